What follows belongs to an exercise in optimizing a design on an open flow for small area, a short achievable clock period and few clock cycles per item; a production flow would make more cautious choices. Where RTL was checked, it was by simulation tests only, not by an equivalence proof against the original. The runs stand in the order in which they began. Some may have run side by side, so a run need not build on the results above it, and the first need not be the original design. Not every run is shown, and edits may drop behaviour that the tests do not exercise. For runs 2 and 3, only the layout was checked, not whether the RTL still works.

==> flow/design.v <==
package vpa_pkg;
    localparam int NumEntries = 16;
    localparam int AddrBits   = 16;
    localparam int SizeBits   = AddrBits + 1;
    localparam int IdxBits    = $clog2(NumEntries);
    localparam int CntBits    = $clog2(NumEntries + 1);
    localparam int LimitBits  = 16;
    localparam int EntBits    = AddrBits + SizeBits + 1;
    typedef enum logic [1:0] {
        ST_OK      = 2'd0,
        ST_NOFIT   = 2'd1,
        ST_FULL    = 2'd2,
        ST_BADADDR = 2'd3
    } status_t;
    typedef enum logic [1:0] {
        FIT_FIRST = 2'd0,
        FIT_BEST  = 2'd1,
        FIT_WORST = 2'd2,
        FIT_RSVD  = 2'd3
    } fit_t;
    localparam logic KIND_ALLOC = 1'b0;
    localparam logic KIND_FREE  = 1'b1;
    typedef enum logic [2:0] {
        S_IDLE,
        S_SCAN,
        S_DECIDE,
        S_SHIFT,
        S_MERGE,
        S_DONE
    } state_t;
    typedef enum logic [2:0] {
        OP_HOLD,    
        OP_ROT,     
        OP_INS,     
        OP_DEL,     
        OP_CLR      
    } cell_op_t;
    typedef struct packed {
        cell_op_t            op;
        logic [IdxBits-1:0]  idx;       
        logic [AddrBits-1:0] ins_base;
        logic [SizeBits-1:0] ins_size;
        logic                ins_free;
        logic                wr_en;     
        logic [SizeBits-1:0] wr_size;
        logic                wr_free;
    } cell_ctl_t;
    typedef struct packed {
        logic [AddrBits-1:0] base;
        logic [SizeBits-1:0] size;
        logic                free;
    } entry_t;
endpackage
module vpa_cell (
    input  logic                                  aclk,
    input  logic                                  aresetn,
    input  logic [vpa_pkg::IdxBits-1:0]           my_idx,
    input  vpa_pkg::entry_t                       rst_val,
    input  vpa_pkg::cell_ctl_t                    ctl,
    input  vpa_pkg::entry_t                       left_in,
    input  vpa_pkg::entry_t                       right_in,
    input  vpa_pkg::entry_t                       ring_in,
    output vpa_pkg::entry_t                       ent
);
    vpa_pkg::entry_t ent_reg;
    vpa_pkg::entry_t ent_next;
    always_comb begin
        ent_next = ent_reg;
        unique case (ctl.op)
            vpa_pkg::OP_HOLD: ;
            vpa_pkg::OP_ROT:  ent_next = ring_in;
            vpa_pkg::OP_INS: begin
                if (my_idx > ctl.idx) begin
                    ent_next = left_in;
                end
                if (my_idx == ctl.idx) begin
                    ent_next.base = ctl.ins_base;
                    ent_next.size = ctl.ins_size;
                    ent_next.free = ctl.ins_free;
                end
            end
            vpa_pkg::OP_DEL: begin
                if (my_idx >= ctl.idx) begin
                    ent_next = right_in;
                end
            end
            vpa_pkg::OP_CLR: ent_next = '0;
            default: ;
        endcase
        if (ctl.wr_en && my_idx == ctl.idx && ctl.op == vpa_pkg::OP_HOLD) begin
            ent_next.size = ctl.wr_size;
            ent_next.free = ctl.wr_free;
        end
    end
    always_ff @(posedge aclk) begin
        if (!aresetn) begin
            ent_reg <= rst_val;
        end else begin
            ent_reg <= ent_next;
        end
    end
    assign ent = ent_reg;
endmodule
module vpa_table (
    input  logic                       aclk,
    input  logic                       aresetn,
    input  vpa_pkg::cell_ctl_t         ctl,
    output logic [vpa_pkg::NumEntries*vpa_pkg::EntBits-1:0] ents
);
    localparam vpa_pkg::entry_t ZeroEnt = '0;
    for (genvar g = 0; g < vpa_pkg::NumEntries; g++) begin : g_cell
        vpa_pkg::entry_t rst_val;
        vpa_pkg::entry_t left_in;
        vpa_pkg::entry_t right_in;
        vpa_pkg::entry_t ring_in;
        always_comb begin
            rst_val = ZeroEnt;
            if (g == 0) begin
                rst_val.size = vpa_pkg::SizeBits'(1) << vpa_pkg::AddrBits;
                rst_val.free = 1'b1;
            end
        end
        assign left_in  = ents[((g + vpa_pkg::NumEntries - 1) % vpa_pkg::NumEntries)*vpa_pkg::EntBits +: vpa_pkg::EntBits];
        assign right_in = (g == vpa_pkg::NumEntries - 1) ? ZeroEnt
                        : ents[((g + 1) % vpa_pkg::NumEntries)*vpa_pkg::EntBits +: vpa_pkg::EntBits];
        assign ring_in  = ents[((g + 1) % vpa_pkg::NumEntries)*vpa_pkg::EntBits +: vpa_pkg::EntBits];
        vpa_cell u_cell (
            .aclk     (aclk),
            .aresetn  (aresetn),
            .my_idx   (vpa_pkg::IdxBits'(g)),
            .rst_val  (rst_val),
            .ctl      (ctl),
            .left_in  (left_in),
            .right_in (right_in),
            .ring_in  (ring_in),
            .ent      (ents[g*vpa_pkg::EntBits +: vpa_pkg::EntBits])
        );
    end
endmodule
module variable_partition_allocator_core (
    input  logic        aclk,
    input  logic        aresetn,
    input  logic        s_tvalid,
    output logic        s_tready,
    input  logic [39:0] s_tdata,    
    input  logic        s_tuser,    
    output logic        m_tvalid,
    input  logic        m_tready,
    output logic [39:0] m_tdata,    
    input  logic        psel,
    input  logic        penable,
    input  logic        pwrite,
    input  logic [2:0]  paddr,
    input  logic [31:0] pwdata,
    output logic [31:0] prdata,
    output logic        pready
);
    localparam int N  = vpa_pkg::NumEntries;
    localparam int IB = vpa_pkg::IdxBits;
    localparam int CB = vpa_pkg::CntBits;
    localparam int AB = vpa_pkg::AddrBits;
    localparam int SB = vpa_pkg::SizeBits;
    localparam logic [2:0] AddrPolicy = 3'd0;
    localparam logic [2:0] AddrLimit  = 3'd4;
    logic [1:0]                    policy_reg;
    logic [vpa_pkg::LimitBits-1:0] limit_reg;
    logic                          cfg_wr;
    assign pready = 1'b1;
    assign cfg_wr = psel && penable && pwrite;
    always_ff @(posedge aclk) begin
        if (!aresetn) begin
            policy_reg <= vpa_pkg::FIT_FIRST;
            limit_reg  <= '0;
        end else if (cfg_wr) begin
            if (paddr == AddrPolicy) policy_reg <= pwdata[1:0];
            if (paddr == AddrLimit)  limit_reg  <= pwdata[vpa_pkg::LimitBits-1:0];
        end
    end
    always_comb begin
        prdata = '0;
        if (paddr == AddrPolicy) prdata = {30'd0, policy_reg};
        if (paddr == AddrLimit)  prdata = {16'd0, limit_reg};
    end
    vpa_pkg::cell_ctl_t ctl;
    logic [N*vpa_pkg::EntBits-1:0] ents;
    vpa_table u_table (
        .aclk    (aclk),
        .aresetn (aresetn),
        .ctl     (ctl),
        .ents    (ents)
    );
    vpa_pkg::state_t state_reg, state_next;
    logic            kind_reg;
    logic [SB-1:0]   req_reg;
    logic [AB-1:0]   faddr_reg;
    logic [CB-1:0]   count_reg, count_next;
    logic [CB-1:0]   step_reg, step_next;       
    logic            found_reg, found_next;
    logic [IB-1:0]   pick_reg, pick_next;
    logic [SB-1:0]   psize_reg, psize_next;
    logic [AB-1:0]   pbase_reg, pbase_next;
    logic            pfree_reg, pfree_next;
    logic [1:0]      res_st_reg, res_st_next;
    logic [AB-1:0]   res_a_reg, res_a_next;
    logic [SB-1:0]   res_s_reg, res_s_next;
    logic            ovalid_reg;
    logic [39:0]     odata_reg;
    logic            load_out;
    vpa_pkg::entry_t head;
    logic            live;
    logic            cand;
    logic            better;
    logic [SB-1:0]   leftover;
    logic [SB-1:0]   merged;
    logic            mdel_left, mdel_right;
    assign head = ents[vpa_pkg::EntBits-1:0];
    assign live = step_reg < count_reg;
    always_comb begin
        cand   = live && head.free && (head.size >= req_reg);
        better = 1'b0;
        unique case (policy_reg)
            vpa_pkg::FIT_BEST:  better = head.size < psize_reg;
            vpa_pkg::FIT_WORST: better = head.size > psize_reg;
            default:            better = 1'b0;
        endcase
    end
    assign leftover = psize_reg - req_reg;
    logic [IB-1:0] idx_p1;
    assign idx_p1 = pick_reg + IB'(1);
    vpa_pkg::entry_t ent_pl, ent_pk, ent_pr;
    assign ent_pl = ents[(pick_reg - IB'(1))*vpa_pkg::EntBits +: vpa_pkg::EntBits];
    assign ent_pk = ents[pick_reg*vpa_pkg::EntBits +: vpa_pkg::EntBits];
    assign ent_pr = ents[idx_p1*vpa_pkg::EntBits +: vpa_pkg::EntBits];
    assign mdel_left  = (pick_reg != '0) && ent_pl.free;
    assign mdel_right = ({1'b0, pick_reg} + CB'(1) < count_reg) && ent_pr.free;
    assign merged = mdel_left ? ent_pl.size + ent_pk.size
                              : ent_pk.size + ent_pr.size;
    assign s_tready = (state_reg == vpa_pkg::S_IDLE);
    assign load_out = (state_reg == vpa_pkg::S_DONE) && (!ovalid_reg || m_tready);
    always_comb begin
        state_next = state_reg;
        unique case (state_reg)
            vpa_pkg::S_IDLE:   if (s_tvalid) state_next = vpa_pkg::S_SCAN;
            vpa_pkg::S_SCAN:   if (step_reg == CB'(N - 1)) state_next = vpa_pkg::S_DECIDE;
            vpa_pkg::S_DECIDE: begin
                if (kind_reg == vpa_pkg::KIND_FREE && found_reg && !pfree_reg) begin
                    state_next = vpa_pkg::S_MERGE;
                end else if (kind_reg == vpa_pkg::KIND_ALLOC && found_reg
                             && req_reg != '0 && leftover > SB'(limit_reg)
                             && count_reg < CB'(N)) begin
                    state_next = vpa_pkg::S_SHIFT;
                end else begin
                    state_next = vpa_pkg::S_DONE;
                end
            end
            vpa_pkg::S_SHIFT:  state_next = vpa_pkg::S_DONE;
            vpa_pkg::S_MERGE:  if (!mdel_left && !mdel_right) state_next = vpa_pkg::S_DONE;
            vpa_pkg::S_DONE:   if (load_out) state_next = vpa_pkg::S_IDLE;
            default:           state_next = vpa_pkg::S_IDLE;
        endcase
    end
    always_comb begin
        ctl         = '0;
        ctl.op      = vpa_pkg::OP_HOLD;
        count_next  = count_reg;
        step_next   = step_reg;
        found_next  = found_reg;
        pick_next   = pick_reg;
        psize_next  = psize_reg;
        pbase_next  = pbase_reg;
        pfree_next  = pfree_reg;
        res_st_next = res_st_reg;
        res_a_next  = res_a_reg;
        res_s_next  = res_s_reg;
        unique case (state_reg)
            vpa_pkg::S_IDLE: begin
                step_next  = '0;
                found_next = 1'b0;
            end
            vpa_pkg::S_SCAN: begin
                ctl.op    = vpa_pkg::OP_ROT;
                step_next = step_reg + CB'(1);
                if (kind_reg == vpa_pkg::KIND_ALLOC) begin
                    if (cand && (!found_reg || better)) begin
                        found_next = 1'b1;
                        pick_next  = step_reg[IB-1:0];
                        psize_next = head.size;
                        pbase_next = head.base;
                        pfree_next = head.free;
                    end
                end else if (live && !found_reg && head.base == faddr_reg) begin
                    found_next = 1'b1;
                    pick_next  = step_reg[IB-1:0];
                    pfree_next = head.free;
                end
            end
            vpa_pkg::S_DECIDE: begin
                res_st_next = vpa_pkg::ST_OK;
                res_a_next  = '0;
                res_s_next  = '0;
                if (kind_reg == vpa_pkg::KIND_FREE) begin
                    if (!found_reg || pfree_reg) begin
                        res_st_next = vpa_pkg::ST_BADADDR;
                    end else begin
                        ctl.wr_en   = 1'b1;
                        ctl.idx     = pick_reg;
                        ctl.wr_size = ent_pk.size;
                        ctl.wr_free = 1'b1;
                    end
                end else if (!found_reg || req_reg == '0) begin
                    res_st_next = vpa_pkg::ST_NOFIT;
                end else if (leftover <= SB'(limit_reg)) begin
                    ctl.wr_en   = 1'b1;
                    ctl.idx     = pick_reg;
                    ctl.wr_size = psize_reg;
                    ctl.wr_free = 1'b0;
                    res_a_next  = pbase_reg;
                    res_s_next  = psize_reg;
                end else if (count_reg >= CB'(N)) begin
                    res_st_next = vpa_pkg::ST_FULL;
                end else begin
                    ctl.wr_en   = 1'b1;
                    ctl.idx     = pick_reg;
                    ctl.wr_size = req_reg;
                    ctl.wr_free = 1'b0;
                    res_a_next  = pbase_reg;
                    res_s_next  = req_reg;
                end
            end
            vpa_pkg::S_SHIFT: begin
                ctl.op       = vpa_pkg::OP_INS;
                ctl.idx      = idx_p1;
                ctl.ins_base = pbase_reg + req_reg[AB-1:0];
                ctl.ins_size = leftover;
                ctl.ins_free = 1'b1;
                count_next   = count_reg + CB'(1);
            end
            vpa_pkg::S_MERGE: begin
                if (mdel_left) begin
                    ctl.wr_en   = 1'b1;
                    ctl.idx     = pick_reg - IB'(1);
                    ctl.wr_size = merged;
                    ctl.wr_free = 1'b1;
                    pick_next   = pick_reg - IB'(1);
                    psize_next  = '1;   
                end else if (mdel_right) begin
                    ctl.wr_en   = 1'b1;
                    ctl.idx     = pick_reg;
                    ctl.wr_size = merged;
                    ctl.wr_free = 1'b1;
                    psize_next  = '0;
                end
                if (psize_reg == '1) begin
                    ctl       = '0;
                    ctl.op    = vpa_pkg::OP_DEL;
                    ctl.idx   = idx_p1;
                    count_next = count_reg - CB'(1);
                    psize_next = '0;
                    pick_next  = pick_reg;
                end else if (psize_reg == SB'(1)) begin
                    ctl       = '0;
                    ctl.op    = vpa_pkg::OP_DEL;
                    ctl.idx   = idx_p1;
                    count_next = count_reg - CB'(1);
                    psize_next = '0;
                    pick_next  = pick_reg;
                end else if (!mdel_left && mdel_right) begin
                    psize_next = SB'(1);
                end
            end
            vpa_pkg::S_DONE: ;
            default: ;
        endcase
    end
    logic merge_busy;
    assign merge_busy = (psize_reg == '1) || (psize_reg == SB'(1));
    always_ff @(posedge aclk) begin
        if (!aresetn) begin
            state_reg  <= vpa_pkg::S_IDLE;
            count_reg  <= CB'(1);
            step_reg   <= '0;
            found_reg  <= 1'b0;
            ovalid_reg <= 1'b0;
            psize_reg  <= '0;
        end else begin
            if (state_reg == vpa_pkg::S_MERGE && merge_busy) begin
                state_reg <= vpa_pkg::S_MERGE;
            end else if (state_reg == vpa_pkg::S_DECIDE
                         && state_next == vpa_pkg::S_MERGE) begin
                state_reg <= vpa_pkg::S_MERGE;
            end else begin
                state_reg <= state_next;
            end
            count_reg <= count_next;
            step_reg  <= step_next;
            found_reg <= found_next;
            psize_reg <= (state_reg == vpa_pkg::S_DECIDE
                          && state_next == vpa_pkg::S_MERGE) ? '0 : psize_next;
            if (load_out) begin
                ovalid_reg <= 1'b1;
            end else if (m_tready) begin
                ovalid_reg <= 1'b0;
            end
        end
    end
    always_ff @(posedge aclk) begin
        if (s_tvalid && s_tready) begin
            kind_reg  <= s_tuser;
            req_reg   <= s_tdata[SB-1:0];
            faddr_reg <= s_tdata[SB+AB-1:SB];
        end
        pick_reg   <= pick_next;
        pbase_reg  <= pbase_next;
        pfree_reg  <= pfree_next;
        res_st_reg <= res_st_next;
        res_a_reg  <= res_a_next;
        res_s_reg  <= res_s_next;
        if (load_out) begin
            odata_reg <= {5'd0, res_s_reg, res_a_reg, res_st_reg};
        end
    end
    assign m_tvalid = ovalid_reg;
    assign m_tdata  = odata_reg;
endmodule
==> flow/run.sh <==
#!/bin/bash
# synth_recipe.tcl (not shown) runs the flow's synth.tcl, then flattens the netlist and writes it again
# the make line also repeats each setting of config.mk as NAME=value (left out here)
make -C /OpenROAD-flow-scripts/flow DESIGN_CONFIG=/design/flow/config.mk WORK_HOME=/design/flow/orfs CLKGATE_MAP_FILE= SYNTH_SCRIPT=/design/flow/synth_recipe.tcl finish
==> flow/config.mk <==
export PLATFORM = sky130hd
export DESIGN_NAME = variable_partition_allocator_core
export DESIGN_NICKNAME = variable_partition_allocator_core
export VERILOG_FILES = /design/flow/design.v
export SDC_FILE = /design/flow/constraint.sdc
export NUM_CORES = 4
export LEC_CHECK = 0
export CAP_MARGIN = 20
export CORE_MARGIN = 2
export CORE_UTILIZATION = 40
export SLEW_MARGIN = 20
==> flow/constraint.sdc <==
create_clock -name core_clock -period 11.0 [get_ports {aclk}]
set_input_delay 2.2000 -clock core_clock [delete_from_list [all_inputs] [get_ports {aclk}]]
set_output_delay 2.2000 -clock core_clock [all_outputs]
set_load 0.01 [all_outputs]
==> results.txt, run 1 <==
Setup violations, final = 0
vias in the first global route = 70472
number of placed instances, taps included = 10269
GPL Wtd Cong = 1.10
total track usage = 0.472
CP Depth = 34
CTS root buf = clkbuf_16
drt drc = 0
final hold vios = 0
H-tree levels = 3
max-cap viol count = 0
cts bufs inserted = 96
status = timing/DRC/antenna clean
Area growth, synth to finish = 9.56%
Clock Pin Slew Worst Setup and Hold Paths = 0.06 ns
R2R setup slack = 0.19 ns
top cell type's share of synthesized area = 0.173
Max Root-Sink Buffers = 3
Final Critical Period = 10.81 ns
drt pass-1 iters = 7
largest net degree at the start of global routing = 185
Die Area = 175000 um^2
Least-Margin Pin Slew = 1.33 ns
sequential cell area fraction in the yosys report = 0.227
instance count of the mapped netlist = 8546
Setup TNS = 0 ns
hold_sp = res_s_reg[4]$_SDFFCE_PP0P_
Synth Flop Type = dfxtp_1
RSZ-0062 raised after global routing = no
drt total wl = 430 mm
Hold Crit Depth = 0
crit path launch = pick_reg[3]$_DFFE_PP_
first-pass GRT wire length = 585 mm
post-CTS resize count = 0
Post-CTS Setup Inserts = 0
hpwl dp = 303 mm
CP max FO = 23
worst hold path type = register to register
CP endpoint kind = register
port buffer count = 112
Layout Utilization = 0.440
Synth area leader = dfxtp_1
Max stage delay on crit path = 0.95 ns
worst skew pair latency = 0.79 ns
die height = 419 um
Critical Path Start Type = register
synth cell count leaders = o21ai_0, nand2_1, a21oi_1, nor2_1, mux2i_1
CP most frequent cell = a21oi_1
DR WL/cell = 41.0 um
Synth Area per Inst = 8.05 um^2
CTS tree = built
Mapped Area = 68800 um^2
max reg flops = 544
Crit path max-delay family = compound AO/OA/AOI/OAI gates
post-route insts no fill = 10481
DIE WIDTH = 419 um
Tcrit/Tclk final = 0.983
most common cell in the netlist = o21ai_0
Async SR Flop Fraction = 0
Post-synth EDFFs = 125
CP max-delay cell = edfxtp_1
reg2reg path depth = 34
initial antenna violation count = 43
hold buffer count at CTS = 0
share of layout cells above drive strength 1 = 0.144
Slew HR = 0.109
main area contributors after synthesis = dfxtp_1, mux4_2, mux2i_1
initial core utilization = 0.402
Max Fclk = 92.5 MHz
critical path class = register to register
vias per inst = 7.53
critical path buffer and inverter count = 4
Detailed Route Iter0 Violations = 14027
reg2reg start = pick_reg[3]$_DFFE_PP_
Clock Skew = 0.0417 ns
Sink Count = 719
fin nets = 8347
Routed Antenna Nets = 0
CP arrival = 11.50 ns
detailed-route via count = 78937
Distinct cells, synth = 107
warnings from Yosys = 3
I/O pins = 158
CP required = 11.70 ns
Synth Register Bits = 719
global-route congestion overflow total = 0
placeable core area = 171000 um^2
max-slew violations = 0
Rows = 152
stage by stage:
stage          instance area (um^2)  hold WS, ns  worst slack [ns]
6_report                      75300        0.415             0.192
5_1_grt                       75300        0.423             0.187
4_1_cts                       75200        0.417             0.876
3_5_place_dp                  71800        0.405             0.919
3_3_place_gp                  71700        0.401             0.900
2_1_floorplan                 68900        0.400            0.0404
cells in the final DEF, fill, tap and decap left out, types with 111 or more instances in the layout:
master | synthesis | final
mux4_2 | 359 | 359
a22oi_1 | 123 | 122
nor2_1 | 810 | 783
mux2i_1 | 680 | 680
clkdlybuf4s50_1 | 0 | 111
nand2_1 | 846 | 844
buf_4 | 85 | 265
edfxtp_1 | 125 | 125
nand3_1 | 126 | 124
o21ai_0 | 892 | 879
a21oi_1 | 838 | 831
a211oi_1 | 267 | 267
nor3_1 | 136 | 129
mux2_2 | 171 | 171
o211ai_1 | 143 | 143
ha_1 | 122 | 118
dfxtp_1 | 594 | 594
a31oi_1 | 147 | 146
a221oi_1 | 240 | 240
cell type report:
class | count | area (um^2)
fill | 17137 | 95800
tap | 2233 | 2790
timing repair buffer | 413 | 3820
multi-input combinational | 6802 | 49200
clock buffer | 123 | 2680
antenna | 29 | 72.6
clock inverter | 57 | 716
inverter | 105 | 429
sequential | 719 | 15600
metal layers:
| layer | global-route usage | routed length, um | vias up |
|---|---|---|---|
| met1 | 0.582 | 154000 | 38354 |
| met4 | 0.372 | 43000 | 47 |
| met3 | 0.197 | 65000 | 1907 |
| met2 | 0.643 | 167000 | 6921 |
| li1 | - | - | 31708 |
| met5 | 0 | 345 | - |
final timing paths:
kind,to
worst max-delay path,u_table.g_cell[0].u_cell.ent_reg[13]$_SDFFE_PN0P_
worst min-delay path,odata_reg[22]$_DFFE_PP_
worst min register to register,odata_reg[22]$_DFFE_PP_
worst max register to register,u_table.g_cell[0].u_cell.ent_reg[13]$_SDFFE_PN0P_
logic make-up after synthesis:
| logic type | after synthesis | share of synthesized area |
|---|---|---|
| AOI/OAI and AO/OA | 3138 | 0.286 |
| xor gates and xnor gates | 62 | 0.00800 |
| DFF | 719 | 0.227 |
| other | 2 | 0.000109 |
| muxes | 1210 | 0.245 |
| adders and majority gates | 127 | 0.0237 |
| buffers and inverters | 1045 | 0.0680 |
| and+or+nand+nor | 2243 | 0.142 |
Testbench counts, summed over its fixed seeds: cycles 98,657, items 4,800.
Power of run 1 is not shown: the default activity estimate is doubtful for this run.
==> run 2: changes to the inputs <==
==> flow/design.v (replaced) <==
module variable_partition_allocator_core (
    input  logic        aclk,
    input  logic        aresetn,
    input  logic        s_tvalid,
    output logic        s_tready,
    input  logic [39:0] s_tdata,    
    input  logic        s_tuser,    
    output logic        m_tvalid,
    input  logic        m_tready,
    output logic [39:0] m_tdata,    
    input  logic        psel,
    input  logic        penable,
    input  logic        pwrite,
    input  logic [2:0]  paddr,
    input  logic [31:0] pwdata,
    output logic [31:0] prdata,
    output logic        pready
);
    localparam int N  = 16;
    localparam int AB = 16;
    localparam int SB = 17;
    localparam logic [2:0] AddrPolicy = 3'd0;
    localparam logic [2:0] AddrLimit  = 3'd4;
    function automatic logic lt17(input logic [16:0] a, input logic [16:0] b);
        logic r;
        r = 1'b0;
        for (int i = 0; i < 17; i++) r = (!a[i] && b[i]) || (!(a[i] && !b[i]) && r);
        lt17 = r;
    endfunction
    function automatic logic lt18(input logic [17:0] a, input logic [17:0] b);
        logic r;
        r = 1'b0;
        for (int i = 0; i < 18; i++) r = (!a[i] && b[i]) || (!(a[i] && !b[i]) && r);
        lt18 = r;
    endfunction
    logic [1:0]  policy_reg;
    logic [15:0] limit_reg;
    logic        cfg_wr;
    assign pready = 1'b1;
    assign cfg_wr = psel && penable && pwrite;
    always_ff @(posedge aclk) begin
        if (!aresetn) begin
            policy_reg <= 2'd0;
            limit_reg  <= '0;
        end else if (cfg_wr) begin
            if (paddr == AddrPolicy) policy_reg <= pwdata[1:0];
            if (paddr == AddrLimit)  limit_reg  <= pwdata[15:0];
        end
    end
    always_comb begin
        prdata = '0;
        if (paddr == AddrPolicy) prdata = {30'd0, policy_reg};
        if (paddr == AddrLimit)  prdata = {16'd0, limit_reg};
    end
    logic          rv;         
    logic          kind_r;
    logic [SB-1:0] arg_r;      
    logic          ov;
    logic [34:0]   odata;
    logic          adv;        
    logic          take;
    assign adv      = rv && (!ov || m_tready);
    assign s_tready = !rv || !ov || m_tready;
    assign take     = s_tvalid && s_tready;
    logic [N-1:0][AB-1:0] base_q;    
    logic [N-1:0][SB-1:0] size_q;
    logic [N-1:0]         free_q;
    wire [SB-1:0] req_s = arg_r;
    wire [AB-1:0] req_a = arg_r[AB-1:0];
    logic          first;
    logic [SB-1:0] wmask;
    logic [SB:0]   slim;      
    assign first = (policy_reg != 2'd1) && (policy_reg != 2'd2);
    assign wmask = {SB{policy_reg == 2'd2}};
    assign slim  = {1'b0, req_s} + {2'b0, limit_reg};
    logic [N-1:0]         cand;
    logic [N-1:0]         nosplit;
    logic [N-1:0][SB-1:0] key;
    for (genvar g = 0; g < N; g++) begin : g_cand
        assign cand[g]    = free_q[g] && !lt17(size_q[g], req_s) && (req_s != '0);
        assign nosplit[g] = !lt18(slim, {1'b0, size_q[g]});
        assign key[g]     = size_q[g] ^ wmask;
    end
    logic [N-1:0][N-1:0]  bt1;
    logic [N-1:0]         win1;       
    logic [3:0]           gv;         
    logic [3:0][SB-1:0]   gkey;
    for (genvar j = 0; j < N; j++) begin : g_b1j
        for (genvar i = 0; i < N; i++) begin : g_b1i
            if (j > i && j / 4 == i / 4) begin : g_c
                assign bt1[j][i] = !first && lt17(key[j], key[i]);
            end else begin : g_n
                assign bt1[j][i] = 1'b0;
            end
        end
    end
    always_comb begin
        for (int a = 0; a < N; a++) begin
            win1[a] = cand[a];
            for (int b = (a / 4) * 4; b < (a / 4) * 4 + 4; b++) begin
                if (b < a && cand[b] && !bt1[a][b]) win1[a] = 1'b0;
                if (b > a && cand[b] && bt1[b][a])  win1[a] = 1'b0;
            end
        end
        for (int q = 0; q < 4; q++) begin
            gv[q]   = |cand[4*q +: 4];
            gkey[q] = '0;
            for (int a = 4 * q; a < 4 * q + 4; a++) begin
                if (win1[a]) gkey[q] = gkey[q] | key[a];
            end
        end
    end
    logic [3:0][3:0] bt2;
    logic [3:0]      win2;
    for (genvar j = 0; j < 4; j++) begin : g_b2j
        for (genvar i = 0; i < 4; i++) begin : g_b2i
            if (j > i) begin : g_c
                assign bt2[j][i] = !first && lt17(gkey[j], gkey[i]);
            end else begin : g_n
                assign bt2[j][i] = 1'b0;
            end
        end
    end
    always_comb begin
        for (int a = 0; a < 4; a++) begin
            win2[a] = gv[a];
            for (int b = 0; b < 4; b++) begin
                if (b < a && gv[b] && !bt2[a][b]) win2[a] = 1'b0;
                if (b > a && gv[b] && bt2[b][a])  win2[a] = 1'b0;
            end
        end
    end
    logic [N-1:0]  sel;       
    logic          found;
    for (genvar g = 0; g < N; g++) begin : g_sel
        assign sel[g] = win1[g] && win2[g/4];
    end
    assign found = |gv;
    logic [SB-1:0] pz;     
    logic [AB-1:0] pb;     
    logic [SB-1:0] lft;
    logic          exact;
    logic          full;
    always_comb begin
        pz = '0;
        pb = '0;
        for (int i = 0; i < N; i++) begin
            if (sel[i]) begin
                pz = pz | size_q[i];
                pb = pb | base_q[i];
            end
        end
    end
    assign lft   = pz - req_s;
    assign exact = |(sel & nosplit);
    assign full  = base_q[N-1] != '0;
    logic [N-1:0] hit;
    logic [N-1:0] mleft, mright;
    assign hit[0] = req_a == '0;
    for (genvar g = 1; g < N; g++) begin : g_hit
        assign hit[g] = (base_q[g] == req_a) && (req_a != '0);
    end
    for (genvar g = 0; g < N; g++) begin : g_nb
        if (g == 0) begin : g_l0
            assign mleft[g] = 1'b0;
        end else begin : g_l
            assign mleft[g] = hit[g] && free_q[g-1];
        end
        if (g == N - 1) begin : g_rN
            assign mright[g] = 1'b0;
        end else begin : g_r
            assign mright[g] = hit[g] && free_q[g+1];
        end
    end
    logic          f_ok;
    logic          any_l, any_r;
    logic [SB-1:0] s_p, s_l, s_r, merged;
    assign f_ok  = (|hit) && !(|(hit & free_q));
    assign any_l = |mleft;
    assign any_r = |mright;
    always_comb begin
        s_p = '0;
        s_l = '0;
        s_r = '0;
        for (int i = 0; i < N; i++) begin
            if (hit[i]) s_p = s_p | size_q[i];
        end
        for (int i = 1; i < N; i++) begin
            if (mleft[i]) s_l = s_l | size_q[i-1];
        end
        for (int i = 0; i < N - 1; i++) begin
            if (mright[i]) s_r = s_r | size_q[i+1];
        end
    end
    assign merged = s_p + s_l + s_r;
    logic          do_split, do_exact, do_free;
    logic [N-1:0]  pos;       
    logic [N-1:0]  gt;        
    logic [1:0]    gap;
    assign do_split = adv && !kind_r && found && !exact && !full;
    assign do_exact = adv && !kind_r && found && exact;
    assign do_free  = adv && kind_r && f_ok;
    assign gap      = {1'b0, any_l} + {1'b0, any_r};
    always_comb begin
        if (kind_r) pos = any_l ? (hit >> 1) : hit;
        else        pos = sel;
        for (int i = 0; i < N; i++) begin
            gt[i] = 1'b0;
            for (int j = 0; j < i; j++) gt[i] = gt[i] | pos[j];
        end
    end
    logic [N-1:1][AB-1:0] base_r;
    assign base_q = {base_r, AB'(0)};
    for (genvar g = 0; g < N; g++) begin : g_ent
        wire [AB-1:0] b_m1 = (g >= 2)    ? base_q[(g+N-1)%N] : '0;
        wire [SB-1:0] s_m1 = (g >= 1)    ? size_q[(g+N-1)%N] : '0;
        wire          f_m1 = (g >= 1)    ? free_q[(g+N-1)%N] : 1'b0;
        wire [AB-1:0] b_p1 = (g + 1 < N) ? base_q[(g+1)%N]   : '0;
        wire [SB-1:0] s_p1 = (g + 1 < N) ? size_q[(g+1)%N]   : '0;
        wire          f_p1 = (g + 1 < N) ? free_q[(g+1)%N]   : 1'b0;
        wire [AB-1:0] b_p2 = (g + 2 < N) ? base_q[(g+2)%N]   : '0;
        wire [SB-1:0] s_p2 = (g + 2 < N) ? size_q[(g+2)%N]   : '0;
        wire          f_p2 = (g + 2 < N) ? free_q[(g+2)%N]   : 1'b0;
        wire          ins  = (g >= 1) && do_split && pos[(g+N-1)%N];
        wire          shr  = (g >= 1) && do_split && gt[(g+N-1)%N] && !pos[(g+N-1)%N];
        logic [AB-1:0] b_n;
        logic [SB-1:0] s_n;
        logic          f_n;
        always_comb begin
            b_n = base_q[g];
            s_n = size_q[g];
            f_n = free_q[g];
            if (ins) begin
                b_n = pb + req_s[AB-1:0];
                s_n = lft;
                f_n = 1'b1;
            end else if (shr) begin
                b_n = b_m1;
                s_n = s_m1;
                f_n = f_m1;
            end else if (do_split && pos[g]) begin
                s_n = req_s;
                f_n = 1'b0;
            end else if (do_exact && pos[g]) begin
                f_n = 1'b0;
            end else if (do_free && pos[g]) begin
                s_n = merged;
                f_n = 1'b1;
            end else if (do_free && gt[g] && gap == 2'd1) begin
                b_n = b_p1;
                s_n = s_p1;
                f_n = f_p1;
            end else if (do_free && gt[g] && gap == 2'd2) begin
                b_n = b_p2;
                s_n = s_p2;
                f_n = f_p2;
            end
        end
        if (g == 0) begin : g_e0
            always_ff @(posedge aclk) begin
                if (!aresetn) begin
                    size_q[g] <= SB'(1) << AB;
                    free_q[g] <= 1'b1;
                end else begin
                    size_q[g] <= s_n;
                    free_q[g] <= f_n;
                end
            end
        end else begin : g_e
            always_ff @(posedge aclk) begin
                if (!aresetn) begin
                    base_r[g] <= '0;
                    free_q[g] <= 1'b0;
                end else begin
                    base_r[g] <= b_n;
                    free_q[g] <= f_n;
                end
            end
            always_ff @(posedge aclk) size_q[g] <= s_n;
        end
    end
    logic [1:0]    res_st;
    logic [AB-1:0] res_a;
    logic [SB-1:0] res_s;
    always_comb begin
        res_st = 2'd0;
        res_a  = '0;
        res_s  = '0;
        if (kind_r) begin
            if (!f_ok) res_st = 2'd3;
        end else if (!found) begin
            res_st = 2'd1;
        end else if (exact) begin
            res_a = pb;
            res_s = pz;
        end else if (full) begin
            res_st = 2'd2;
        end else begin
            res_a = pb;
            res_s = req_s;
        end
    end
    always_ff @(posedge aclk) begin
        if (!aresetn) begin
            rv <= 1'b0;
            ov <= 1'b0;
        end else begin
            if (take)     rv <= 1'b1;
            else if (adv) rv <= 1'b0;
            if (adv)           ov <= 1'b1;
            else if (m_tready) ov <= 1'b0;
        end
    end
    always_ff @(posedge aclk) begin
        if (take) begin
            kind_r <= s_tuser;
            arg_r  <= s_tuser ? {1'b0, s_tdata[32:17]} : s_tdata[16:0];
        end
        if (adv) odata <= {res_s, res_a, res_st};
    end
    assign m_tvalid = ov;
    assign m_tdata  = {5'd0, odata};
endmodule
==> run 2 against run 1 <==
Net effect:
- the run now fails in 5_1_grt
- synthesized area is 18% higher
- synthesized cell count is 31% higher
==> results.txt, run 2 <==
Synth Area per Inst = 7.21 um^2 (-10%)
DIE WIDTH = 454 um (+8.3%)
I/O pins = 158 (unchanged)
instance count of the mapped netlist = 11205 (+31%)
die height = 454 um (+8.3%)
cts bufs inserted = 82 (-15%)
number of placed instances, taps included = 14769 (+44%)
port buffer count = 112 (unchanged)
Mapped Area = 80800 um^2 (+18%)
warnings from Yosys = 1 (-2)
largest net degree at the start of global routing = 83
hpwl dp = 528 mm (+74%)
most common cell in the netlist = clkbuf_1
Max Root-Sink Buffers = 3 (unchanged)
sequential cell area fraction in the yosys report = 0.187 (-0.0405)
Sink Count = 601 (-16%)
main area contributors after synthesis = edfxtp_1, dfxtp_1, a21oi_1
Synth Flop Type = edfxtp_1
vias in the first global route = 118029
Post-synth EDFFs = 308 (+150%)
status = stopped before the end
CTS root buf = clkbuf_16
Stop stage = 5_1_grt
hold buffer count at CTS = 0 (unchanged)
initial core utilization = 0.404 (+0.00177)
Rows = 164 (+7.9%)
total track usage = 0.708
GPL Wtd Cong = 1.29 (+17%)
first error = [ERROR GRT-0116] Global routing finished with congestion. Check the congestion regions in the DRC Viewer.
first-pass GRT wire length = 1030 mm
H-tree levels = 3 (unchanged)
Async SR Flop Fraction = 0 (unchanged)
global-route congestion overflow total = 26
top cell type's share of synthesized area = 0.114 (-0.0585)
synth cell count leaders = clkbuf_1, nand2_1, nor2_1, a21oi_1, o21ai_0
Synth Register Bits = 601 (-16%)
Distinct cells, synth = 130 (+21%)
Synth area leader = edfxtp_1
==> run 2: per-stage QoR <==
| step | setup WS, ns | util | area, um^2 | hold WS (ns) |
|---|---|---|---|---|
| floorplan | 1.22 | - | 80900 | 0.449 |
| global placement | -0.399 | 0.490 | 98000 | 0.482 |
| detailed placement | -0.426 | 0.490 | 98100 | 0.480 |
| CTS | 0.000193 | 0.505 | 101000 | 0.488 |
==> run 2: logic make-up after synthesis <==
| family | Yosys count | synth area share |
|---|---|---|
| other | 2 | 0.0000929 |
| adders and majority gates | 232 | 0.0333 |
| buffers and inverters | 1701 | 0.0876 |
| DFF | 601 | 0.187 |
| AOI/OAI and AO/OA | 4450 | 0.393 |
| and+or+nand+nor | 3456 | 0.209 |
| xor gates and xnor gates | 367 | 0.0398 |
| muxes | 396 | 0.0498 |
==> run 2: repair_timing <==
action                                  4_1_cts
gates resized for setup                      69
endpoints found under the hold margin         0
pin swaps                                    17
endpoints found under the setup margin       70
setup buffers                                 6
==> run 2: routing by layer <==
layer  overflow  track usage
met1          1        0.731
met2         11        0.862
met3          1        0.541
met4         13        0.674
met5          0        0.320
==> run 2: worst max-delay path by stage <==
stage	from	end	slack, ns
floorplan	policy_reg[0]$_SDFFE_PN0P_	base_r[127]$_SDFFE_PN0P_	1.22
global placement	arg_r[4]$_DFFE_PP_	size_q[254]$_DFFE_PP_	-0.40
detailed placement	arg_r[4]$_DFFE_PP_	size_q[203]$_DFFE_PP_	-0.43
CTS	arg_r[4]$_DFFE_PP_	size_q[203]$_DFFE_PP_	0.0002
==> run 3: changes to the inputs <==
==> flow/design.v (replaced) <==
module variable_partition_allocator_core (
    input  logic        aclk,
    input  logic        aresetn,
    input  logic        s_tvalid,
    output logic        s_tready,
    input  logic [39:0] s_tdata,    
    input  logic        s_tuser,    
    output logic        m_tvalid,
    input  logic        m_tready,
    output logic [39:0] m_tdata,    
    input  logic        psel,
    input  logic        penable,
    input  logic        pwrite,
    input  logic [2:0]  paddr,
    input  logic [31:0] pwdata,
    output logic [31:0] prdata,
    output logic        pready
);
    localparam int N  = 16;
    localparam int AB = 16;
    localparam int SB = 17;
    localparam logic [2:0] AddrPolicy = 3'd0;
    localparam logic [2:0] AddrLimit  = 3'd4;
    function automatic logic lt16(input logic [15:0] a, input logic [15:0] b);
        logic r;
        r = 1'b0;
        for (int i = 0; i < 16; i++) r = (!a[i] && b[i]) || (!(a[i] && !b[i]) && r);
        lt16 = r;
    endfunction
    logic [1:0]  policy_reg;
    logic [15:0] limit_reg;
    logic        cfg_wr;
    assign pready = 1'b1;
    assign cfg_wr = psel && penable && pwrite;
    always_ff @(posedge aclk) begin
        if (!aresetn) begin
            policy_reg <= 2'd0;
            limit_reg  <= '0;
        end else if (cfg_wr) begin
            if (paddr == AddrPolicy) policy_reg <= pwdata[1:0];
            if (paddr == AddrLimit)  limit_reg  <= pwdata[15:0];
        end
    end
    always_comb begin
        prdata = '0;
        if (paddr == AddrPolicy) prdata = {30'd0, policy_reg};
        if (paddr == AddrLimit)  prdata = {16'd0, limit_reg};
    end
    logic          rv;         
    logic          kind_r;
    logic [SB-1:0] arg_r;      
    logic          ov;
    logic [34:0]   odata;
    logic          adv;        
    logic          take;
    assign adv      = rv && (!ov || m_tready);
    assign s_tready = !rv || !ov || m_tready;
    assign take     = s_tvalid && s_tready;
    logic [N-1:1][AB-1:0] base_r;
    logic [N:0][AB-1:0]   base_q;    
    logic [N-1:0]         free_q;
    logic [N-1:0][AB-1:0] em1;       
    assign base_q = {AB'(0), base_r, AB'(0)};
    for (genvar g = 0; g < N; g++) begin : g_size
        assign em1[g] = base_q[g+1] + ~base_q[g];
    end
    wire [SB-1:0] req_s = arg_r;
    wire [AB-1:0] req_a = arg_r[AB-1:0];
    logic          s_nz;
    logic [SB-1:0] sm1;
    logic [SB:0]   slm;
    logic          first;
    logic [AB-1:0] wmask;
    assign s_nz  = req_s != '0;
    assign sm1   = req_s - SB'(1);
    assign slm   = {1'b0, req_s} + {2'b0, limit_reg} - (SB+1)'(1);
    assign first = (policy_reg != 2'd1) && (policy_reg != 2'd2);
    assign wmask = {AB{policy_reg == 2'd2}};
    logic [N-1:0]         cand;
    logic [N-1:0]         nosplit;
    logic [N-1:0][AB-1:0] key;
    for (genvar g = 0; g < N; g++) begin : g_cand
        assign cand[g]    = free_q[g] && s_nz && !sm1[SB-1] && !lt16(em1[g], sm1[AB-1:0]);
        assign nosplit[g] = (slm[SB:AB] != '0) || !lt16(slm[AB-1:0], em1[g]);
        assign key[g]     = em1[g] ^ wmask;
    end
    logic [N-1:0][N-1:0]  bt1;
    logic [N-1:0]         win1;       
    logic [3:0]           gv;         
    logic [3:0][AB-1:0]   gkey;
    for (genvar j = 0; j < N; j++) begin : g_b1j
        for (genvar i = 0; i < N; i++) begin : g_b1i
            if (j > i && j / 4 == i / 4) begin : g_c
                assign bt1[j][i] = !first && lt16(key[j], key[i]);
            end else begin : g_n
                assign bt1[j][i] = 1'b0;
            end
        end
    end
    always_comb begin
        for (int a = 0; a < N; a++) begin
            win1[a] = cand[a];
            for (int b = (a / 4) * 4; b < (a / 4) * 4 + 4; b++) begin
                if (b < a && cand[b] && !bt1[a][b]) win1[a] = 1'b0;
                if (b > a && cand[b] && bt1[b][a])  win1[a] = 1'b0;
            end
        end
        for (int q = 0; q < 4; q++) begin
            gv[q]   = |cand[4*q +: 4];
            gkey[q] = '0;
            for (int a = 4 * q; a < 4 * q + 4; a++) begin
                if (win1[a]) gkey[q] = gkey[q] | key[a];
            end
        end
    end
    logic [3:0][3:0] bt2;
    logic [3:0]      win2;
    for (genvar j = 0; j < 4; j++) begin : g_b2j
        for (genvar i = 0; i < 4; i++) begin : g_b2i
            if (j > i) begin : g_c
                assign bt2[j][i] = !first && lt16(gkey[j], gkey[i]);
            end else begin : g_n
                assign bt2[j][i] = 1'b0;
            end
        end
    end
    always_comb begin
        for (int a = 0; a < 4; a++) begin
            win2[a] = gv[a];
            for (int b = 0; b < 4; b++) begin
                if (b < a && gv[b] && !bt2[a][b]) win2[a] = 1'b0;
                if (b > a && gv[b] && bt2[b][a])  win2[a] = 1'b0;
            end
        end
    end
    logic [N-1:0]  sel;       
    logic          found;
    for (genvar g = 0; g < N; g++) begin : g_sel
        assign sel[g] = win1[g] && win2[g/4];
    end
    assign found = |gv;
    logic [AB-1:0] pe;     
    logic [AB-1:0] pb;     
    logic          exact;
    logic          full;
    always_comb begin
        pe = '0;
        pb = '0;
        for (int i = 0; i < N; i++) begin
            if (sel[i]) begin
                pe = pe | em1[i];
                pb = pb | base_q[i];
            end
        end
    end
    assign exact = |(sel & nosplit);
    assign full  = base_r[N-1] != '0;
    logic [N-1:0] hit;
    logic [N-1:0] mleft, mright;
    assign hit[0] = req_a == '0;
    for (genvar g = 1; g < N; g++) begin : g_hit
        assign hit[g] = (base_r[g] == req_a) && (req_a != '0);
    end
    assign mleft[0]    = 1'b0;
    assign mright[N-1] = 1'b0;
    for (genvar g = 1; g < N; g++) begin : g_ml
        assign mleft[g] = hit[g] && free_q[g-1];
    end
    for (genvar g = 0; g < N - 1; g++) begin : g_mr
        assign mright[g] = hit[g] && free_q[g+1];
    end
    logic f_ok;
    logic any_l, any_r;
    assign f_ok  = (|hit) && !(|(hit & free_q));
    assign any_l = |mleft;
    assign any_r = |mright;
    logic          do_split, do_exact, do_free;
    logic [N-1:0]  pos;       
    logic [N-1:0]  gt;        
    logic [AB-1:0] nbase;
    assign do_split = adv && !kind_r && found && !exact && !full;
    assign do_exact = adv && !kind_r && found && exact;
    assign do_free  = adv && kind_r && f_ok;
    assign nbase    = pb + req_s[AB-1:0];
    always_comb begin
        if (kind_r) pos = any_l ? (hit >> 1) : hit;
        else        pos = sel;
        for (int i = 0; i < N; i++) begin
            gt[i] = 1'b0;
            for (int j = 0; j < i; j++) gt[i] = gt[i] | pos[j];
        end
    end
    wire sh1 = do_free && (any_l != any_r);
    wire sh2 = do_free && any_l && any_r;
    for (genvar g = 0; g < N; g++) begin : g_ent
        wire [AB-1:0] b_m1 = (g >= 1) ? base_q[(g+N-1)%N] : '0;
        wire          f_m1 = (g >= 1)    ? free_q[(g+N-1)%N] : 1'b0;
        wire [AB-1:0] b_p1 = base_q[g+1];
        wire          f_p1 = (g + 1 < N) ? free_q[(g+1)%N]   : 1'b0;
        wire [AB-1:0] b_p2 = (g + 2 < N) ? base_q[g+2]       : '0;
        wire          f_p2 = (g + 2 < N) ? free_q[(g+2)%N]   : 1'b0;
        wire          ins  = (g >= 1) && do_split && pos[(g+N-1)%N];
        wire          shr  = (g >= 1) && do_split && gt[(g+N-1)%N] && !pos[(g+N-1)%N];
        logic [AB-1:0] b_n;
        logic          f_n;
        always_comb begin
            b_n = base_q[g];
            f_n = free_q[g];
            if (ins) begin
                b_n = nbase;
                f_n = 1'b1;
            end else if (shr) begin
                b_n = b_m1;
                f_n = f_m1;
            end else if ((do_split || do_exact) && pos[g]) begin
                f_n = 1'b0;
            end else if (do_free && pos[g]) begin
                f_n = 1'b1;
            end else if (sh1 && gt[g]) begin
                b_n = b_p1;
                f_n = f_p1;
            end else if (sh2 && gt[g]) begin
                b_n = b_p2;
                f_n = f_p2;
            end
        end
        if (g == 0) begin : g_e0
            always_ff @(posedge aclk) begin
                if (!aresetn) free_q[g] <= 1'b1;
                else          free_q[g] <= f_n;
            end
        end else begin : g_e
            always_ff @(posedge aclk) begin
                if (!aresetn) begin
                    base_r[g] <= '0;
                    free_q[g] <= 1'b0;
                end else begin
                    base_r[g] <= b_n;
                    free_q[g] <= f_n;
                end
            end
        end
    end
    logic [1:0]    res_st;
    logic [AB-1:0] res_a;
    logic [SB-1:0] res_s;
    always_comb begin
        res_st = 2'd0;
        res_a  = '0;
        res_s  = '0;
        if (kind_r) begin
            if (!f_ok) res_st = 2'd3;
        end else if (!found) begin
            res_st = 2'd1;
        end else if (exact) begin
            res_a = pb;
            res_s = {1'b0, pe} + SB'(1);
        end else if (full) begin
            res_st = 2'd2;
        end else begin
            res_a = pb;
            res_s = req_s;
        end
    end
    always_ff @(posedge aclk) begin
        if (!aresetn) begin
            rv <= 1'b0;
            ov <= 1'b0;
        end else begin
            if (take)     rv <= 1'b1;
            else if (adv) rv <= 1'b0;
            if (adv)           ov <= 1'b1;
            else if (m_tready) ov <= 1'b0;
        end
    end
    always_ff @(posedge aclk) begin
        if (take) begin
            kind_r <= s_tuser;
            arg_r  <= s_tuser ? {1'b0, s_tdata[32:17]} : s_tdata[16:0];
        end
        if (adv) odata <= {res_s, res_a, res_st};
    end
    assign m_tvalid = ov;
    assign m_tdata  = {5'd0, odata};
endmodule
--- a/flow/config.mk
+++ b/flow/config.mk
@@ -5,7 +5,8 @@
 export SDC_FILE = /design/flow/constraint.sdc
 export NUM_CORES = 4
 export LEC_CHECK = 0
+export ABC_AREA = 1
 export CAP_MARGIN = 20
 export CORE_MARGIN = 2
-export CORE_UTILIZATION = 40
+export CORE_UTILIZATION = 30
 export SLEW_MARGIN = 20
==> run 3 against run 2 <==
Net effect:
- now clean on timing, DRC and antenna
- synthesized cell count grew 0.71%
- synthesized area shrank 24%
==> results.txt, run 3 <==
CP Depth = 62
initial antenna violation count = 23
Crit path max-delay family = compound AO/OA/AOI/OAI gates
worst skew pair latency = 0.64 ns
Max Fclk = 94.8 MHz
synth cell count leaders = nand2_1, inv_1, nand3_1, a21oi_1, o21ai_0
max reg flops = 240
vias per inst = 5.80
DIE WIDTH = 457 um (+0.79%)
detailed-route via count = 83734
max-cap viol count = 0
critical path class = register to register
Synth area leader = nand2_1
CP most frequent cell = nand3_1
Synth Flop Type = dfxtp_1
hpwl dp = 348 mm (-34%)
CP arrival = 11.10 ns
Die Area = 209000 um^2
H-tree levels = 2 (-1)
max-slew violations = 0
CP required = 11.56 ns
Slew HR = 0.152
Clock Pin Slew Worst Setup and Hold Paths = 0.06 ns
critical path buffer and inverter count = 16
CP endpoint kind = register
largest net degree at the start of global routing = 130
Max Root-Sink Buffers = 3 (unchanged)
fin nets = 12082
global-route congestion overflow total = 0
GPL Wtd Cong = 1.16 (-9.9%)
Mapped Area = 61600 um^2 (-24%)
Tcrit/Tclk final = 0.959
hold buffer count at CTS = 0 (unchanged)
placeable core area = 204000 um^2
total track usage = 0.379
Post-synth EDFFs = 53 (-83%)
status = timing/DRC/antenna clean
Synth Register Bits = 329 (-45%)
drt total wl = 417 mm
leading cell type in the layout, fill and taps excluded = nand2_1
Sink Count = 329 (-45%)
CP max-delay cell = edfxtp_1
Area growth, synth to finish = 18.1%
Synth Area per Inst = 5.46 um^2 (-24%)
Setup TNS = 0 ns
CTS tree = built
Routed Antenna Nets = 0
Setup violations, final = 0
instance count of the mapped netlist = 11284 (+0.71%)
worst hold path type = register to register
I/O pins = 158 (unchanged)
warnings from Yosys = 1 (unchanged)
port buffer count = 112 (unchanged)
CTS root buf = clkbuf_16
Least-Margin Pin Slew = 1.26 ns
CP max FO = 15
main area contributors after synthesis = nand2_1, dfxtp_1, inv_1
drt pass-1 iters = 9
Rows = 166 (+1.2%)
hold slack = 0.481 ns
vias in the first global route = 73661
Critical Path Start Type = register
share of layout cells above drive strength 1 = 0.125
Max stage delay on crit path = 0.57 ns
placed cell areas = 69400 um^2 (-29%)
drt drc = 0
initial core utilization = 0.301 (-0.102)
most common cell in the netlist = nand2_1
Layout fillers = 23532
final hold vios = 0
Hold Crit Depth = 2
Clock Skew = 0.0307 ns
first-pass GRT wire length = 568 mm
post-route cell area = 72700 um^2
top cell type's share of synthesized area = 0.241 (+0.127)
sequential cell area fraction in the yosys report = 0.116 (-0.0714)
DR WL/cell = 28.9 um
Detailed Route Iter0 Violations = 12036
die height = 457 um (+0.79%)
commonest cells after routing, fill and taps aside = nand2_1, inv_1, nand3_1
Async SR Flop Fraction = 0 (unchanged)
Distinct cells, synth = 85 (-35%)
cts bufs inserted = 43 (-48%)
Final Critical Period = 10.55 ns
reg2reg path depth = 62
-- run 3: tightest hold or removal path: stages, from the launching register on --
cell     delay [ns]
dfxtp_1        0.29
inv_1          0.08
a21oi_1        0.06
-- run 3: kinds of logic after synthesis --
logic type / share of synthesized area
muxes: 0.00293
other: 0.000122
DFF: 0.116
xor gates and xnor gates: 0.0549
buffers and inverters: 0.134
adders and majority gates: 0.0599
and+or+nand+nor: 0.401
AOI/OAI and AO/OA: 0.231
-- run 3: through the flow --
| stage | setup slack [ns] | cells | utilization |
|---|---|---|---|
| after CTS | 0.256 | 14408 | 0.347 |
| after floorplan | 1.29 | 11304 | - |
| after global routing | -0.0504 | 14439 | 0.356 |
| after global placement | 0.322 | 14329 | 0.340 |
| final | 0.454 | 14445 | 0.356 |
| after detailed placement | 0.292 | 14329 | 0.340 |
-- run 3: per-layer routing --
metal / part of all wire / vias up / track usage / wire length, um
met1: 0.40 / 38826 / 0.494 / 165000
met3: 0.13 / 1247 / 0.114 / 54400
met5: 0.00040 / - / 0 / 169
met4: 0.090 / 20 / 0.267 / 37400
met2: 0.38 / 5606 / 0.527 / 160000
li1: - / 38035 / - / -
-- run 3: what timing repair did --
| item | 4_1_cts | 5_1_grt |
|---|---|---|
| setup buffers | 0 | 28 |
| resized for setup | 0 | 362 |
| endpoints found under the setup margin | 0 | 93 |
-- run 3: layout make-up --
cell class	instances	area [um^2]	share of cell area
Clock inverter	23	280	0.00386
Tap cell	2688	3360	0.0463
Antenna cell	6	15.0	0.000207
Clock buffer	56	1230	0.0169
Inverter	1556	5890	0.0811
Multi-Input combinational cell	8951	47700	0.656
Timing Repair Buffer	836	7050	0.0970
Sequential cell	329	7140	0.0983
-- run 3: final timing paths --
path	slack, ns	from	endpoint
worst max-delay path	0.45	arg_r[0]$_DFFE_PP_	base_r[14]$_SDFFE_PN0P_
worst min-delay path	0.48	limit_reg[1]$_SDFFE_PN0P_	limit_reg[1]$_SDFFE_PN0P_
worst max register to register	0.45	arg_r[0]$_DFFE_PP_	base_r[14]$_SDFFE_PN0P_
worst min register to register	0.48	limit_reg[1]$_SDFFE_PN0P_	limit_reg[1]$_SDFFE_PN0P_
Power of run 3 is not shown: the default activity estimate is doubtful for this run.
==> run 4: changes to the inputs <==
--- a/flow/design.v
+++ b/flow/design.v
@@ -64,30 +64,28 @@
     for (genvar g = 0; g < N; g++) begin : g_size
         assign em1[g] = base_q[g+1] + ~base_q[g];
     end
-    wire [SB-1:0] req_s = arg_r;
+    wire [SB-1:0] sm1   = arg_r;             
     wire [AB-1:0] req_a = arg_r[AB-1:0];
-    logic          s_nz;
-    logic [SB-1:0] sm1;
     logic [SB:0]   slm;
     logic          first;
     logic [AB-1:0] wmask;
-    assign s_nz  = req_s != '0;
-    assign sm1   = req_s - SB'(1);
-    assign slm   = {1'b0, req_s} + {2'b0, limit_reg} - (SB+1)'(1);
+    assign slm   = {1'b0, sm1} + {2'b0, limit_reg};
     assign first = (policy_reg != 2'd1) && (policy_reg != 2'd2);
     assign wmask = {AB{policy_reg == 2'd2}};
     logic [N-1:0]         cand;
-    logic [N-1:0]         nosplit;
     logic [N-1:0][AB-1:0] key;
     for (genvar g = 0; g < N; g++) begin : g_cand
-        assign cand[g]    = free_q[g] && s_nz && !sm1[SB-1] && !lt16(em1[g], sm1[AB-1:0]);
-        assign nosplit[g] = (slm[SB:AB] != '0) || !lt16(slm[AB-1:0], em1[g]);
+        assign cand[g]    = free_q[g] && !sm1[SB-1] && !lt16(em1[g], sm1[AB-1:0]);
         assign key[g]     = em1[g] ^ wmask;
     end
     logic [N-1:0][N-1:0]  bt1;
     logic [N-1:0]         win1;       
     logic [3:0]           gv;         
     logic [3:0][AB-1:0]   gkey;
+    logic [3:0][AB-1:0]   gem;        
+    logic [3:0][AB-1:0]   gb;         
+    logic [3:0][AB-1:0]   gnb;        
+    logic [3:0]           gns;        
     for (genvar j = 0; j < N; j++) begin : g_b1j
         for (genvar i = 0; i < N; i++) begin : g_b1i
             if (j > i && j / 4 == i / 4) begin : g_c
@@ -106,12 +104,21 @@
             end
         end
         for (int q = 0; q < 4; q++) begin
-            gv[q]   = |cand[4*q +: 4];
-            gkey[q] = '0;
+            gv[q]  = |cand[4*q +: 4];
+            gem[q] = '0;
+            gb[q]  = '0;
             for (int a = 4 * q; a < 4 * q + 4; a++) begin
-                if (win1[a]) gkey[q] = gkey[q] | key[a];
-            end
-        end
+                if (win1[a]) begin
+                    gem[q] = gem[q] | em1[a];
+                    gb[q]  = gb[q] | base_q[a];
+                end
+            end
+        end
+    end
+    for (genvar q = 0; q < 4; q++) begin : g_grp
+        assign gkey[q] = gem[q] ^ wmask;
+        assign gnb[q]  = gb[q] + sm1[AB-1:0] + AB'(1);
+        assign gns[q]  = (slm[SB:AB] != '0) || !lt16(slm[AB-1:0], gem[q]);
     end
     logic [3:0][3:0] bt2;
     logic [3:0]      win2;
@@ -141,19 +148,22 @@
     assign found = |gv;
     logic [AB-1:0] pe;     
     logic [AB-1:0] pb;     
+    logic [AB-1:0] nbase;  
     logic          exact;
     logic          full;
     always_comb begin
-        pe = '0;
-        pb = '0;
-        for (int i = 0; i < N; i++) begin
-            if (sel[i]) begin
-                pe = pe | em1[i];
-                pb = pb | base_q[i];
-            end
-        end
-    end
-    assign exact = |(sel & nosplit);
+        pe    = '0;
+        pb    = '0;
+        nbase = '0;
+        for (int q = 0; q < 4; q++) begin
+            if (win2[q]) begin
+                pe    = pe | gem[q];
+                pb    = pb | gb[q];
+                nbase = nbase | gnb[q];
+            end
+        end
+    end
+    assign exact = |(win2 & gns);
     assign full  = base_r[N-1] != '0;
     logic [N-1:0] hit;
     logic [N-1:0] mleft, mright;
@@ -177,11 +187,9 @@
     logic          do_split, do_exact, do_free;
     logic [N-1:0]  pos;       
     logic [N-1:0]  gt;        
-    logic [AB-1:0] nbase;
     assign do_split = adv && !kind_r && found && !exact && !full;
     assign do_exact = adv && !kind_r && found && exact;
     assign do_free  = adv && kind_r && f_ok;
-    assign nbase    = pb + req_s[AB-1:0];
     always_comb begin
         if (kind_r) pos = any_l ? (hit >> 1) : hit;
         else        pos = sel;
@@ -259,7 +267,7 @@
             res_st = 2'd2;
         end else begin
             res_a = pb;
-            res_s = req_s;
+            res_s = sm1 + SB'(1);
         end
     end
     always_ff @(posedge aclk) begin
@@ -276,7 +284,7 @@
     always_ff @(posedge aclk) begin
         if (take) begin
             kind_r <= s_tuser;
-            arg_r  <= s_tuser ? {1'b0, s_tdata[32:17]} : s_tdata[16:0];
+            arg_r  <= s_tuser ? {1'b0, s_tdata[32:17]} : s_tdata[16:0] - SB'(1);
         end
         if (adv) odata <= {res_s, res_a, res_st};
     end
==> run 4 against run 3 <==
Net effect:
- final area is 7.5% lower
- count of clock-buffer cells in the layout is 3 higher
- core utilization is 2.3 points lower
- sequential share of layout area is 0.75 points higher
- clock skew is 0.032 ns higher
- largest cell class unchanged
- wire length is 13% lower
- maximum frequency is 0.33% higher
- via count is 5.5% lower
- synthesized cell count is 0.77% lower
- synthesized area is 1.1% lower
- setup slack better by 0.035 ns
- highest routed layer unchanged
- global-route usage is 4.2 points lower
==> results.txt, run 4 <==
status = timing/DRC/antenna clean
Die Area = 207000 um^2 (-1.1%)
first-pass GRT wire length = 508 mm (-10%)
H-tree levels = 2 (unchanged)
critical path buffer and inverter count = 9 (-7)
CP max-delay cell = o21ai_0
global-route congestion overflow total = 0 (unchanged)
sequential cell area fraction in the yosys report = 0.117 (+0.00128)
die height = 455 um (-0.55%)
fin nets = 11629 (-3.7%)
Synth Register Bits = 329 (unchanged)
Final Critical Period = 10.51 ns (-0.0346 ns)
Synth Flop Type = dfxtp_1
Synth area leader = nand2_1
cts bufs inserted = 45 (+4.7%)
drt pass-1 iters = 9 (unchanged)
commonest cells after routing, fill and taps aside = nand2_1, inv_1, a21oi_1
vias per inst = 5.68 (-2.0%)
post-CTS resize count = 0 (unchanged)
Detailed Route Iter0 Violations = 11652 (-3.2%)
final hold vios = 0 (unchanged)
Setup TNS = 0 ns (unchanged)
drt drc = 0 (unchanged)
hold buffer count at CTS = 0 (unchanged)
main area contributors after synthesis = nand2_1, dfxtp_1, inv_1
Sink Count = 329 (unchanged)
CTS tree = built
Tcrit/Tclk final = 0.956 (-0.00314)
Synth Area per Inst = 5.44 um^2 (-0.33%)
RSZ-0062 raised after global routing = no
Setup violations, final = 0 (unchanged)
Post-CTS Setup Inserts = 0 (unchanged)
DIE WIDTH = 455 um (-0.55%)
Clock Pin Slew Worst Setup and Hold Paths = 0.07 ns (about the same)
top cell type's share of synthesized area = 0.242 (+0.000954)
CP most frequent cell = nand2_1
DR WL/cell = 26.2 um (-9.5%)
max reg flops = 240 (unchanged)
Least-Margin Pin Slew = 1.33 ns (+0.0680 ns)
share of layout cells above drive strength 1 = 0.0595 (-0.0650)
Crit path max-delay family = simple AND/OR/NAND/NOR gates
worst hold path type = register to register
detailed-route via count = 79132 (-5.5%)
Critical Path Start Type = register
largest net degree at the start of global routing = 95 (-27%)
GPL Wtd Cong = 1.13 (-2.6%)
CP endpoint kind = register
Rows = 165 (-0.60%)
CTS root buf = clkbuf_16
leading cell type in the layout, fill and taps excluded = nand2_1
placeable core area = 202000 um^2 (-1.2%)
Slew HR = 0.105 (-0.0469)
Max Fclk = 95.1 MHz (+0.33%)
I/O pins = 158 (unchanged)
warnings from Yosys = 1 (unchanged)
Max stage delay on crit path = 0.99 ns (+0.42 ns)
critical path class = register to register
vias in the first global route = 70013 (-5.0%)
max-slew violations = 0 (unchanged)
Routed Antenna Nets = 0 (unchanged)
most common cell in the netlist = nand2_1
total track usage = 0.337 (-0.0420)
max-cap viol count = 0 (unchanged)
port buffer count = 112 (unchanged)
worst skew pair latency = 0.70 ns (+0.06 ns)
Clock Skew = 0.0630 ns (+0.0323 ns)
synth cell count leaders = nand2_1, inv_1, a21oi_1, nand3_1, o21ai_0
initial core utilization = 0.302 (+0.000333)
CP arrival = 11.13 ns (+0.03 ns)
CP required = 11.62 ns (+0.06 ns)
Distinct cells, synth = 74 (-13%)
Max Root-Sink Buffers = 3 (unchanged)
Mapped Area = 60900 um^2 (-1.1%)
Async SR Flop Fraction = 0 (unchanged)
CP max FO = 33 (+18)
Area growth, synth to finish = 10.5%
drt total wl = 364 mm (-13%)
initial antenna violation count = 18 (-22%)
hpwl dp = 286 mm (-18%)
Post-synth EDFFs = 53 (unchanged)
instance count of the mapped netlist = 11197 (-0.77%)
Layout fillers = 23278 (-1.1%)
[run 4: final timing paths]
path | startpoint | endpoint | slack (ns) | cells after the start
max | base_r[176]$_SDFFE_PN0P_ | base_r[121]$_SDFFE_PN0P_ | 0.49 | 58
min | rv$_SDFFE_PN0P_ | ov$_SDFFE_PN0P_ | 0.47 | 2
max reg2reg | base_r[176]$_SDFFE_PN0P_ | base_r[121]$_SDFFE_PN0P_ | 0.49 | 58
min reg2reg | rv$_SDFFE_PN0P_ | ov$_SDFFE_PN0P_ | 0.47 | 2
[run 4: kinds of logic after synthesis]
group                    synth area share
XOR/XNOR                           0.0651
buffers and inverters               0.130
other                            0.000123
flip-flops                          0.117
AND/OR/NAND/NOR                     0.399
adder cells (fa/ha/maj)            0.0732
AO/OA/AOI/OAI                       0.216
[run 4: cell type report]
class                   count  area [um^2]  area share
multi-input cells        8941        46000       0.684
flip-flops and latches    329         7120       0.106
inverters                1497         5640      0.0838
repair buffers            386         3390      0.0504
well taps                2672         3340      0.0497
clock buffers              59         1300      0.0194
clock inverters            24          442     0.00657
diodes                     15         37.5    0.000558
[run 4: through the flow]
| step | utilization | hold slack (ns) | area, um^2 | worst slack, ns | std cells |
|---|---|---|---|---|---|
| after floorplan | - | 0.449 | 61000 | 3.80 | 11217 |
| after global placement | 0.324 | 0.471 | 65500 | 1.05 | 13822 |
| after detailed placement | 0.324 | 0.470 | 65500 | 0.992 | 13823 |
| after CTS | 0.333 | 0.478 | 67200 | 0.938 | 13906 |
| after global routing | 0.333 | 0.506 | 67200 | 0.0685 | 13910 |
| final | 0.333 | 0.473 | 67300 | 0.489 | 13923 |
[run 4: routing by layer]
metal | track usage | wire [um] | vias to the layer above
met1 | 0.418 | 138000 | 35941
met4 | 0.261 | 34800 | 12
li1 | - | - | 36649
met3 | 0.114 | 50000 | 1296
met5 | 0.00606 | 338 | -
met2 | 0.474 | 141000 | 5234
[run 4: tightest hold or removal path, cell delays in order (launching register included)]
cell     delay [ns]
dfxtp_1        0.31
inv_1          0.06
a21oi_1        0.06
Testbench counts for the RTL of run 4, summed over its fixed seeds: cycles 4,848, items 4,800.
Power of run 4 is not shown: the default activity estimate is doubtful for this run.
==> run 5: changes to the inputs <==
--- a/flow/config.mk
+++ b/flow/config.mk
@@ -9,4 +9,5 @@
 export CAP_MARGIN = 20
 export CORE_MARGIN = 2
 export CORE_UTILIZATION = 30
+export SETUP_SLACK_MARGIN = 2
 export SLEW_MARGIN = 20
==> run 5 against run 4 <==
Net effect:
- first-iteration DRC count increased by 2.9%
- core utilization rose by 1.7 points
- die area unchanged
- setup slack gained 1.7 ns
- maximum frequency up 19%
- non-clock buffer count is 134 higher
- global-route usage is 0.13 points higher
- highest routed layer unchanged
- clock skew is 0.0024 ns higher
- hold slack about the same
==> results.txt, run 5 <==
Max Root-Sink Buffers = 3 (unchanged)
warnings from Yosys = 1 (unchanged)
hold_sp = rv$_SDFFE_PN0P_
Clock Pin Slew Worst Setup and Hold Paths = 0.07 ns (about the same)
Synth area leader = nand2_1
leading cell type in the layout, fill and taps excluded = nand2_1
hold slack = 0.473 ns (-0.0000850 ns)
drt drc = 0 (unchanged)
Crit path max-delay family = simple AND/OR/NAND/NOR gates
crit path launch = base_r[162]$_SDFFE_PN0P_
max reg flops = 240 (unchanged)
commonest cells after routing, fill and taps aside = nand2_1, inv_1, a21oi_1
Hold Crit Depth = 2 (unchanged)
share of layout cells above drive strength 1 = 0.105 (+0.0455)
detailed-route via count = 80009 (+1.1%)
initial antenna violation count = 28 (+10)
placeable core area = 202000 um^2 (unchanged)
global-route congestion overflow total = 0 (unchanged)
Max Fclk = 114 MHz (+19%)
Final Critical Period = 8.80 ns (-1.71 ns)
CP arrival = 9.40 ns (-1.73 ns)
final hold vios = 0 (unchanged)
post-route insts no fill = 14060 (+0.98%)
Area growth, synth to finish = 16.1%
fin nets = 11767 (+1.2%)
worst hold path type = register to register
die height = 455 um (unchanged)
Critical Path Start Type = register
GPL Wtd Cong = 1.13 (unchanged)
DIE WIDTH = 455 um (unchanged)
Async SR Flop Fraction = 0 (unchanged)
hpwl dp = 286 mm (unchanged)
Synth Flop Type = dfxtp_1
Setup violations, final = 0 (unchanged)
CP Depth = 50 (-14%)
I/O pins = 158 (unchanged)
drt total wl = 368 mm (+1.1%)
Routed Antenna Nets = 0 (unchanged)
max-slew violations = 0 (unchanged)
H-tree levels = 2 (unchanged)
CP endpoint kind = register
vias per inst = 5.69 (+0.12%)
Sink Count = 329 (unchanged)
Synth Area per Inst = 5.44 um^2 (unchanged)
total track usage = 0.338 (+0.00132)
Mapped Area = 60900 um^2 (unchanged)
CTS root buf = clkbuf_16
reg2reg start = base_r[162]$_SDFFE_PN0P_
vias in the first global route = 70371 (+0.51%)
reg2reg path depth = 50 (-14%)
CTS tree = built
CP max-delay cell = ha_1
Post-synth EDFFs = 53 (unchanged)
status = timing/DRC/antenna clean
most common cell in the netlist = nand2_1
critical path buffer and inverter count = 7 (-2)
instance count of the mapped netlist = 11197 (unchanged)
CP required = 11.59 ns (-0.03 ns)
RSZ-0062 raised after global routing = yes
Clock Skew = 0.0654 ns (+0.00244 ns)
DR WL/cell = 26.2 um (about the same)
Slew HR = 0.173 (+0.0686)
Rows = 165 (unchanged)
largest net degree at the start of global routing = 95 (unchanged)
sequential cell area fraction in the yosys report = 0.117 (unchanged)
Setup TNS = 0 ns (unchanged)
first-pass GRT wire length = 510 mm (+0.36%)
Detailed Route Iter0 Violations = 11993 (+2.9%)
Layout Utilization = 0.350 (+0.0171)
Tcrit/Tclk final = 0.800 (-0.155)
port buffer count = 112 (unchanged)
top cell type's share of synthesized area = 0.242 (unchanged)
hold path endpoint = ov$_SDFFE_PN0P_
Max stage delay on crit path = 0.44 ns (-0.55 ns)
number of placed instances, taps included = 13823 (unchanged)
synth cell count leaders = nand2_1, inv_1, a21oi_1, nand3_1, o21ai_0
reg2reg end = base_r[205]$_SDFFE_PN0P_
main area contributors after synthesis = nand2_1, dfxtp_1, inv_1
drt pass-1 iters = 11 (+2)
CP max FO = 23 (-30%)
max-cap viol count = 0 (unchanged)
Die Area = 207000 um^2 (unchanged)
R2R setup slack = 2.20 ns (+1.71 ns)
cts bufs inserted = 45 (unchanged)
CP most frequent cell = nand2_1
Distinct cells, synth = 74 (unchanged)
Least-Margin Pin Slew = 1.23 ns (-0.102 ns)
critical path class = register to register
initial core utilization = 0.302 (unchanged)
Synth Register Bits = 329 (unchanged)
worst skew pair latency = 0.70 ns (about the same)
[run 5: cell types whose count changed in the layout (fill, tap and decap cells not counted), sizes merged, moves of 2 or more]
| cell | previous run | this run |
|---|---|---|
| buf | 275 | 405 |
| clkinvlp | 5 | 34 |
| nand3 | 774 | 776 |
| inv | 1487 | 1457 |
| clkbuf | 59 | 63 |
[run 5: how the worst max path moves through the flow]
stage	endpoint
CTS	base_r[225]$_SDFFE_PN0P_
global route	base_r[199]$_SDFFE_PN0P_
finish	base_r[205]$_SDFFE_PN0P_
floorplan	base_r[79]$_SDFFE_PN0P_
detailed placement	base_r[73]$_SDFFE_PN0P_
global placement	base_r[69]$_SDFFE_PN0P_
[run 5: timing repair]
action | CTS | global route
hold buffers | 0 | 0
gates cloned | 3 | 3
endpoints found under the setup margin | 287 | 287
setup buffers | 27 | 105
resized for setup | 104 | 482
pin swaps | 12 | 40
[run 5: worst min-delay path, stage by stage, from the launching register on]
cell     delay (ns)
dfxtp_1        0.31
inv_1          0.06
a21oi_1        0.06
[run 5: cells by family (layout without fill, tap and decap cells)]
kind of cell / count (synthesis) / in the layout / share of synthesized area
XOR/XNOR: 417 / 417 / 0.0651
buffers and inverters: 1947 / 2100 / 0.130
adder cells (fa/ha/maj): 346 / 346 / 0.0732
AO/OA/AOI/OAI: 2323 / 2323 / 0.216
AND/OR/NAND/NOR: 5833 / 5837 / 0.399
other: 2 / 36 / 0.000123
flip-flops: 329 / 329 / 0.117
[run 5: final cells by class]
type	instances	area, um^2
Inverter	1497	5830
Clock buffer	59	1300
Clock inverter	24	442
Tap cell	2672	3340
Fill cell	23045	131000
Antenna cell	14	35.0
Sequential cell	329	7220
Multi-Input combinational cell	8945	47900
Timing Repair Buffer	520	4650
[run 5: metal layers]
metal / vias up / global-route usage / share of wire
met5: - / 0 / 0.00045
met4: 24 / 0.261 / 0.094
met3: 1396 / 0.120 / 0.14
met2: 5308 / 0.477 / 0.39
met1: 36379 / 0.416 / 0.37
li1: 36902 / - / -
[run 5: stage by stage]
stage	area, um^2	setup WS [ns]
floorplan	61000	3.80
global placement	65500	1.05
detailed placement	65500	0.992
CTS	67900	2.01
global route	70700	1.86
finish	70700	2.20
Power of run 5 is not shown: the default activity estimate is doubtful for this run.
==> run 6: changes to the inputs <==
--- a/flow/design.v
+++ b/flow/design.v
@@ -53,7 +53,7 @@
     logic [34:0]   odata;
     logic          adv;        
     logic          take;
-    assign adv      = rv && (!ov || m_tready);
+    assign adv      = aresetn && rv && (!ov || m_tready);
     assign s_tready = !rv || !ov || m_tready;
     assign take     = s_tvalid && s_tready;
     logic [N-1:1][AB-1:0] base_r;
@@ -105,18 +105,18 @@
         end
         for (int q = 0; q < 4; q++) begin
             gv[q]  = |cand[4*q +: 4];
-            gem[q] = '0;
-            gb[q]  = '0;
+            gkey[q] = '0;
+            gb[q]   = '0;
             for (int a = 4 * q; a < 4 * q + 4; a++) begin
                 if (win1[a]) begin
-                    gem[q] = gem[q] | em1[a];
-                    gb[q]  = gb[q] | base_q[a];
+                    gkey[q] = gkey[q] | key[a];
+                    gb[q]   = gb[q] | base_q[a];
                 end
             end
         end
     end
     for (genvar q = 0; q < 4; q++) begin : g_grp
-        assign gkey[q] = gem[q] ^ wmask;
+        assign gem[q]  = gkey[q] ^ wmask;
         assign gnb[q]  = gb[q] + sm1[AB-1:0] + AB'(1);
         assign gns[q]  = (slm[SB:AB] != '0) || !lt16(slm[AB-1:0], gem[q]);
     end
@@ -184,68 +184,68 @@
     assign f_ok  = (|hit) && !(|(hit & free_q));
     assign any_l = |mleft;
     assign any_r = |mright;
-    logic          do_split, do_exact, do_free;
-    logic [N-1:0]  pos;       
-    logic [N-1:0]  gt;        
-    assign do_split = adv && !kind_r && found && !exact && !full;
-    assign do_exact = adv && !kind_r && found && exact;
-    assign do_free  = adv && kind_r && f_ok;
-    always_comb begin
-        if (kind_r) pos = any_l ? (hit >> 1) : hit;
-        else        pos = sel;
+    logic          do_free;
+    logic          a_go;        
+    logic          a_any;       
+    logic [3:0]    t_split;     
+    logic [N-1:0]  pre1;        
+    logic [N-1:0]  lo;          
+    logic [N-1:0]  gtf;         
+    assign do_free = adv && kind_r && f_ok;
+    assign a_go    = adv && !kind_r && !full;
+    assign a_any   = adv && !kind_r;
+    assign t_split = win2 & ~gns;
+    always_comb begin
         for (int i = 0; i < N; i++) begin
-            gt[i] = 1'b0;
-            for (int j = 0; j < i; j++) gt[i] = gt[i] | pos[j];
+            pre1[i] = 1'b0;
+            for (int j = (i / 4) * 4; j < i; j++) pre1[i] = pre1[i] | win1[j];
+        end
+        lo = any_l ? (hit >> 1) : hit;
+        for (int i = 0; i < N; i++) begin
+            gtf[i] = 1'b0;
+            for (int j = 0; j < i; j++) gtf[i] = gtf[i] | lo[j];
         end
     end
     wire sh1 = do_free && (any_l != any_r);
     wire sh2 = do_free && any_l && any_r;
     for (genvar g = 0; g < N; g++) begin : g_ent
-        wire [AB-1:0] b_m1 = (g >= 1) ? base_q[(g+N-1)%N] : '0;
-        wire          f_m1 = (g >= 1)    ? free_q[(g+N-1)%N] : 1'b0;
+        localparam int K = (g + N - 1) % N;    
+        localparam int G = K / 4;              
+        wire [AB-1:0] b_m1 = (g >= 1) ? base_q[K] : '0;
+        wire          f_m1 = (g >= 1)    ? free_q[K] : 1'b0;
         wire [AB-1:0] b_p1 = base_q[g+1];
         wire          f_p1 = (g + 1 < N) ? free_q[(g+1)%N]   : 1'b0;
         wire [AB-1:0] b_p2 = (g + 2 < N) ? base_q[g+2]       : '0;
         wire          f_p2 = (g + 2 < N) ? free_q[(g+2)%N]   : 1'b0;
-        wire          ins  = (g >= 1) && do_split && pos[(g+N-1)%N];
-        wire          shr  = (g >= 1) && do_split && gt[(g+N-1)%N] && !pos[(g+N-1)%N];
-        logic [AB-1:0] b_n;
-        logic          f_n;
+        logic below;    
         always_comb begin
-            b_n = base_q[g];
-            f_n = free_q[g];
-            if (ins) begin
-                b_n = nbase;
-                f_n = 1'b1;
-            end else if (shr) begin
-                b_n = b_m1;
-                f_n = f_m1;
-            end else if ((do_split || do_exact) && pos[g]) begin
-                f_n = 1'b0;
-            end else if (do_free && pos[g]) begin
-                f_n = 1'b1;
-            end else if (sh1 && gt[g]) begin
-                b_n = b_p1;
-                f_n = f_p1;
-            end else if (sh2 && gt[g]) begin
-                b_n = b_p2;
-                f_n = f_p2;
-            end
-        end
+            below = 1'b0;
+            for (int q = 0; q < G; q++) below = below | t_split[q];
+        end
+        wire          ins  = (g >= 1) && a_go && t_split[G] && win1[K];
+        wire          shr  = (g >= 1) && a_go && (below || (t_split[G] && pre1[K]));
+        wire          s1   = sh1 && gtf[g];
+        wire          s2   = sh2 && gtf[g];
+        wire          hold = aresetn && !(ins || shr || s1 || s2);
+        wire          fset = do_free && lo[g];
+        wire          fclr = a_any && win2[g/4] && win1[g] && (gns[g/4] || !full);
+        wire [AB-1:0] b_n = ({AB{ins}}  & nbase)
+                          | ({AB{shr}}  & b_m1)
+                          | ({AB{s1}}   & b_p1)
+                          | ({AB{s2}}   & b_p2)
+                          | ({AB{hold}} & base_q[g]);
+        wire          f_n = ins
+                          | (shr  && f_m1)
+                          | (s1   && f_p1)
+                          | (s2   && f_p2)
+                          | (hold && ((free_q[g] && !fclr) || fset))
+                          | (g == 0 && !aresetn);
         if (g == 0) begin : g_e0
-            always_ff @(posedge aclk) begin
-                if (!aresetn) free_q[g] <= 1'b1;
-                else          free_q[g] <= f_n;
-            end
+            always_ff @(posedge aclk) free_q[g] <= f_n;
         end else begin : g_e
             always_ff @(posedge aclk) begin
-                if (!aresetn) begin
-                    base_r[g] <= '0;
-                    free_q[g] <= 1'b0;
-                end else begin
-                    base_r[g] <= b_n;
-                    free_q[g] <= f_n;
-                end
+                base_r[g] <= b_n;
+                free_q[g] <= f_n;
             end
         end
     end
==> run 6 against run 5 <==
Net effect:
- first-iteration DRC count fell by 18%
- register-to-register slack got worse by 0.20 ns
- final area down 10%
- clock skew grew 0.018 ns
- wire length decreased by 13%
- sequential share of layout area increased by 1.0 points
- die area fell by 6.9%
- global-route usage is 2.3 points lower
- setup slack worse by 0.20 ns
- synthesized cell count is 11% lower
- flip-flop and latch count unchanged
==> results.txt, run 6 <==
Max Root-Sink Buffers = 3 (unchanged)
synth cell count leaders = nand2_1, inv_1, nand3_1, a21oi_1, nor2_1
Least-Margin Pin Slew = 1.42 ns (+0.192 ns)
CP endpoint kind = register
die height = 439 um (-3.5%)
Max stage delay on crit path = 1.10 ns (+0.66 ns)
Synth Area per Inst = 5.70 um^2 (+4.7%)
Distinct cells, synth = 84 (+14%)
vias per inst = 5.76 (+1.2%)
DR WL/cell = 25.6 um (-2.4%)
Sink Count = 329 (unchanged)
Tcrit/Tclk final = 0.819 (+0.0185)
Rows = 159 (-3.6%)
Clock Pin Slew Worst Setup and Hold Paths = 0.06 ns (about the same)
max-cap viol count = 0 (unchanged)
fin nets = 10420 (-11%)
max-slew violations = 0 (unchanged)
drt total wl = 321 mm (-13%)
GPL Wtd Cong = 1.09 (-3.8%)
H-tree levels = 2 (unchanged)
commonest cells after routing, fill and taps aside = nand2_1, inv_1, nand3_1
leading cell type in the layout, fill and taps excluded = nand2_1
DIE WIDTH = 439 um (-3.5%)
Die Area = 192000 um^2 (-6.9%)
Post-synth EDFFs = 53 (unchanged)
Final Critical Period = 9.01 ns (+0.204 ns)
Synth area leader = nand2_1
CP required = 11.54 ns (-0.05 ns)
CP max FO = 24 (+4.3%)
Layout fillers = 21483 (-6.8%)
critical path class = register to register
Setup violations, final = 0 (unchanged)
CP max-delay cell = nand4_1
port buffer count = 112 (unchanged)
Async SR Flop Fraction = 0 (unchanged)
Clock Skew = 0.0836 ns (+0.0182 ns)
initial antenna violation count = 26 (-7.1%)
detailed-route via count = 72234 (-9.7%)
CTS root buf = clkbuf_16
Synth Flop Type = dfxtp_1
Detailed Route Iter0 Violations = 9874 (-18%)
CP most frequent cell = nand2_1
drt pass-1 iters = 18 (+7)
largest net degree at the start of global routing = 97 (+2.1%)
CTS tree = built
Layout Utilization = 0.338 (-0.0128)
R2R setup slack = 1.99 ns (-0.20 ns)
most common cell in the netlist = nand2_1
cts bufs inserted = 44 (-2.2%)
Synth Register Bits = 329 (unchanged)
I/O pins = 158 (unchanged)
Setup TNS = 0 ns (unchanged)
CP arrival = 9.55 ns (+0.15 ns)
RSZ-0062 raised after global routing = yes
total track usage = 0.316 (-0.0225)
instance count of the mapped netlist = 9945 (-11%)
global-route congestion overflow total = 0 (unchanged)
first-pass GRT wire length = 451 mm (-12%)
share of layout cells above drive strength 1 = 0.0788 (-0.0263)
Max Fclk = 111 MHz (-2.3%)
initial core utilization = 0.302 (about the same)
final hold vios = 0 (unchanged)
main area contributors after synthesis = nand2_1, dfxtp_1, nand3_1
warnings from Yosys = 1 (unchanged)
max reg flops = 240 (unchanged)
worst hold path type = register to register
drt drc = 0 (unchanged)
hold slack = 0.486 ns (+0.0127 ns)
Routed Antenna Nets = 0 (unchanged)
top cell type's share of synthesized area = 0.219 (-0.0232)
status = timing/DRC/antenna clean
Critical Path Start Type = register
placeable core area = 188000 um^2 (-7.0%)
worst skew pair latency = 0.70 ns (about the same)
hpwl dp = 244 mm (-15%)
vias in the first global route = 65248 (-7.3%)
Mapped Area = 56700 um^2 (-7.0%)
sequential cell area fraction in the yosys report = 0.126 (+0.00875)
Area growth, synth to finish = 11.9%
Slew HR = 0.0515 (-0.122)
## run 6: what timing repair did
action	in CTS	in global routing
gates cloned	1	3
setup buffers	7	33
pin swaps	4	14
endpoints found under the setup margin	280	290
hold buffers	0	0
resized for setup	17	148
## run 6: cell type report
cell class | instances | area [um^2] | share of cell area
timing repair buffer | 323 | 3020 | 0.0477
multi-input combinational | 7960 | 43400 | 0.685
clock buffer | 65 | 1340 | 0.0212
tap | 2495 | 3120 | 0.0492
inverter | 1333 | 5100 | 0.0805
sequential | 329 | 7130 | 0.112
clock inverter | 15 | 166 | 0.00263
antenna | 21 | 52.6 | 0.000829
## run 6: layer usage
metal,share of wire,routed length [um],track usage
met1,0.37,117000,0.377
met4,0.098,31400,0.251
met2,0.40,127000,0.454
met5,0.00068,218,0
met3,0.14,45000,0.117
## run 6: kinds of logic (layout without fill, tap and decap cells)
kind of cell | count (synthesis) | after routing | synth area share
AOI/OAI and AO/OA | 1775 | 1775 | 0.190
xor gates and xnor gates | 478 | 478 | 0.0811
adders and majority gates | 347 | 347 | 0.0790
buffers and inverters | 1678 | 1736 | 0.121
DFF | 329 | 329 | 0.126
other | 2 | 43 | 0.000133
and+or+nand+nor | 5336 | 5338 | 0.403
## run 6: critical path: cells and delay by family, from the launching register on
| kind | cells | cell delay (ns) |
|---|---|---|
| flops | 1 | 0.36 |
| buf+inv | 6 | 1.47 |
| simple gates | 17 | 5.61 |
| compound gates | 4 | 1.04 |
| fa+ha+maj | 1 | 0.26 |
## run 6: path summary, 6_finish.rpt
check / start / endpoint / cells past startpoint
worst max-delay path: arg_r[0]$_DFFE_PP_ / base_r[193]$_DFF_P_ / 28
worst min-delay path: limit_reg[10]$_SDFFE_PN0P_ / limit_reg[10]$_SDFFE_PN0P_ / 2
worst min register to register: limit_reg[10]$_SDFFE_PN0P_ / limit_reg[10]$_SDFFE_PN0P_ / 2
worst max register to register: arg_r[0]$_DFFE_PP_ / base_r[193]$_DFF_P_ / 28
## run 6: per-stage QoR
| stage | instances | instance area [um^2] | setup WS, ns |
|---|---|---|---|
| after floorplan | 9965 | 56700 | 3.84 |
| after global placement | 12391 | 60500 | 1.59 |
| after detailed placement | 12391 | 60500 | 1.54 |
| after CTS | 12479 | 62200 | 1.98 |
| after global routing | 12522 | 63300 | 1.90 |
| final | 12541 | 63400 | 1.99 |
Testbench counts for the RTL of run 6, summed over its fixed seeds: cycles 4,848, items 4,800.
Power of run 6 is not shown: the default activity estimate is doubtful for this run.
==> run 7: changes to the inputs <==
--- a/flow/config.mk
+++ b/flow/config.mk
@@ -9,5 +9,5 @@
 export CAP_MARGIN = 20
 export CORE_MARGIN = 2
 export CORE_UTILIZATION = 30
-export SETUP_SLACK_MARGIN = 2
+export SETUP_SLACK_MARGIN = 3
 export SLEW_MARGIN = 20
==> run 7 against run 6 <==
Net effect:
- register-to-register slack improved by 0.86 ns
- flip-flop and latch count stayed put
- critical path depth rose by 3
- sequential share of layout area fell by 0.69 points
- clock skew increased by 0.0010 ns
- largest cell class unchanged
==> results.txt, run 7 <==
status = timing/DRC/antenna clean
hpwl dp = 244 mm (unchanged)
Max stage delay on crit path = 0.75 ns (-0.35 ns)
Clock Skew = 0.0846 ns (+0.00100 ns)
drt drc = 0 (unchanged)
Simple-Gate Fraction of Synth Area = 0.403 (unchanged)
Routed Antenna Nets = 0 (unchanged)
CP max FO = 24 (unchanged)
commonest cells after routing, fill and taps aside = nand2_1, inv_1, nand3_1
CP required = 11.54 ns (about the same)
vias in the first global route = 65976 (+1.1%)
Distinct cells, synth = 84 (unchanged)
final worst setup slack = 2.86 ns (+0.865 ns)
Rows = 159 (unchanged)
max-slew violations = 0 (unchanged)
warnings from Yosys = 1 (unchanged)
Clock Pin Slew Worst Setup and Hold Paths = 0.06 ns (about the same)
Slew HR = 0.123 (+0.0719)
Compound-Gate Fraction of Synth Area = 0.190 (unchanged)
vias per inst = 5.80 (+0.71%)
most common cell in the netlist = nand2_1
pre-CTS WS = 1.54 ns (unchanged)
initial core utilization = 0.302 (unchanged)
largest net degree at the start of global routing = 57 (-41%)
cts bufs inserted = 44 (unchanged)
Max Fclk = 123 MHz (+11%)
CP arrival = 8.68 ns (-0.87 ns)
R2R setup slack = 2.86 ns (+0.86 ns)
main area contributors after synthesis = nand2_1, dfxtp_1, nand3_1
Least-Margin Pin Slew = 1.30 ns (-0.117 ns)
Sink Count = 329 (unchanged)
multiplexer share of the synthesized area = 0 (unchanged)
reg2reg end = base_r[209]$_DFF_P_
I/O pins = 158 (unchanged)
global-route congestion overflow total = 0 (unchanged)
hold path endpoint = limit_reg[10]$_SDFFE_PN0P_
Layout Utilization = 0.368 (+0.0300)
leading cell type in the layout, fill and taps excluded = nand2_1
Synth area leader = nand2_1
instance count of the mapped netlist = 9945 (unchanged)
synth cell count leaders = nand2_1, inv_1, nand3_1, a21oi_1, nor2_1
total track usage = 0.320 (+0.00401)
sequential cell area fraction in the yosys report = 0.126 (unchanged)
DR WL/cell = 26.0 um (+1.6%)
Post-synth EDFFs = 53 (unchanged)
placeable core area = 188000 um^2 (unchanged)
port buffer count = 112 (unchanged)
Area growth, synth to finish = 21.8%
drt pass-1 iters = 19 (+1)
critical path class = register to register
largest family of logic cells by synthesized area = simple AND/OR/NAND/NOR gates
Tcrit/Tclk final = 0.740 (-0.0786)
die height = 439 um (unchanged)
CTS tree = built
Final Critical Period = 8.14 ns (-0.865 ns)
CP endpoint kind = register
CTS root buf = clkbuf_16
H-tree levels = 2 (unchanged)
worst hold path type = register to register
Setup violations, final = 0 (unchanged)
worst skew pair latency = 0.70 ns (about the same)
reg2reg path depth = 31 (+11%)
reg2reg start = arg_r[0]$_DFFE_PP_
drt total wl = 333 mm (+3.7%)
Detailed Route Iter0 Violations = 10283 (+4.1%)
Adder-Cell Fraction of Synth Area = 0.0790 (unchanged)
hold_sp = limit_reg[10]$_SDFFE_PN0P_
detailed-route via count = 74285 (+2.8%)
first-pass GRT wire length = 456 mm (+1.2%)
Max Root-Sink Buffers = 3 (unchanged)
fin nets = 10684 (+2.5%)
Hold Crit Depth = 2 (unchanged)
Critical Path Start Type = register
Async SR Flop Fraction = 0 (unchanged)
initial antenna violation count = 25 (-3.8%)
Mapped Area = 56700 um^2 (unchanged)
final hold vios = 0 (unchanged)
Setup TNS = 0 ns (unchanged)
max-cap viol count = 0 (unchanged)
share of layout cells above drive strength 1 = 0.158 (+0.0788)
Die Area = 192000 um^2 (unchanged)
GPL Wtd Cong = 1.09 (unchanged)
DIE WIDTH = 439 um (unchanged)
RSZ-0062 raised after global routing = yes
Synth Flop Type = dfxtp_1
Synth Area per Inst = 5.70 um^2 (unchanged)
grt met2 use = 0.458 (+0.00483)
met3 usage = 0.121 (+0.00392)
met1 GRT Util = 0.379 (+0.00277)
XOR/XNOR Fraction of Synth Area = 0.0811 (unchanged)
top cell type's share of synthesized area = 0.219 (unchanged)
CP most frequent cell = nand2_1
max reg flops = 240 (unchanged)
Synth Register Bits = 329 (unchanged)
gr busiest metal = met2
hold slack = 0.487 ns (+0.00119 ns)
CP max-delay cell = nor4_2
==> run 7: stage by stage <==
step / std cells / cell area, um^2
floorplan: 9965 / 56700
global placement: 12391 / 60500
detailed placement: 12391 / 60500
CTS: 12557 / 64200
global route: 12787 / 69000
finish: 12806 / 69000
==> run 7: cell families after synthesis <==
| group | count (synthesis) |
|---|---|
| fa+ha+maj | 347 |
| xor+xnor | 478 |
| flops | 329 |
| buf+inv | 1678 |
| other cells | 2 |
| compound gates | 1775 |
| simple gates | 5336 |
==> run 7: how the worst max path moves through the flow <==
| stage | start | endpoint | cells past startpoint |
|---|---|---|---|
| 6_report | arg_r[0]$_DFFE_PP_ | base_r[209]$_DFF_P_ | 31 |
| 5_1_grt | base_r[113]$_DFF_P_ | base_r[159]$_DFF_P_ | 56 |
| 4_1_cts | base_r[176]$_DFF_P_ | base_r[190]$_DFF_P_ | 60 |
| 3_5_place_dp | base_r[32]$_DFF_P_ | base_r[15]$_DFF_P_ | 53 |
| 3_3_place_gp | base_r[32]$_DFF_P_ | base_r[166]$_DFF_P_ | 58 |
| 2_1_floorplan | base_r[192]$_DFF_P_ | base_r[79]$_DFF_P_ | 58 |
==> run 7: final cells by class <==
type | instances | area [um^2]
diodes | 22 | 55.1
clock buffers | 65 | 1340
flip-flops and latches | 329 | 7280
well taps | 2495 | 3120
inverters | 1333 | 5390
repair buffers | 574 | 5590
repair inverters | 7 | 61.3
fillers | 20863 | 119000
multi-input cells | 7966 | 46000
clock inverters | 15 | 166
==> run 7: timing repair <==
| action | in CTS | in global routing |
|---|---|---|
| gates resized for setup | 270 | 714 |
| cloned | 6 | 22 |
| endpoints found under the setup margin | 290 | 290 |
| endpoints found under the hold margin | 0 | 0 |
| setup buffers | 80 | 202 |
| pin swaps | 41 | 107 |
| hold buffers | 0 | 0 |
==> run 7: per-layer routing <==
| metal | routed length (um) | part of all wire |
|---|---|---|
| met2 | 130000 | 0.39 |
| met5 | 373 | 0.0011 |
| met3 | 48700 | 0.15 |
| met4 | 34600 | 0.10 |
| met1 | 119000 | 0.36 |
==> run 7: worst max-delay path, delay by kind of cell, from the launching register on <==
kind	cells	cell delay [ns]
AO/OA/AOI/OAI	4	0.78
adder cells (fa/ha/maj)	1	0.30
buffers and inverters	9	2.50
flip-flops	1	0.33
AND/OR/NAND/NOR	17	3.97
Power of run 7 is not shown: the default activity estimate is doubtful for this run.
==> run 8: changes to the inputs <==
--- a/flow/config.mk
+++ b/flow/config.mk
@@ -9,5 +9,5 @@
 export CAP_MARGIN = 20
 export CORE_MARGIN = 2
 export CORE_UTILIZATION = 30
-export SETUP_SLACK_MARGIN = 3
+export SETUP_SLACK_MARGIN = 3.5
 export SLEW_MARGIN = 20
==> run 8 against run 7 <==
Net effect:
- still clean on timing, DRC and antenna
- global-route usage increased by 0.60 points
- critical path depth increased by 20
- synthesized area unchanged
- wire length increased by 3.4%
- final cell count increased by 2.0%
- core utilization increased by 2.9 points
- die area unchanged
- register-to-register slack improved by 0.33 ns
- first-iteration DRC count increased by 6.8%
- setup slack improved by 0.33 ns
- count of clock-buffer cells in the layout unchanged
- critical path type unchanged
- critical endpoint is now base_r[191]$_DFF_P_
==> results.txt, run 8 <==
status = timing/DRC/antenna clean
Max Root-Sink Buffers = 3 (unchanged)
vias per inst = 5.87 (+1.3%)
Area growth, synth to finish = 31.4%
Post-synth EDFFs = 53 (unchanged)
Layout fillers = 20215 (-3.1%)
max reg flops = 240 (unchanged)
final worst setup slack = 3.18 ns (+0.328 ns)
total track usage = 0.326 (+0.00603)
Die Area = 192000 um^2 (unchanged)
sequential cell area fraction in the yosys report = 0.126 (unchanged)
top cell type's share of synthesized area = 0.219 (unchanged)
RSZ-0062 raised after global routing = yes
port buffer count = 112 (unchanged)
fin nets = 10939 (+2.4%)
initial antenna violation count = 26 (+4.0%)
synth cell count leaders = nand2_1, inv_1, nand3_1, a21oi_1, nor2_1
final hold vios = 0 (unchanged)
cts bufs inserted = 44 (unchanged)
Synth Register Bits = 329 (unchanged)
CP max FO = 9 (-63%)
Max Fclk = 128 MHz (+4.2%)
die height = 439 um (unchanged)
Setup TNS = 0 ns (unchanged)
CP most frequent cell = nor2_1
Synth area leader = nand2_1
placeable core area = 188000 um^2 (unchanged)
pre-CTS WS = 1.54 ns (unchanged)
Async SR Flop Fraction = 0 (unchanged)
global-route congestion overflow total = 0 (unchanged)
max-slew violations = 0 (unchanged)
vias in the first global route = 67318 (+2.0%)
drt pass-1 iters = 19 (unchanged)
commonest cells after routing, fill and taps aside = nand2_1, inv_1, nand3_1
Clock Pin Slew Worst Setup and Hold Paths = 0.07 ns (about the same)
worst hold path type = register to register
Routed Antenna Nets = 0 (unchanged)
Max stage delay on crit path = 0.45 ns (-0.30 ns)
CTS root buf = clkbuf_16
most common cell in the netlist = nand2_1
drt drc = 0 (unchanged)
drt total wl = 344 mm (+3.4%)
CP max-delay cell = ha_1
Least-Margin Pin Slew = 1.30 ns (-0.00487 ns)
Critical Path Start Type = register
detailed-route via count = 76723 (+3.3%)
GPL Wtd Cong = 1.09 (unchanged)
first-pass GRT wire length = 465 mm (+1.8%)
instance count of the mapped netlist = 9945 (unchanged)
Setup violations, final = 0 (unchanged)
I/O pins = 158 (unchanged)
largest net degree at the start of global routing = 58 (+1.8%)
Synth Area per Inst = 5.70 um^2 (unchanged)
main area contributors after synthesis = nand2_1, dfxtp_1, nand3_1
initial core utilization = 0.302 (unchanged)
DR WL/cell = 26.3 um (+1.4%)
Clock Skew = 0.0779 ns (-0.00672 ns)
Sink Count = 329 (unchanged)
Tcrit/Tclk final = 0.710 (-0.0298)
worst skew pair latency = 0.70 ns (about the same)
CP required = 11.59 ns (+0.05 ns)
max-cap viol count = 0 (unchanged)
Final Critical Period = 7.82 ns (-0.328 ns)
share of layout cells above drive strength 1 = 0.217 (+0.0589)
Mapped Area = 56700 um^2 (unchanged)
DIE WIDTH = 439 um (unchanged)
Rows = 159 (unchanged)
Layout Utilization = 0.396 (+0.0289)
CP arrival = 8.41 ns (-0.27 ns)
CP endpoint kind = register
CTS tree = built
hpwl dp = 244 mm (unchanged)
post-route insts no fill = 13062 (+2.0%)
warnings from Yosys = 1 (unchanged)
Distinct cells, synth = 84 (unchanged)
H-tree levels = 2 (unchanged)
Synth Flop Type = dfxtp_1
Detailed Route Iter0 Violations = 10978 (+6.8%)
number of placed instances, taps included = 12391 (unchanged)
Slew HR = 0.127 (+0.00328)
critical path class = register to register
leading cell type in the layout, fill and taps excluded = nand2_1
==> run 8: cell count changes in the layout (fill, tap and decap cells not counted), sizes merged <==
cell,change
buf,+246
inv,-14
clkinvlp,+12
clkinv,+6
bufbuf,+3
clkbuf,+3
nand3,-2
bufinv,+1
diode,+1
==> run 8: per-layer routing <==
metal | global-route usage | vias to the layer above | part of all wire
met5 | 0.00323 | - | 0.00038
met4 | 0.262 | 18 | 0.11
met3 | 0.128 | 1917 | 0.15
met2 | 0.467 | 5656 | 0.39
met1 | 0.384 | 35026 | 0.35
li1 | - | 34106 | -
==> run 8: final timing paths <==
check	from	to	slack [ns]	cells after the start
worst max register to register	base_r[43]$_DFF_P_	base_r[191]$_DFF_P_	3.18	51
worst max-delay path	base_r[43]$_DFF_P_	base_r[191]$_DFF_P_	3.18	51
worst min register to register	limit_reg[10]$_SDFFE_PN0P_	limit_reg[10]$_SDFFE_PN0P_	0.48	2
worst min-delay path	limit_reg[10]$_SDFFE_PN0P_	limit_reg[10]$_SDFFE_PN0P_	0.48	2
==> run 8: cells by family after synthesis <==
group / count (synthesis) / share of synthesized area
fa+ha+maj: 347 / 0.0790
simple gates: 5336 / 0.403
compound gates: 1775 / 0.190
other cells: 2 / 0.000133
flops: 329 / 0.126
buf+inv: 1678 / 0.121
xor+xnor: 478 / 0.0811
==> run 8: per-stage QoR <==
step | hold slack (ns) | instance area, um^2
after floorplan | 0.449 | 56700
after global placement | 0.477 | 60500
after detailed placement | 0.478 | 60500
after CTS | 0.486 | 67500
after global routing | 0.509 | 74400
final | 0.485 | 74400
==> run 8: area by class of cell <==
type / instances / area, um^2 / area share
Multi-Input combinational cell: 7964 / 48200 / 0.648
Timing Repair Buffer: 826 / 8480 / 0.114
Sequential cell: 329 / 7380 / 0.0992
Inverter: 1333 / 5530 / 0.0743
Tap cell: 2495 / 3120 / 0.0419
Clock buffer: 65 / 1340 / 0.0180
Clock inverter: 15 / 166 / 0.00224
Timing Repair inverter: 12 / 113 / 0.00151
Antenna cell: 23 / 57.6 / 0.000773
==> run 8: worst max-delay path: cells and delay by family (launching register included) <==
family                   cells  cell delay (ns)
AND/OR/NAND/NOR             22             2.15
XOR/XNOR                     4             0.89
flip-flops                   1             0.42
AO/OA/AOI/OAI               14             2.04
adder cells (fa/ha/maj)      2             0.79
buffers and inverters        9             1.38
==> run 8: repair_timing <==
item / in CTS / in global routing
pin swaps: 102 / 183
gates cloned: 12 / 25
gates resized for setup: 729 / 958
setup buffers: 239 / 289
hold buffers: 0 / 0
setup endpoints to repair: 290 / 290
hold endpoints to repair: 0 / 0
Power of run 8 is not shown: the default activity estimate is doubtful for this run.
==> run 9: changes to the inputs <==
--- a/flow/config.mk
+++ b/flow/config.mk
@@ -9,5 +9,5 @@
 export CAP_MARGIN = 20
 export CORE_MARGIN = 2
 export CORE_UTILIZATION = 30
-export SETUP_SLACK_MARGIN = 3.5
+export SETUP_SLACK_MARGIN = 2.5
 export SLEW_MARGIN = 20
==> run 9 against run 8 <==
Net effect:
- non-clock buffer count is 414 lower
- synthesized cell count unchanged
- synthesized area is the same
- wire length decreased by 6.1%
- setup slack got worse by 0.47 ns
==> results.txt, run 9 <==
Tcrit/Tclk final = 0.753 (+0.0427)
CP most frequent cell = nand2_1
Max stage delay on crit path = 0.55 ns (+0.10 ns)
hpwl dp = 244 mm (unchanged)
die height = 439 um (unchanged)
Async SR Flop Fraction = 0 (unchanged)
largest net degree at the start of global routing = 97 (+67%)
Synth Register Bits = 329 (unchanged)
Area growth, synth to finish = 15.2%
Routed Antenna Nets = 0 (unchanged)
max-cap viol count = 0 (unchanged)
sequential cell area fraction in the yosys report = 0.126 (unchanged)
main area contributors after synthesis = nand2_1, dfxtp_1, nand3_1
final hold vios = 0 (unchanged)
DR WL/cell = 25.6 um (-2.8%)
vias in the first global route = 65444 (-2.8%)
first-pass GRT wire length = 452 mm (-2.7%)
CTS root buf = clkbuf_16
number of placed instances, taps included = 12391 (unchanged)
Distinct cells, synth = 84 (unchanged)
Sink Count = 329 (unchanged)
Post-synth EDFFs = 53 (unchanged)
vias per inst = 5.75 (-2.1%)
worst skew pair latency = 0.71 ns (about the same)
Final Critical Period = 8.28 ns (+0.469 ns)
Layout fillers = 21317 (+5.5%)
Max Fclk = 121 MHz (-5.7%)
drt total wl = 323 mm (-6.1%)
DIE WIDTH = 439 um (unchanged)
warnings from Yosys = 1 (unchanged)
max reg flops = 240 (unchanged)
Mapped Area = 56700 um^2 (unchanged)
CP max FO = 15 (+6)
Clock Skew = 0.0896 ns (+0.0117 ns)
fin nets = 10513 (-3.9%)
Die Area = 192000 um^2 (unchanged)
Setup TNS = 0 ns (unchanged)
Crit path max-delay family = simple AND/OR/NAND/NOR gates
status = timing/DRC/antenna clean
CP max-delay cell = a31oi_1
worst hold path type = register to register
Clock Pin Slew Worst Setup and Hold Paths = 0.07 ns (about the same)
critical path class = register to register
most common cell in the netlist = nand2_1
total track usage = 0.317 (-0.00928)
critical path buffer and inverter count = 5 (-4)
H-tree levels = 2 (unchanged)
Synth area leader = nand2_1
Rows = 159 (unchanged)
Synth Flop Type = dfxtp_1
drt drc = 0 (unchanged)
synth cell count leaders = nand2_1, inv_1, nand3_1, a21oi_1, nor2_1
global-route congestion overflow total = 0 (unchanged)
port buffer count = 112 (unchanged)
Slew HR = 0.107 (-0.0197)
placeable core area = 188000 um^2 (unchanged)
Synth Area per Inst = 5.70 um^2 (unchanged)
CP arrival = 8.69 ns (+0.28 ns)
instance count of the mapped netlist = 9945 (unchanged)
CTS tree = built
top cell type's share of synthesized area = 0.219 (unchanged)
hold slack = 0.484 ns (-0.000475 ns)
max-slew violations = 0 (unchanged)
Detailed Route Iter0 Violations = 10134 (-7.7%)
CP required = 11.41 ns (-0.18 ns)
hold buffer count at CTS = 0 (unchanged)
cts bufs inserted = 44 (unchanged)
initial core utilization = 0.302 (unchanged)
Setup violations, final = 0 (unchanged)
Least-Margin Pin Slew = 1.33 ns (+0.0292 ns)
Critical Path Start Type = register
GPL Wtd Cong = 1.09 (unchanged)
Max Root-Sink Buffers = 3 (unchanged)
initial antenna violation count = 31 (+19%)
drt pass-1 iters = 19 (unchanged)
post-route insts no fill = 12624 (-3.4%)
share of layout cells above drive strength 1 = 0.106 (-0.111)
commonest cells after routing, fill and taps aside = nand2_1, inv_1, nand3_1
RSZ-0062 raised after global routing = yes
detailed-route via count = 72589 (-5.4%)
I/O pins = 158 (unchanged)
CP endpoint kind = register
leading cell type in the layout, fill and taps excluded = nand2_1
## run 9: cell types whose count changed in the layout (fill, tap and decap cells not counted), sizes merged
cell	previous run	this run
bufbuf	4	1
buf	697	296
clkinv	39	29
clkinvlp	56	25
clkbuf	79	69
diode	23	11
bufinv	2	1
nand2	3341	3338
inv	1263	1296
## run 9: timing repair
| item | in CTS | in global routing |
|---|---|---|
| cloned | 3 | 7 |
| gates resized for setup | 88 | 352 |
| endpoints found under the setup margin | 289 | 290 |
| pin swaps | 9 | 44 |
| setup buffers | 19 | 107 |
## run 9: final timing paths
| kind | start | end | slack (ns) | depth (start not counted) |
|---|---|---|---|---|
| hold / removal | limit_reg[10]$_SDFFE_PN0P_ | limit_reg[10]$_SDFFE_PN0P_ | 0.48 | 2 |
| setup / recovery | base_r[98]$_DFF_P_ | odata[11]$_SDFFCE_PP0P_ | 2.72 | 55 |
| hold reg to reg | limit_reg[10]$_SDFFE_PN0P_ | limit_reg[10]$_SDFFE_PN0P_ | 0.48 | 2 |
| setup reg to reg | base_r[98]$_DFF_P_ | odata[11]$_SDFFCE_PP0P_ | 2.72 | 55 |
## run 9: cell type report
class / instances / area, um^2 / share of cell area
Timing Repair inverter: 3 / 23.8 / 0.000364
Inverter: 1333 / 5230 / 0.0801
Timing Repair Buffer: 412 / 3930 / 0.0602
Tap cell: 2495 / 3120 / 0.0478
Multi-Input combinational cell: 7961 / 44300 / 0.678
Clock buffer: 65 / 1340 / 0.0206
Clock inverter: 15 / 166 / 0.00255
Antenna cell: 11 / 27.5 / 0.000422
Sequential cell: 329 / 7170 / 0.110
## run 9: worst register-to-register path, delay by kind of cell (launching register included)
family	cells	cell delay [ns]
buffers and inverters	5	0.99
xor gates and xnor gates	1	0.21
and+or+nand+nor	42	4.58
DFF	1	0.49
AOI/OAI and AO/OA	6	1.22
adders and majority gates	1	0.50
## run 9: cell families after synthesis
kind of cell / after synthesis / share of synthesized area
buf+inv: 1678 / 0.121
flops: 329 / 0.126
other cells: 2 / 0.000133
simple gates: 5336 / 0.403
xor+xnor: 478 / 0.0811
fa+ha+maj: 347 / 0.0790
compound gates: 1775 / 0.190
## run 9: metrics by stage
step | util | instance area (um^2) | worst slack, ns
after global placement | 0.322 | 60500 | 1.59
after floorplan | - | 56700 | 3.84
after global routing | 0.348 | 65300 | 2.38
after CTS | 0.334 | 62600 | 2.49
final | 0.348 | 65300 | 2.72
after detailed placement | 0.322 | 60500 | 1.54
## run 9: metal layers
metal  routed length [um]  track usage  up-vias
li1                     -            -    33225
met1               118000        0.376    33064
met4                31700        0.250       32
met5                  225      0.00323        -
met3                45400        0.119     1492
met2               128000        0.456     4776
Power of run 9 is not shown: the default activity estimate is doubtful for this run.
==> run 10: changes to the inputs <==
--- a/flow/design.v
+++ b/flow/design.v
@@ -27,6 +27,20 @@
         for (int i = 0; i < 16; i++) r = (!a[i] && b[i]) || (!(a[i] && !b[i]) && r);
         lt16 = r;
     endfunction
+    function automatic logic [15:0] subm1(input logic [15:0] a, input logic [15:0] b);
+        logic [15:0] nb, g, t, d;
+        logic [16:0] c;
+        nb = ~b;
+        g  = a & nb;
+        t  = a | nb;
+        c[0] = 1'b0;
+        for (int k = 0; k < 16; k += 2) begin
+            c[k+1] = g[k] | (t[k] & c[k]);
+            c[k+2] = g[k+1] | (t[k+1] & g[k]) | (t[k+1] & t[k] & c[k]);
+        end
+        for (int k = 0; k < 16; k++) d[k] = a[k] ^ nb[k] ^ c[k];
+        subm1 = d;
+    endfunction
     logic [1:0]  policy_reg;
     logic [15:0] limit_reg;
     logic        cfg_wr;
@@ -62,7 +76,7 @@
     logic [N-1:0][AB-1:0] em1;       
     assign base_q = {AB'(0), base_r, AB'(0)};
     for (genvar g = 0; g < N; g++) begin : g_size
-        assign em1[g] = base_q[g+1] + ~base_q[g];
+        assign em1[g] = subm1(base_q[g+1], base_q[g]);
     end
     wire [SB-1:0] sm1   = arg_r;             
     wire [AB-1:0] req_a = arg_r[AB-1:0];
==> run 10 against run 9 <==
Net effect:
- still clean on timing, DRC and antenna
- die area is 5.2% lower
- via count is 11% lower
- critical path depth is 7 higher
- first-iteration DRC count is 20% lower
- critical path type unchanged
- largest cell class unchanged
==> results.txt, run 10 <==
status = timing/DRC/antenna clean
Synth Register Bits = 329 (unchanged)
max reg flops = 240 (unchanged)
Setup violations, final = 0 (unchanged)
Critical Path Start Type = register
Max Fclk = 110 MHz (-8.5%)
R2R setup slack = 1.94 ns (-0.77 ns)
Async SR Flop Fraction = 0 (unchanged)
worst skew pair latency = 0.70 ns (about the same)
CP max-delay cell = fa_2
Setup TNS = 0 ns (unchanged)
final worst setup slack = 1.94 ns (-0.771 ns)
placeable core area = 178000 um^2 (-5.1%)
XOR/XNOR Fraction of Synth Area = 0.103 (+0.0220)
CP most frequent cell = buf_6
die height = 427 um (-2.6%)
largest net degree at the start of global routing = 114 (+18%)
Hold Crit Depth = 2 (unchanged)
cts bufs inserted = 48 (+9.1%)
Max Root-Sink Buffers = 3 (unchanged)
DIE WIDTH = 427 um (-2.6%)
Clock Skew = 0.0862 ns (-0.00343 ns)
detailed-route via count = 64433 (-11%)
multiplexer share of the synthesized area = 0 (unchanged)
Final Critical Period = 9.06 ns (+0.771 ns)
Compound-Gate Fraction of Synth Area = 0.222 (+0.0325)
CP Depth = 62 (+13%)
worst hold path type = register to register
global-route congestion overflow total = 0 (unchanged)
warnings from Yosys = 1 (unchanged)
commonest cells after routing, fill and taps aside = nand2_1, inv_1, nand3_1
Detailed Route Iter0 Violations = 8156 (-20%)
Sink Count = 329 (unchanged)
sequential cell area fraction in the yosys report = 0.133 (+0.00691)
hpwl dp = 241 mm (-1.3%)
port buffer count = 112 (unchanged)
initial antenna violation count = 14 (-55%)
Least-Margin Pin Slew = 1.33 ns (+0.0000531 ns)
largest family of logic cells by synthesized area = simple AND/OR/NAND/NOR gates
Adder-Cell Fraction of Synth Area = 0.153 (+0.0744)
I/O pins = 158 (unchanged)
Clock Pin Slew Worst Setup and Hold Paths = 0.06 ns (about the same)
max-slew violations = 0 (unchanged)
CP arrival = 9.68 ns (+0.99 ns)
Max stage delay on crit path = 0.55 ns (about the same)
Synth area leader = nand2_1
RSZ-0062 raised after global routing = yes
Area growth, synth to finish = 26.0%
CP max FO = 7 (-8)
Simple-Gate Fraction of Synth Area = 0.269 (-0.134)
first-pass GRT wire length = 430 mm (-4.8%)
Die Area = 182000 um^2 (-5.2%)
Slew HR = 0.115 (+0.00833)
total track usage = 0.323 (+0.00641)
instance count of the mapped netlist = 8376 (-16%)
leading cell type in the layout, fill and taps excluded = nand2_1
main area contributors after synthesis = nand2_1, ha_1, dfxtp_1
initial core utilization = 0.301 (-0.000383)
Post-synth EDFFs = 53 (unchanged)
Synth Area per Inst = 6.41 um^2 (+13%)
drt pass-1 iters = 8 (-11)
Mapped Area = 53700 um^2 (-5.2%)
final hold vios = 0 (unchanged)
drt total wl = 309 mm (-4.4%)
post-route cell area = 67600 um^2 (+3.6%)
reg2reg start = base_r[16]$_DFF_P_
Routed Antenna Nets = 0 (unchanged)
Tcrit/Tclk final = 0.823 (+0.0701)
top cell type's share of synthesized area = 0.144 (-0.0752)
critical path class = register to register
Rows = 155 (-2.5%)
Crit path max-delay family = buffers and inverters
placed cell areas = 58500 um^2 (-3.4%)
fin nets = 9537 (-9.3%)
critical path buffer and inverter count = 31 (+26)
H-tree levels = 2 (unchanged)
most common cell in the netlist = nand2_1
Distinct cells, synth = 79 (-6.0%)
pre-CTS WS = 0.707 ns (-0.837 ns)
CTS tree = built
share of layout cells above drive strength 1 = 0.183 (+0.0766)
CP required = 11.62 ns (+0.21 ns)
hold path endpoint = limit_reg[6]$_SDFFE_PN0P_
hold_sp = limit_reg[6]$_SDFFE_PN0P_
DR WL/cell = 27.4 um (+7.0%)
reg2reg end = base_r[179]$_DFF_P_
vias per inst = 5.72 (-0.60%)
reg2reg path depth = 62 (+13%)
Synth Flop Type = dfxtp_1
vias in the first global route = 59960 (-8.4%)
drt drc = 0 (unchanged)
CP endpoint kind = register
GPL Wtd Cong = 1.09 (+0.70%)
CTS root buf = clkbuf_16
max-cap viol count = 0 (unchanged)
synth cell count leaders = nand2_1, inv_1, nand3_1, a21oi_1, nor2_1
==> run 10: cell count changes in the layout (fill, tap and decap cells not counted), moves of 120 or more <==
cell     delta
xnor2_1   +120
a22oi_1   +158
nand3_1   -515
ha_1      +154
a21oi_1   -139
nand2_1  -1272
buf_4     +236
==> run 10: repair_timing <==
action,CTS,global route
resized for setup,598,382
setup endpoints to repair,290,290
setup buffers,241,105
endpoints found under the hold margin,0,0
cloned,7,5
pin swaps,188,171
hold buffers,0,0
==> run 10: area by class of cell <==
cell class | instances | area (um^2)
flip-flops and latches | 329 | 7180
well taps | 2355 | 2950
multi-input cells | 6523 | 43800
clock buffers | 51 | 1220
diodes | 12 | 30.0
fillers | 18785 | 111000
repair inverters | 1 | 11.3
inverters | 1205 | 4700
repair buffers | 758 | 7330
clock inverters | 39 | 420
==> run 10: worst max path at each step <==
stage / start / to / slack, ns
floorplan: base_r[176]$_DFF_P_ / base_r[63]$_DFF_P_ / 2.51
global placement: base_r[176]$_DFF_P_ / base_r[239]$_DFF_P_ / 0.68
detailed placement: base_r[176]$_DFF_P_ / base_r[239]$_DFF_P_ / 0.71
CTS: base_r[0]$_DFF_P_ / base_r[111]$_DFF_P_ / 2.32
global route: base_r[0]$_DFF_P_ / base_r[111]$_DFF_P_ / 1.43
finish: base_r[16]$_DFF_P_ / base_r[179]$_DFF_P_ / 1.94
==> run 10: worst min-delay path: stages, from the launching register on <==
cell	delay, ns
dfxtp_1	0.31
inv_1	0.07
a21oi_1	0.06
==> run 10: per-stage QoR <==
stage	utilization	cells	hold WS, ns
finish	0.380	11273	0.484
global route	0.379	11265	0.509
CTS	0.364	11151	0.488
detailed placement	0.328	10813	0.474
global placement	0.328	10813	0.467
floorplan	-	8396	0.449
==> run 10: cell families (layout without fill, tap and decap cells) <==
kind of cell | count (synthesis) | after routing
AOI/OAI and AO/OA | 1886 | 1886
xor gates and xnor gates | 601 | 601
adders and majority gates | 588 | 588
buffers and inverters | 1544 | 2054
DFF | 329 | 329
other | 2 | 34
and+or+nand+nor | 3426 | 3426
==> run 10: routing by layer <==
layer / vias to the layer above / share of wire / track usage
met3: 927 / 0.12 / 0.102
met1: 30652 / 0.39 / 0.408
met4: 4 / 0.087 / 0.224
li1: 28860 / - / -
met5: - / 0.00046 / 0
met2: 3990 / 0.40 / 0.465
Testbench counts for the RTL of run 10, summed over its fixed seeds: cycles 4,848, items 4,800.
Power of run 10 is not shown: the default activity estimate is doubtful for this run.
==> run 11: changes to the inputs <==
--- a/flow/design.v
+++ b/flow/design.v
@@ -27,20 +27,6 @@
         for (int i = 0; i < 16; i++) r = (!a[i] && b[i]) || (!(a[i] && !b[i]) && r);
         lt16 = r;
     endfunction
-    function automatic logic [15:0] subm1(input logic [15:0] a, input logic [15:0] b);
-        logic [15:0] nb, g, t, d;
-        logic [16:0] c;
-        nb = ~b;
-        g  = a & nb;
-        t  = a | nb;
-        c[0] = 1'b0;
-        for (int k = 0; k < 16; k += 2) begin
-            c[k+1] = g[k] | (t[k] & c[k]);
-            c[k+2] = g[k+1] | (t[k+1] & g[k]) | (t[k+1] & t[k] & c[k]);
-        end
-        for (int k = 0; k < 16; k++) d[k] = a[k] ^ nb[k] ^ c[k];
-        subm1 = d;
-    endfunction
     logic [1:0]  policy_reg;
     logic [15:0] limit_reg;
     logic        cfg_wr;
@@ -76,7 +62,7 @@
     logic [N-1:0][AB-1:0] em1;       
     assign base_q = {AB'(0), base_r, AB'(0)};
     for (genvar g = 0; g < N; g++) begin : g_size
-        assign em1[g] = subm1(base_q[g+1], base_q[g]);
+        assign em1[g] = base_q[g+1] + ~base_q[g];
     end
     wire [SB-1:0] sm1   = arg_r;             
     wire [AB-1:0] req_a = arg_r[AB-1:0];
--- a/flow/config.mk
+++ b/flow/config.mk
@@ -11,3 +11,4 @@
 export CORE_UTILIZATION = 30
 export SETUP_SLACK_MARGIN = 2.5
 export SLEW_MARGIN = 20
+export TNS_END_PERCENT = 5
==> run 11 against run 10 <==
Net effect:
- largest cell class unchanged
- final cell count grew 12%
- final area shrank 4.1%
- first-iteration DRC count grew 20%
- wire length grew 4.4%
==> results.txt, run 11 <==
status = timing/DRC/antenna clean
Detailed Route Iter0 Violations = 9763 (+20%)
Distinct cells, synth = 84 (+6.3%)
most common cell in the netlist = nand2_1
H-tree levels = 2 (unchanged)
cts bufs inserted = 44 (-8.3%)
routed wl met2 = 127 mm (+3.5%)
CTS root buf = clkbuf_16
Least-Margin Pin Slew = 1.23 ns (-0.0948 ns)
Final Critical Period = 8.36 ns (-0.696 ns)
Post-synth EDFFs = 53 (unchanged)
top cell type's share of synthesized area = 0.219 (+0.0752)
CP endpoint kind = register
max-cap viol count = 0 (unchanged)
drt total wl = 322 mm (+4.4%)
leading cell type in the layout, fill and taps excluded = nand2_1
global-route congestion overflow total = 0 (unchanged)
Critical Path Start Type = register
synth cell count leaders = nand2_1, inv_1, nand3_1, a21oi_1, nor2_1
DIE WIDTH = 439 um (+2.7%)
port buffer count = 112 (unchanged)
CP required = 11.50 ns (-0.12 ns)
CP max-delay cell = a21oi_1
Max Root-Sink Buffers = 3 (unchanged)
placed cell areas = 60500 um^2 (+3.5%)
Tcrit/Tclk final = 0.760 (-0.0633)
met3 WL = 44.8 mm (+17%)
RSZ-0062 raised after global routing = yes
Async SR Flop Fraction = 0 (unchanged)
Synth area leader = nand2_1
Clock Pin Slew Worst Setup and Hold Paths = 0.06 ns (about the same)
worst skew pair latency = 0.71 ns (about the same)
max-slew violations = 0 (unchanged)
instance count of the mapped netlist = 9945 (+19%)
total track usage = 0.317 (-0.00633)
DR WL/cell = 25.6 um (-6.6%)
critical path class = register to register
fin nets = 10491 (+10%)
Routed Antenna Nets = 0 (unchanged)
main area contributors after synthesis = nand2_1, dfxtp_1, nand3_1
Layout Utilization = 0.345 (-0.0342)
Clock Skew = 0.0852 ns (-0.00101 ns)
CP arrival = 8.86 ns (-0.82 ns)
warnings from Yosys = 1 (unchanged)
Setup TNS = 0 ns (unchanged)
post-route cell area = 64900 um^2 (-4.1%)
Die Area = 192000 um^2 (+5.5%)
drt pass-1 iters = 19 (+11)
reg2reg end = base_r[164]$_DFF_P_
drt drc = 0 (unchanged)
crit path launch = base_r[178]$_DFF_P_
first-pass GRT wire length = 452 mm (+5.1%)
die height = 439 um (+2.7%)
Synth Register Bits = 329 (unchanged)
Setup violations, final = 0 (unchanged)
largest net degree at the start of global routing = 97 (-15%)
CP most frequent cell = nand2_1
end of the critical path = base_r[164]$_DFF_P_
Max stage delay on crit path = 0.47 ns (-0.08 ns)
Max Fclk = 120 MHz (+8.3%)
Sink Count = 329 (unchanged)
Metal-1 WL = 118 mm (-2.1%)
R2R setup slack = 2.64 ns (+0.70 ns)
commonest cells after routing, fill and taps aside = nand2_1, inv_1, nand3_1
hold buffer count at CTS = 0 (unchanged)
CTS tree = built
sequential cell area fraction in the yosys report = 0.126 (-0.00691)
vias per inst = 5.76 (+0.69%)
Area growth, synth to finish = 14.5%
initial core utilization = 0.302 (+0.000383)
vias in the first global route = 65408 (+9.1%)
max reg flops = 240 (unchanged)
Slew HR = 0.171 (+0.0555)
detailed-route via count = 72535 (+13%)
placeable core area = 188000 um^2 (+5.4%)
initial antenna violation count = 32 (+18)
GPL Wtd Cong = 1.09 (-0.69%)
Rows = 159 (+2.6%)
worst hold path type = register to register
Synth Flop Type = dfxtp_1
CP max FO = 14 (+7)
hpwl dp = 244 mm (+1.3%)
final hold vios = 0 (unchanged)
Top Metal Used = met5
I/O pins = 158 (unchanged)
reg2reg path depth = 56 (-9.7%)
share of layout cells above drive strength 1 = 0.0995 (-0.0830)
Mapped Area = 56700 um^2 (+5.5%)
Synth Area per Inst = 5.70 um^2 (-11%)
reg2reg start = base_r[178]$_DFF_P_
==> run 11: cell count changes after synthesis, moves of 56 or more <==
cell	change
fa_1	-99
nand2_1	+1249
a21oi_1	+77
a22oi_1	-168
xnor2_1	-181
ha_1	-143
nand3_1	+479
o21ai_1	+66
inv_2	+56
inv_1	+78
o21bai_1	-82
==> run 11: area by class of cell <==
cell class                      instances  area, um^2
Timing Repair inverter                  1        8.76
Inverter                             1333        5210
Multi-Input combinational cell       7962       44100
Sequential cell                       329        7160
Clock buffer                           65        1340
Timing Repair Buffer                  391        3720
Antenna cell                           12        30.0
Clock inverter                         15         166
Fill cell                           21368      123000
Tap cell                             2495        3120
==> run 11: metal layers <==
layer,GRT usage,vias to the layer above
met2,0.454,4846
met5,0.00323,-
li1,-,33178
met1,0.376,32928
met4,0.252,32
met3,0.120,1551
==> run 11: worst min path at each step <==
stage,start,slack [ns],cells after the start,to
finish,limit_reg[10]$_SDFFE_PN0P_,0.49,2,limit_reg[10]$_SDFFE_PN0P_
floorplan,limit_reg[10]$_SDFFE_PN0P_,0.45,2,limit_reg[10]$_SDFFE_PN0P_
detailed placement,limit_reg[10]$_SDFFE_PN0P_,0.48,2,limit_reg[10]$_SDFFE_PN0P_
global route,limit_reg[9]$_SDFFE_PN0P_,0.51,2,limit_reg[9]$_SDFFE_PN0P_
global placement,limit_reg[7]$_SDFFE_PN0P_,0.48,2,limit_reg[7]$_SDFFE_PN0P_
CTS,limit_reg[10]$_SDFFE_PN0P_,0.49,2,limit_reg[10]$_SDFFE_PN0P_
==> run 11: cell families after synthesis <==
| group | count (synthesis) | share of synthesized area |
|---|---|---|
| AO/OA/AOI/OAI | 1775 | 0.190 |
| XOR/XNOR | 478 | 0.0811 |
| adder cells (fa/ha/maj) | 347 | 0.0790 |
| buffers and inverters | 1678 | 0.121 |
| flip-flops | 329 | 0.126 |
| other | 2 | 0.000133 |
| AND/OR/NAND/NOR | 5336 | 0.403 |
==> run 11: timing repair <==
item | 4_1_cts | 5_1_grt
gates cloned | 3 | 5
resized for setup | 83 | 298
setup endpoints to repair | 289 | 290
setup buffers | 19 | 87
pin swaps | 9 | 41
==> run 11: worst max-delay path: cells and delay by family (launching register included) <==
kind | cells | cell delay, ns
and+or+nand+nor | 40 | 3.85
AOI/OAI and AO/OA | 7 | 2.02
buffers and inverters | 8 | 1.52
adders and majority gates | 1 | 0.41
DFF | 1 | 0.40
==> run 11: stage by stage <==
stage / std cells / setup WS (ns) / hold slack, ns
4_1_cts: 12493 / 2.47 / 0.486
2_1_floorplan: 9965 / 3.84 / 0.449
3_5_place_dp: 12391 / 1.54 / 0.478
6_report: 12603 / 2.64 / 0.487
5_1_grt: 12593 / 2.28 / 0.509
3_3_place_gp: 12391 / 1.59 / 0.477
Testbench counts for the RTL of run 11, summed over its fixed seeds: cycles 4,848, items 4,800.
Power of run 11 is not shown: the default activity estimate is doubtful for this run.

==> static timing again, ports no longer ideal <==
Ports are ideal in the flow. The routed layouts listed here were re-timed in OpenROAD. Step 1, drivers: a clkbuf_16 drives aclk and a buf_2 each remaining input, both assumed. Step 2 moves the port delays by t, midway between the first and last clock arrival at a register: inputs arrive t later, outputs are due t later. That takes back most of the time a late clock gives input paths. a / b / c = no drivers / after step 1 / after step 2; a / b = the first two.
run | t, ns | slack for setup (ns) | clock arrival spread, ns | pins driven straight from the clock port
run 1 | 0.858 | 0.192 / 0.192 / 0.192 | 0.042 / 0.042 | 1
run 3 | 0.701 | 0.454 / 0.454 / 0.454 | 0.031 / 0.031 | 1
run 4 | 0.728 | 0.489 / 0.489 / 0.489 | 0.063 / 0.063 | 1
run 5 | 0.730 | 2.196 / 2.196 / 2.196 | 0.066 / 0.066 | 1
run 6 | 0.742 | 1.992 / 1.992 / 1.992 | 0.084 / 0.083 | 1
run 7 | 0.747 | 2.857 / 2.857 / 2.857 | 0.085 / 0.084 | 1
run 8 | 0.748 | 3.185 / 3.185 / 3.185 | 0.078 / 0.078 | 1
run 9 | 0.746 | 2.715 / 2.715 / 2.715 | 0.090 / 0.090 | 1
run 10 | 0.739 | 1.944 / 1.944 / 1.944 | 0.087 / 0.086 | 1
run 11 | 0.748 | 2.640 / 2.640 / 2.640 | 0.085 / 0.085 | 1
After both steps every run listed still meets setup and hold.
